What follows belongs to an exercise in optimizing a design on an open flow for small area, a short achievable clock period and few clock cycles; a production flow would make more cautious choices.
Function was checked by simulation only, so behaviour that the tests miss may differ from the original.
Order is by start time. A run may have started before the one above it ended, and the first run may already hold edits.
The series may have gaps, and a smaller design here may also do less where the tests do not look.

<file path="flow/config.mk">
export PLATFORM = sky130hd
export DESIGN_NAME = mp_top
export DESIGN_NICKNAME = mp_top
export VERILOG_FILES = /design/flow/design.v
export SDC_FILE = /design/flow/constraint.sdc
export NUM_CORES = 4
export LEC_CHECK = 0
export CAP_MARGIN = 20
export CORE_MARGIN = 2
export CORE_UTILIZATION = 40
export SLEW_MARGIN = 20
</file>
<file path="flow/constraint.sdc">
create_clock -name core_clock -period 12.5 [get_ports {clock}]
set_input_delay 2.5000 -clock core_clock [delete_from_list [all_inputs] [get_ports {clock}]]
set_output_delay 2.5000 -clock core_clock [all_outputs]
set_load 0.01 [all_outputs]
</file>
<file path="flow/design.v">
package mp_fixed_pkg;
    typedef logic signed [32-1:0] sample_t;
    typedef logic signed [2*32-1:0] acc_t;
    typedef logic [$clog2(4)-1:0] elem_idx_t;
    typedef logic [$clog2(8)-1:0] atom_idx_t;
    typedef logic [$clog2(8*4)-1:0] dict_addr_t;
    typedef logic [$clog2(2+1)-1:0] iter_idx_t;
    function automatic logic [$clog2(8*4)-1:0] dict_addr(
        input logic [$clog2(8)-1:0] atom, input logic [$clog2(4)-1:0] elem);
        logic [$clog2(8*4)-1:0] base;
        base = atom;
        dict_addr = base * 4 + elem;
    endfunction
    function automatic logic signed [32-1:0] fx_scale(
        input logic signed [2*32-1:0] value);
        fx_scale = value >>> 16;
    endfunction
endpackage
package mp_stage_pkg;
    typedef struct packed {
        logic      valid;
        logic [$clog2(8)-1:0] atom;
        logic signed [32-1:0] value;
        logic      last;
    } product_t;
    typedef struct packed {
        logic      valid;
        logic [$clog2(8)-1:0] location;
        logic signed [32-1:0] value;
    } winner_t;
    typedef struct packed {
        logic      en;
        logic [$clog2(4)-1:0] addr;
        logic signed [32-1:0] data;
    } sample_wr_t;
    typedef struct packed {
        logic       valid;
        logic [$clog2(8*4)-1:0] addr;
    } sample_rd_t;
    typedef enum logic {SEQ_IDLE, SEQ_RUN} seq_state_t;
    typedef enum logic [1:0] {CORR_IDLE, CORR_READ, CORR_DRAIN} corr_state_t;
    typedef enum logic [1:0] {UPD_IDLE, UPD_READ, UPD_FLUSH, UPD_FINISH} upd_state_t;
endpackage
`timescale 1ns/1ps
module mp_residual_bank
(
    input  logic       clock,
    input  logic       reset_n,
    input  logic       busy,
    input  mp_stage_pkg::sample_wr_t host_wr,
    input  mp_stage_pkg::sample_wr_t upd_wr,
    input  mp_stage_pkg::sample_rd_t corr_rd,
    input  mp_stage_pkg::sample_rd_t upd_rd,
    output mp_fixed_pkg::sample_t    rd_data
);
    mp_fixed_pkg::sample_t    mem [4];
    mp_stage_pkg::sample_wr_t wr;
    mp_stage_pkg::sample_rd_t rd;
    always_comb begin
        wr = busy ? upd_wr : host_wr;
        rd = corr_rd.valid ? corr_rd : upd_rd;
    end
    always_ff @(posedge clock) begin
        if (wr.en) begin
            mem[wr.addr] <= wr.data;
        end
        if (!reset_n) begin
            rd_data <= '0;
        end else if (rd.valid) begin
            rd_data <= mem[mp_fixed_pkg::elem_idx_t'(rd.addr)];
        end
    end
endmodule
`timescale 1ns/1ps
module mp_dict_bank
(
    input  logic       clock,
    input  logic       busy,
    input  logic       host_wr_en,
    input  mp_fixed_pkg::dict_addr_t host_wr_addr,
    input  mp_fixed_pkg::sample_t    host_wr_data,
    input  mp_stage_pkg::sample_rd_t corr_rd,
    input  mp_stage_pkg::sample_rd_t upd_rd,
    output mp_fixed_pkg::sample_t    rd_data
);
    mp_fixed_pkg::sample_t    mem [8 * 4];
    mp_stage_pkg::sample_rd_t rd;
    assign rd = corr_rd.valid ? corr_rd : upd_rd;
    always_ff @(posedge clock) begin
        if (host_wr_en && !busy) begin
            mem[host_wr_addr] <= host_wr_data;
        end
        if (rd.valid) begin
            rd_data <= mem[rd.addr];
        end
    end
endmodule
`timescale 1ns/1ps
module mp_sequencer
(
    input  logic clock,
    input  logic reset_n,
    input  logic start,
    input  logic iter_done,
    output logic iter_start,
    output logic busy,
    output logic done
);
    mp_stage_pkg::seq_state_t state;
    mp_fixed_pkg::iter_idx_t  iter_cnt;
    assign busy = (state == mp_stage_pkg::SEQ_RUN);
    always_ff @(posedge clock) begin
        if (!reset_n) begin
            state      <= mp_stage_pkg::SEQ_IDLE;
            iter_cnt   <= '0;
            iter_start <= 1'b0;
            done       <= 1'b0;
        end else begin
            iter_start <= 1'b0;
            done       <= 1'b0;
            case (state)
                mp_stage_pkg::SEQ_IDLE: begin
                    if (start) begin
                        state      <= mp_stage_pkg::SEQ_RUN;
                        iter_cnt   <= '0;
                        iter_start <= 1'b1;
                    end
                end
                mp_stage_pkg::SEQ_RUN: begin
                    if (iter_done) begin
                        if (iter_cnt == mp_fixed_pkg::iter_idx_t'(2 - 1)) begin
                            state <= mp_stage_pkg::SEQ_IDLE;
                            done  <= 1'b1;
                        end else begin
                            iter_cnt   <= iter_cnt + mp_fixed_pkg::iter_idx_t'(1);
                            iter_start <= 1'b1;
                        end
                    end
                end
                default: begin
                    state <= mp_stage_pkg::SEQ_IDLE;
                end
            endcase
        end
    end
endmodule
`timescale 1ns/1ps
module mp_correlator
(
    input  logic       clock,
    input  logic       reset_n,
    input  logic       iter_start,
    output mp_stage_pkg::sample_rd_t res_rd,
    output mp_stage_pkg::sample_rd_t dict_rd,
    input  mp_fixed_pkg::sample_t    res_data,
    input  mp_fixed_pkg::sample_t    dict_data,
    output mp_stage_pkg::product_t   product
);
    mp_stage_pkg::corr_state_t state;
    mp_fixed_pkg::atom_idx_t   atom;
    mp_fixed_pkg::elem_idx_t   elem;
    mp_fixed_pkg::acc_t        acc;
    mp_fixed_pkg::acc_t        term;
    logic        data_ok;
    assign term = mp_fixed_pkg::acc_t'(res_data) * mp_fixed_pkg::acc_t'(dict_data);
    always_comb begin
        res_rd.valid  = (state == mp_stage_pkg::CORR_READ);
        res_rd.addr   = mp_fixed_pkg::dict_addr_t'(elem);
        dict_rd.valid = (state == mp_stage_pkg::CORR_READ);
        dict_rd.addr  = mp_fixed_pkg::dict_addr(atom, elem);
    end
    always_ff @(posedge clock) begin
        if (!reset_n) begin
            state         <= mp_stage_pkg::CORR_IDLE;
            atom          <= '0;
            elem          <= '0;
            acc           <= '0;
            data_ok       <= 1'b0;
            product.valid <= 1'b0;
            product.last  <= 1'b0;
        end else begin
            data_ok       <= (state == mp_stage_pkg::CORR_READ);
            product.valid <= 1'b0;
            product.last  <= 1'b0;
            case (state)
                mp_stage_pkg::CORR_IDLE: begin
                    if (iter_start) begin
                        state <= mp_stage_pkg::CORR_READ;
                        atom  <= '0;
                        elem  <= '0;
                        acc   <= '0;
                    end
                end
                mp_stage_pkg::CORR_READ: begin
                    if (data_ok) begin
                        acc <= acc + term;
                    end
                    if (elem == mp_fixed_pkg::elem_idx_t'(4 - 1)) begin
                        state <= mp_stage_pkg::CORR_DRAIN;
                        elem  <= '0;
                    end else begin
                        elem <= elem + mp_fixed_pkg::elem_idx_t'(1);
                    end
                end
                mp_stage_pkg::CORR_DRAIN: begin
                    product.valid <= 1'b1;
                    product.atom  <= atom;
                    product.value <= mp_fixed_pkg::fx_scale(acc + term);
                    product.last  <= (atom == mp_fixed_pkg::atom_idx_t'(8 - 1));
                    acc           <= '0;
                    if (atom == mp_fixed_pkg::atom_idx_t'(8 - 1)) begin
                        state <= mp_stage_pkg::CORR_IDLE;
                    end else begin
                        atom  <= atom + mp_fixed_pkg::atom_idx_t'(1);
                        state <= mp_stage_pkg::CORR_READ;
                    end
                end
                default: begin
                    state <= mp_stage_pkg::CORR_IDLE;
                end
            endcase
        end
    end
endmodule
`timescale 1ns/1ps
module mp_argmax
(
    input  logic     clock,
    input  logic     reset_n,
    input  mp_stage_pkg::product_t product,
    output mp_stage_pkg::winner_t  winner
);
    mp_fixed_pkg::sample_t   best_mag;
    mp_fixed_pkg::sample_t   best_val;
    mp_fixed_pkg::atom_idx_t best_loc;
    mp_fixed_pkg::sample_t   cur_mag;
    logic      take;
    always_comb begin
        cur_mag = (product.value < 0) ? -product.value : product.value;
        take    = $unsigned(cur_mag) > $unsigned(best_mag);
    end
    always_ff @(posedge clock) begin
        if (!reset_n) begin
            winner.valid <= 1'b0;
            best_mag     <= '0;
            best_val     <= '0;
            best_loc     <= '0;
        end else begin
            winner.valid <= 1'b0;
            if (product.valid) begin
                if (product.last) begin
                    winner.valid    <= 1'b1;
                    winner.location <= take ? product.atom : best_loc;
                    winner.value    <= take ? product.value : best_val;
                    best_mag        <= '0;
                    best_val        <= '0;
                    best_loc        <= '0;
                end else if (take) begin
                    best_mag <= cur_mag;
                    best_val <= product.value;
                    best_loc <= product.atom;
                end
            end
        end
    end
endmodule
`timescale 1ns/1ps
module mp_updater
(
    input  logic       clock,
    input  logic       reset_n,
    input  logic       start,
    input  logic       busy,
    input  mp_stage_pkg::winner_t    winner,
    output mp_stage_pkg::sample_rd_t res_rd,
    output mp_stage_pkg::sample_rd_t dict_rd,
    input  mp_fixed_pkg::sample_t    res_data,
    input  mp_fixed_pkg::sample_t    dict_data,
    output mp_stage_pkg::sample_wr_t res_wr,
    output logic       iter_done,
    input  mp_fixed_pkg::atom_idx_t  x_rd_addr,
    output mp_fixed_pkg::sample_t    x_rd_data
);
    mp_fixed_pkg::sample_t    x_mem [8];
    mp_stage_pkg::upd_state_t state;
    mp_fixed_pkg::elem_idx_t  elem;
    mp_fixed_pkg::elem_idx_t  elem_d;
    logic       data_ok;
    mp_fixed_pkg::atom_idx_t  loc;
    mp_fixed_pkg::sample_t    coef;
    mp_fixed_pkg::sample_t    scaled;
    assign scaled = mp_fixed_pkg::fx_scale(mp_fixed_pkg::acc_t'(coef) * mp_fixed_pkg::acc_t'(dict_data));
    always_comb begin
        res_rd.valid  = (state == mp_stage_pkg::UPD_READ);
        res_rd.addr   = mp_fixed_pkg::dict_addr_t'(elem);
        dict_rd.valid = (state == mp_stage_pkg::UPD_READ);
        dict_rd.addr  = mp_fixed_pkg::dict_addr(loc, elem);
    end
    always_ff @(posedge clock) begin
        if (start && !busy) begin
            for (int i = 0; i < 8; i++) begin
                x_mem[i] <= '0;
            end
        end else if (winner.valid) begin
            x_mem[winner.location] <= x_mem[winner.location] + winner.value;
        end
        x_rd_data <= x_mem[x_rd_addr];
    end
    always_ff @(posedge clock) begin
        if (!reset_n) begin
            state     <= mp_stage_pkg::UPD_IDLE;
            elem      <= '0;
            data_ok   <= 1'b0;
            res_wr.en <= 1'b0;
            iter_done <= 1'b0;
        end else begin
            iter_done   <= 1'b0;
            data_ok     <= (state == mp_stage_pkg::UPD_READ);
            elem_d      <= elem;
            res_wr.en   <= data_ok;
            res_wr.addr <= elem_d;
            res_wr.data <= res_data - scaled;
            case (state)
                mp_stage_pkg::UPD_IDLE: begin
                    if (winner.valid) begin
                        loc   <= winner.location;
                        coef  <= winner.value;
                        elem  <= '0;
                        state <= mp_stage_pkg::UPD_READ;
                    end
                end
                mp_stage_pkg::UPD_READ: begin
                    if (elem == mp_fixed_pkg::elem_idx_t'(4 - 1)) begin
                        state <= mp_stage_pkg::UPD_FLUSH;
                    end else begin
                        elem <= elem + mp_fixed_pkg::elem_idx_t'(1);
                    end
                end
                mp_stage_pkg::UPD_FLUSH: state <= mp_stage_pkg::UPD_FINISH;
                mp_stage_pkg::UPD_FINISH: begin
                    iter_done <= 1'b1;
                    state     <= mp_stage_pkg::UPD_IDLE;
                end
                default: state <= mp_stage_pkg::UPD_IDLE;
            endcase
        end
    end
endmodule
`timescale 1ns/1ps
module mp_top
(
    input  logic       clock,
    input  logic       reset_n,
    input  logic       start,
    input  logic       y_wr_en,
    input  mp_fixed_pkg::elem_idx_t  y_wr_addr,
    input  mp_fixed_pkg::sample_t    y_wr_data,
    input  logic       dict_wr_en,
    input  mp_fixed_pkg::dict_addr_t dict_wr_addr,
    input  mp_fixed_pkg::sample_t    dict_wr_data,
    input  mp_fixed_pkg::atom_idx_t  x_rd_addr,
    output mp_fixed_pkg::sample_t    x_rd_data,
    output logic       busy,
    output logic       done
);
    logic       iter_start;
    logic       iter_done;
    mp_fixed_pkg::sample_t    res_data;
    mp_fixed_pkg::sample_t    dict_data;
    mp_stage_pkg::sample_rd_t corr_res_rd;
    mp_stage_pkg::sample_rd_t corr_dict_rd;
    mp_stage_pkg::sample_rd_t upd_res_rd;
    mp_stage_pkg::sample_rd_t upd_dict_rd;
    mp_stage_pkg::sample_wr_t upd_res_wr;
    mp_stage_pkg::sample_wr_t y_wr;
    assign y_wr.en   = y_wr_en;
    assign y_wr.addr = y_wr_addr;
    assign y_wr.data = y_wr_data;
    mp_stage_pkg::product_t   product;
    mp_stage_pkg::winner_t    winner;
    mp_sequencer mp_sequencer_inst (
        .clock(clock), .reset_n(reset_n), .start(start), .iter_done(iter_done),
        .iter_start(iter_start), .busy(busy), .done(done)
    );
    mp_residual_bank mp_residual_bank_inst (
        .clock(clock), .reset_n(reset_n), .busy(busy),
        .host_wr(y_wr), .upd_wr(upd_res_wr),
        .corr_rd(corr_res_rd), .upd_rd(upd_res_rd), .rd_data(res_data)
    );
    mp_dict_bank mp_dict_bank_inst (
        .clock(clock), .busy(busy),
        .host_wr_en(dict_wr_en), .host_wr_addr(dict_wr_addr), .host_wr_data(dict_wr_data),
        .corr_rd(corr_dict_rd), .upd_rd(upd_dict_rd), .rd_data(dict_data)
    );
    mp_correlator mp_correlator_inst (
        .clock(clock), .reset_n(reset_n), .iter_start(iter_start),
        .res_rd(corr_res_rd), .dict_rd(corr_dict_rd),
        .res_data(res_data), .dict_data(dict_data), .product(product)
    );
    mp_argmax mp_argmax_inst (
        .clock(clock), .reset_n(reset_n), .product(product), .winner(winner)
    );
    mp_updater mp_updater_inst (
        .clock(clock), .reset_n(reset_n), .start(start), .busy(busy), .winner(winner),
        .res_rd(upd_res_rd), .dict_rd(upd_dict_rd),
        .res_data(res_data), .dict_data(dict_data), .res_wr(upd_res_wr),
        .iter_done(iter_done), .x_rd_addr(x_rd_addr), .x_rd_data(x_rd_data)
    );
endmodule
</file>
<file path="flow/run.sh">
#!/bin/bash
# synth_recipe.tcl (not shown) runs the flow's synth.tcl, then flattens the netlist and writes it again
# the make line also repeats each setting of config.mk as NAME=value (left out here)
make -C /OpenROAD-flow-scripts/flow DESIGN_CONFIG=/design/flow/config.mk WORK_HOME=/design/flow/orfs CLKGATE_MAP_FILE= SYNTH_SCRIPT=/design/flow/synth_recipe.tcl finish
</file>
==> flow_summary.json, run 1 <==
{
  "numPortBuffers": 112,
  "grt_pass1_vias": 89700,
  "skew_ns": 0.112,
  "synth_top_flop_cell": "edfxtp_1",
  "clk_pin_slew_ns": 0.06,
  "synth_largest_area_cell": "edfxtp_1",
  "htree_num_levels": 4,
  "synth_warnings": 6,
  "use_met1": 0.284,
  "drc": 0,
  "arrival_ns": 11.40,
  "final_hold_viol_count": 0,
  "synth_top_area_frac": 0.359,
  "synth_edf_count": 1581,
  "relSlewSlack": 0.227,
  "fillers": 30200,
  "cp-start-kind": "flip-flop",
  "cts_resized": 0,
  "cap_viol_max_count": 0,
  "fin_crit_ns": 10.78,
  "critPathKind": "flip-flop to flip-flop",
  "avgRoutedWirePerCell_um": 24.0,
  "synth_cells": 10800,
  "cts.sink_count": 1786,
  "grt_max_degree": 94,
  "gr-usage-met2": 0.381,
  "async_reset_ff_frac": 0,
  "max_stage_delay_ns": 0.64,
  "crit_top_cell": "fa_1",
  "grt_pass1_wl_um": 563000,
  "io_pins": 113,
  "synth.distinct_cells": 94,
  "cts_buffers": 192,
  "synthToLayoutAreaGrowth_pct": 9.49,
  "period_share": 0.863,
  "post_cts_buffers": 0,
  "die_h_um": 579,
  "die_x_um": 579,
  "row_count": 211,
  "grt-busiest-layer": "met2",
  "slew_violations": 0,
  "nets": 13000,
  "synth_area_leaders": "edfxtp_1, fa_1, mux4_2",
  "grt_antenna_before_repair": 27,
  "drive_gt1_frac": 0.107,
  "hold_path.class": "flip-flop to flip-flop",
  "synth.avg_cell_area_um2": 12.2,
  "worst_pin_slew_ns": 1.16,
  "cts_tree": "built",
  "via_per_inst": 5.36,
  "routed_wl_um": 368000,
  "cp_slowest_cell": "edfxtp_1",
  "dp_hpwl_um": 257000,
  "setup_viol": 0,
  "grt_util_met3": 0.0324,
  "drt-pass1-iter-count": 5,
  "synth-seq-cells": 1786,
  "grt.overflow.total": 0,
  "globalplace.congestion": 0.901,
  "clk_latency_ns": 0.90,
  "vias": 81900,
  "grt_setup_unrepaired": "no",
  "track_usage": 0.224,
  "cp.required_ns": 13.12,
  "worst_setup_path_end_kind": "flip-flop",
  "final.setup.tns_ns": 0,
  "root_buffer": "clkbuf_16",
  "synth.yosys.seq_area_share": 0.390,
  "clk_path_buf_depth": 4,
  "dieArea_um2": 336000,
  "core_um2": 330000,
  "drtIter0Drc": 6483,
  "synth_nets": 13100,
  "worstPathMaxFanout": 50,
  "fmax_ghz": 0.0927,
  "initial_core_util": 0.401,
  "status": "finished clean",
  "cts_hold_buf": 0,
  "antenna_left": 0,
  "syn_area_um2": 132000
}
-- worst paths after layout --
| path | start | depth (start not counted) | endpoint | slack [ns] |
|---|---|---|---|---|
| min | mp_updater_inst.elem_d[0] | 0 | mp_updater_inst.res_wr[32] | 0.42 |
| max reg2reg | mp_dict_bank_inst.rd_data[4] | 34 | mp_updater_inst.res_wr[31] | 1.72 |
| max | mp_dict_bank_inst.rd_data[4] | 34 | mp_updater_inst.res_wr[31] | 1.72 |
| min reg2reg | mp_updater_inst.elem_d[0] | 0 | mp_updater_inst.res_wr[32] | 0.42 |
-- state kept, by name, indices dropped and copies added, names as in the netlist, 32 cells and up, named ones only --
signal and count:
mp_dict_bank_inst.mem 1024, mp_correlator_inst.acc 48, mp_updater_inst.x_mem 256, mp_updater_inst.x_rd_data 32, mp_correlator_inst.product 37, mp_dict_bank_inst.rd_data 32
mp_updater_inst.coef 32, mp_argmax_inst.best_mag 32, mp_updater_inst.res_wr 35, mp_argmax_inst.best_val 32, mp_argmax_inst.winner 36, mp_residual_bank_inst.rd_data 32
mp_residual_bank_inst.mem 128
-- Yosys cell counts, types with 109 or more instances --
cell / n
nand2_1: 1579
mux4_2: 416
dfxtp_1: 205
edfxtp_1: 1581
mux2_2: 134
nand3_1: 190
o21ai_0: 109
fa_1: 1744
and2_1: 669
a21oi_1: 175
clkbuf_1: 510
ha_1: 451
xnor2_1: 170
inv_1: 1787
nor2_1: 383
-- logic make-up (layout without fill, tap and decap cells) --
family / after synthesis / in the layout / synth area share
multiplexers: 561 / 561 / 0.0830
other: 0 / 13 / 0
AO/OA/AOI/OAI: 628 / 628 / 0.0316
adder cells (fa/ha/maj): 2195 / 2195 / 0.306
buffers and inverters: 2395 / 2466 / 0.0688
XOR/XNOR: 230 / 230 / 0.0153
flip-flops: 1786 / 1786 / 0.390
AND/OR/NAND/NOR: 3045 / 3045 / 0.106
-- cell type report --
| class | count | area [um2] | share of cell area |
|---|---|---|---|
| Inverter | 1788 | 6710 | 0.0463 |
| Tap cell | 4366 | 5460 | 0.0377 |
| Timing Repair Buffer | 327 | 2730 | 0.0188 |
| Antenna cell | 13 | 32.5 | 0.000224 |
| Multi-Input combinational cell | 6659 | 72100 | 0.498 |
| Sequential cell | 1786 | 51600 | 0.356 |
| Clock buffer | 252 | 5220 | 0.0360 |
| Clock inverter | 99 | 1120 | 0.00773 |
-- layout by cell type (no fill, tap or decap), types with 27 or more instances in the layout --
cell / n
a21o_1: 69
a21oi_1: 175
a22o_1: 83
a22oi_1: 31
and2_1: 669
buf_4: 208
clkbuf_1: 47
clkbuf_16: 197
clkdlybuf4s50_1: 93
clkinv_2: 28
dfxtp_1: 202
edfxtp_1: 1581
fa_1: 1744
ha_1: 451
inv_1: 1786
mux2_2: 134
mux4_2: 416
nand2_1: 1572
nand2b_1: 42
nand3_1: 190
nor2_1: 345
nor2_4: 32
nor2b_1: 34
nor3_1: 30
o21a_1: 27
o21ai_0: 96
xnor2_1: 170
xor2_1: 59
-- critical path: cells and delay by family, from the launching register on --
family                     cells  cell delay, ns
AOI/OAI and AO/OA             13            2.95
xor gates and xnor gates       2            0.20
adders and majority gates     10            4.70
buffers and inverters          3            0.73
DFF                            1            0.64
and+or+nand+nor                6            1.30
-- per-stage QoR --
| stage | utilization | cells | area, um2 | hold WS (ns) | setup WS [ns] |
|---|---|---|---|---|---|
| after detailed placement | 0.420 | 14900 | 139000 | 0.405 | 1.79 |
| after floorplan | - | 10800 | 132000 | 0.400 | 3.35 |
| final | 0.439 | 15300 | 145000 | 0.415 | 1.72 |
| after global routing | 0.439 | 15300 | 145000 | 0.434 | 1.22 |
| after CTS | 0.439 | 15300 | 145000 | 0.416 | 1.75 |
| after global placement | 0.420 | 14900 | 139000 | 0.415 | 1.70 |
-- routing by layer --
metal	part of all wire	vias up
met3	0.063	668
met2	0.50	2804
met4	0.052	20
met1	0.39	43400
li1	-	35000
met5	0.00033	-
Testbench counts, summed over its fixed seeds: cycles 14,240.
Power of run 1 is not shown: default switching activity piles up to over one toggle a cycle in this logic, so the estimate is an artifact.
--- run 2: outline of the changes from run 1 ---
flow/design.v: 409 -> 4263 lines; modules unchanged: 0
  mp_booth_lane: new, 2835 lines, shown in part
  mp_csa8: new, 1246 lines, not shown
  mp_top: edited, 60 -> 137 lines
  removed: mp_residual_bank, mp_dict_bank, mp_sequencer, mp_correlator, mp_argmax, mp_updater
  code outside the modules changed too, not shown
==> module mp_booth_lane as of run 2, first 98 of 2835 lines <==
module mp_booth_lane (
    input  logic [31:0] x,
    input  logic [31:0] y,
    output logic [47:0] s,
    output logic [47:0] c
);
    logic one0, two0, neg0;
    logic pp0_0;
    logic pp0_1;
    logic pp0_2;
    logic pp0_3;
    logic pp0_4;
    logic pp0_5;
    logic pp0_6;
    logic pp0_7;
    logic pp0_8;
    logic pp0_9;
    logic pp0_10;
    logic pp0_11;
    logic pp0_12;
    logic pp0_13;
    logic pp0_14;
    logic pp0_15;
    logic pp0_16;
    logic pp0_17;
    logic pp0_18;
    logic pp0_19;
    logic pp0_20;
    logic pp0_21;
    logic pp0_22;
    logic pp0_23;
    logic pp0_24;
    logic pp0_25;
    logic pp0_26;
    logic pp0_27;
    logic pp0_28;
    logic pp0_29;
    logic pp0_30;
    logic pp0_31;
    logic pp0_32;
    logic pp0_33;
    logic one1, two1, neg1;
    logic pp1_0;
    logic pp1_1;
    logic pp1_2;
    logic pp1_3;
    logic pp1_4;
    logic pp1_5;
    logic pp1_6;
    logic pp1_7;
    logic pp1_8;
    logic pp1_9;
    logic pp1_10;
    logic pp1_11;
    logic pp1_12;
    logic pp1_13;
    logic pp1_14;
    logic pp1_15;
    logic pp1_16;
    logic pp1_17;
    logic pp1_18;
    logic pp1_19;
    logic pp1_20;
    logic pp1_21;
    logic pp1_22;
    logic pp1_23;
    logic pp1_24;
    logic pp1_25;
    logic pp1_26;
    logic pp1_27;
    logic pp1_28;
    logic pp1_29;
    logic pp1_30;
    logic pp1_31;
    logic pp1_32;
    logic pp1_33;
    logic one2, two2, neg2;
    logic pp2_0;
    logic pp2_1;
    logic pp2_2;
    logic pp2_3;
    logic pp2_4;
    logic pp2_5;
    logic pp2_6;
    logic pp2_7;
    logic pp2_8;
    logic pp2_9;
    logic pp2_10;
    logic pp2_11;
    logic pp2_12;
    logic pp2_13;
    logic pp2_14;
    logic pp2_15;
    logic pp2_16;
    logic pp2_17;
    logic pp2_18;
    logic pp2_19;
    logic pp2_20;
==> module mp_top as of run 2 <==
module mp_top
(
    input  logic        clock,
    input  logic        reset_n,
    input  logic        start,
    input  logic        y_wr_en,
    input  logic [1:0]  y_wr_addr,
    input  logic [31:0] y_wr_data,
    input  logic        dict_wr_en,
    input  logic [4:0]  dict_wr_addr,
    input  logic [31:0] dict_wr_data,
    input  logic [2:0]  x_rd_addr,
    output logic [31:0] x_rd_data,
    output logic        busy,
    output logic        done
);
    logic [4:0]  ph;
    logic        accept;
    logic [31:0] dmem [32];
    logic [31:0] r [4];
    logic [31:0] yreg [4];
    logic [47:0] bs [4];
    logic [47:0] bc [4];
    logic [31:0] pb;
    logic [31:0] best_mag;
    logic [31:0] best_val;
    logic [2:0]  best_loc;
    logic [31:0] best_xval;
    logic [2:0]  w1;
    logic [31:0] p1;
    logic [2:0]  xa;
    logic [3:0]  sup;
    assign accept = start && !busy;
    always_ff @(posedge clock) begin
        if (!reset_n) begin
            ph   <= '0;
            busy <= 1'b0;
            done <= 1'b0;
        end else begin
            done <= (ph == 5'd22);
            if (accept) busy <= 1'b1;
            else if (ph == 5'd22) busy <= 1'b0;
            if (accept) ph <= (ph == 5'd23) ? 5'd24 : 5'd1;
            else if (ph == 5'd24) ph <= busy ? 5'd1 : 5'd0;
            else if (ph != 5'd0) ph <= ph + 5'd1;
        end
    end
    always_ff @(posedge clock) begin
        if (dict_wr_en && !busy) dmem[dict_wr_addr] <= dict_wr_data;
    end
    logic        spec;
    logic [2:0]  ratom;
    logic        c_take;
    always_comb begin
        spec = (ph == 5'd10) || (ph == 5'd22);
        if (spec) ratom = best_loc;
        else if (ph >= 5'd1 && ph <= 5'd7) ratom = ph[2:0];
        else if (ph >= 5'd12 && ph <= 5'd19) ratom = 3'(ph - 5'd12);
        else ratom = 3'd0;
    end
    always_ff @(posedge clock) begin
        for (int i = 0; i < 4; i++) begin
            yreg[i] <= (spec && c_take) ? dmem[28 + i] : dmem[{ratom, 2'(i)}];
        end
    end
    logic        a_upd;
    logic [31:0] ax [4];
    logic [47:0] as [4];
    logic [47:0] ac [4];
    assign a_upd = (ph == 5'd11) || (ph == 5'd23);
    for (genvar i = 0; i < 4; i++) begin : g_lane
        assign ax[i] = a_upd ? best_val : r[i];
        mp_booth_lane lane (.x(ax[i]), .y(yreg[i]), .s(as[i]), .c(ac[i]));
    end
    always_ff @(posedge clock) begin
        for (int i = 0; i < 4; i++) begin
            bs[i] <= as[i];
            bc[i] <= ac[i];
        end
    end
    logic [47:0] ss, sc, acc;
    mp_csa8 csa (
        .v0(bs[0]), .v1(bc[0]), .v2(bs[1]), .v3(bc[1]),
        .v4(bs[2]), .v5(bc[2]), .v6(bs[3]), .v7(bc[3]),
        .s(ss), .c(sc)
    );
    assign acc = ss + sc;
    always_ff @(posedge clock) begin
        pb <= acc[47:16];
    end
    logic        b_upd_run;
    logic        b_upd_post;
    logic [47:0] prod [4];
    assign b_upd_run  = (ph == 5'd12);
    assign b_upd_post = (ph == 5'd24);
    always_comb begin
        for (int i = 0; i < 4; i++) prod[i] = bs[i] + bc[i];
    end
    always_ff @(posedge clock) begin
        for (int i = 0; i < 4; i++) begin
            if (y_wr_en && !busy && y_wr_addr == 2'(i)) begin
                r[i] <= y_wr_data;
            end else if (b_upd_run || (b_upd_post && !sup[i] && reset_n)) begin
                r[i] <= r[i] - prod[i][47:16];
            end
            sup[i] <= y_wr_en && !busy && y_wr_addr == 2'(i);
        end
    end
    logic        c_val;
    logic [2:0]  c_atom;
    logic [31:0] c_mag;
    logic [31:0] c_xval;
    always_comb begin
        c_val  = (ph >= 5'd3 && ph <= 5'd10) || (ph >= 5'd15 && ph <= 5'd22);
        c_atom = (ph <= 5'd10) ? 3'(ph - 5'd3) : 3'(ph - 5'd15);
        c_mag  = pb[31] ? -pb : pb;
        c_take = (c_atom == 3'd0) || (c_mag > best_mag);
        c_xval = pb + ((c_atom == w1) ? p1 : 32'd0);
    end
    always_ff @(posedge clock) begin
        if (c_val && c_take) begin
            best_mag  <= c_mag;
            best_val  <= pb;
            best_loc  <= c_atom;
            best_xval <= c_xval;
        end
        if (ph == 5'd11) begin
            w1 <= best_loc;
            p1 <= best_val;
        end
    end
    always_ff @(posedge clock) begin
        xa <= x_rd_addr;
    end
    assign x_rd_data = (xa == best_loc) ? best_xval :
                       (xa == w1) ? p1 : 32'd0;
endmodule
--- a/flow/config.mk
+++ b/flow/config.mk
@@ -5,6 +5,7 @@
 export SDC_FILE = /design/flow/constraint.sdc
 export NUM_CORES = 4
 export LEC_CHECK = 0
+export ABC_AREA = 1
 export CAP_MARGIN = 20
 export CORE_MARGIN = 2
 export CORE_UTILIZATION = 40
==> run 2 against run 1 <==
  * Clock skew rose by 0.020 ns
  * Flip-flop and latch count rose by 53
  * Sequential share of layout area fell by 8.2 points
  * Routed wire length rose by 87%
  * Synthesized area rose by 26%
  * Core utilization fell by 0.37 points
  * Worst hold slack improved by 0.043 ns
  * Die area rose by 26%
  * Synthesized cell count rose by 65%
  * Critical path depth fell by 12
  * Count of clock-buffer cells in the layout rose by 39
  * First-iteration DRC count rose to 2.7 times the previous value
  * Highest routed layer unchanged
==> flow_summary.json, run 2 <==
{
  "avgRoutedWirePerCell_um": 29.7,
  "synth_warnings": 15,
  "clk_pin_slew_ns": 0.07,
  "synth_area_leaders": "edfxtp_1, fa_1, xor2_1",
  "period_share": 0.686,
  "post_cts_buffers": 0,
  "synth_largest_area_cell": "edfxtp_1",
  "grt_setup_unrepaired": "no",
  "synth-seq-cells": 1839,
  "seq_area_um2": 49700,
  "track_usage": 0.319,
  "final_cell_mix": "inv_1, xor2_1, fa_1",
  "antenna_left": 0,
  "worstPathMaxFanout": 46,
  "routed_wl_um": 689000,
  "cts_buffers": 219,
  "numPortBuffers": 112,
  "skew_ns": 0.132,
  "dpl_worst_slack_ns": 4.00,
  "grt.overflow.total": 0,
  "final_util": 0.436,
  "worst_setup_path_end_kind": "flip-flop",
  "drt-pass1-iter-count": 7,
  "cap_viol_max_count": 0,
  "dp_cells": 22700,
  "grt_pass1_wl_um": 974000,
  "syn_area_um2": 167000,
  "core_um2": 416000,
  "final_common_cell": "inv_1",
  "synth_cells": 17900,
  "synth_common_cells": "inv_1, xor2_1, fa_1",
  "yosys.cell_count.top_type": "inv_1",
  "drc": 0,
  "globalplace.congestion": 1.04,
  "final.setup.tns_ns": 0,
  "grt_max_degree": 175,
  "arrival_ns": 9.40,
  "root_buffer": "clkbuf_16",
  "cts.sink_count": 1839,
  "final_hold_viol_count": 0,
  "async_reset_ff_frac": 0,
  "nets": 19900,
  "grt_pass1_vias": 133000,
  "cp.required_ns": 13.32,
  "synth.yosys.seq_area_share": 0.298,
  "synth_top_area_frac": 0.231,
  "dp_hpwl_um": 497000,
  "postLayoutSetupSlackWorst_ns": 3.93,
  "cts_resized": 0,
  "vias": 135000,
  "drive_gt1_frac": 0.0753,
  "critPathKind": "flip-flop to flip-flop",
  "worst_pin_slew_ns": 1.20,
  "hold_path.class": "flip-flop to flip-flop",
  "htree_num_levels": 4,
  "die_h_um": 650,
  "synth_top_flop_cell": "edfxtp_1",
  "fin_crit_ns": 8.57,
  "largest_register": "dmem",
  "largest_registers": "dmem x1024, bs x192, bc x188",
  "slew_violations": 0,
  "stdcell_count": 23200,
  "synth_nets": 20300,
  "cts_tree": "built",
  "dieArea_um2": 422000,
  "row_count": 237,
  "cp-start-kind": "flip-flop",
  "multi_input_area_um2": 102000,
  "fillers": 40300,
  "relSlewSlack": 0.195,
  "cts_hold_buf": 0,
  "clk_path_buf_depth": 4,
  "fmax_ghz": 0.117,
  "synthToLayoutAreaGrowth_pct": 8.63,
  "io_pins": 113,
  "grt_antenna_before_repair": 41,
  "drtIter0Drc": 17200,
  "initial_core_util": 0.401,
  "largest_register_ffs": 1024,
  "status": "finished clean",
  "clk_latency_ns": 1.00,
  "synth.distinct_cells": 61,
  "setup_viol": 0,
  "via_per_inst": 5.83,
  "synth_edf_count": 1285,
  "synth.avg_cell_area_um2": 9.34,
  "die_x_um": 650
}
-- run 2: cell count changes after synthesis, sizes merged, moves of 395 or more --
cell	delta
xor2	+1886
o22ai	+1758
inv	+1136
o21ai	+993
nor2	+757
and2	-660
mux4	-416
o211ai	+395
-- run 2: metrics by stage --
stage          cell area, um2  hold slack (ns)
6_report               181000            0.458
5_1_grt                181000            0.466
4_1_cts                181000            0.456
3_5_place_dp           174000            0.444
3_3_place_gp           174000            0.432
2_1_floorplan          167000            0.418
-- run 2: worst paths after layout --
kind	slack, ns	to	cells after the start	from
max reg2reg	3.93	bc[0][35]	22	ph[0]
min	0.46	p1[30]	0	best_val[30]
min reg2reg	0.46	p1[30]	0	best_val[30]
max	3.93	bc[0][35]	22	ph[0]
-- run 2: worst max-delay path, cell delays in order (launching register included) --
cell and delay, ns:
dfxtp_1 0.47, ha_1 0.34, inv_1 0.11, nor2_1 0.15
nand2_2 0.30, nand2_8 0.46, inv_2 0.21, or2_1 0.55
o21ai_4 0.20, buf_4 0.58, inv_1 0.55, nand2_1 0.25
nand2_1 0.36, buf_4 0.39, o22ai_1 0.22, xor2_1 0.28
fa_1 0.50, fa_1 0.52, fa_1 0.51, fa_1 0.43
fa_1 0.52, inv_1 0.05, fa_1 0.43
-- run 2: cell families after synthesis --
kind of cell / Yosys count / synth area share
flops: 1839 / 0.298
mux: 3 / 0.000180
buf+inv: 4050 / 0.0936
compound gates: 4116 / 0.158
fa+ha+maj: 2371 / 0.256
xor+xnor: 2121 / 0.111
simple gates: 3367 / 0.0831
-- run 2: area by class of cell --
cell class              instances  share of cell area
diodes                         15            0.000207
clock buffers                 291              0.0334
clock inverters               120             0.00728
inverters                    2959              0.0614
multi-input cells           12000               0.564
flip-flops and latches       1839               0.274
well taps                    5497              0.0379
repair buffers                472              0.0216
-- run 2: per-layer routing --
layer / wire, um / vias up / GRT usage
met4: 40400 / 26 / 0.158
met2: 291000 / 8090 / 0.471
li1: - / 58600 / -
met1: 274000 / 66700 / 0.424
met3: 83200 / 1753 / 0.0959
met5: 278 / - / 0.00125
Testbench counts for the RTL of run 2, summed over its fixed seeds: cycles 4,256.
Power of run 2 is left out for the same reason.
==> run 3: changes to the inputs <==
--- a/flow/design.v
+++ b/flow/design.v
@@ -4141,9 +4141,12 @@
     output logic        done
 );
     logic [4:0]  ph;
+    logic [4:0]  ph_n;
     logic        accept;
     logic [31:0] dmem [32];
     logic [31:0] r [4];
+    logic [31:0] r_n [4];
+    logic [31:0] xreg [4];
     logic [31:0] yreg [4];
     logic [47:0] bs [4];
     logic [47:0] bc [4];
@@ -4156,47 +4159,62 @@
     logic [31:0] p1;
     logic [2:0]  xa;
     logic [3:0]  sup;
+    logic        r_spec;
+    logic [2:0]  r_atom;
+    logic        b_upd_run;
+    logic        b_upd_post;
+    logic        c_val;
+    logic        c_first;
+    logic [2:0]  c_atom;
     assign accept = start && !busy;
+    always_comb begin
+        if (accept) ph_n = (ph == 5'd23) ? 5'd24 : 5'd1;
+        else if (ph == 5'd24) ph_n = busy ? 5'd1 : 5'd0;
+        else if (ph != 5'd0) ph_n = ph + 5'd1;
+        else ph_n = 5'd0;
+    end
     always_ff @(posedge clock) begin
         if (!reset_n) begin
-            ph   <= '0;
-            busy <= 1'b0;
-            done <= 1'b0;
+            ph         <= '0;
+            busy       <= 1'b0;
+            done       <= 1'b0;
+            b_upd_run  <= 1'b0;
+            b_upd_post <= 1'b0;
+            c_val      <= 1'b0;
         end else begin
             done <= (ph == 5'd22);
             if (accept) busy <= 1'b1;
             else if (ph == 5'd22) busy <= 1'b0;
-            if (accept) ph <= (ph == 5'd23) ? 5'd24 : 5'd1;
-            else if (ph == 5'd24) ph <= busy ? 5'd1 : 5'd0;
-            else if (ph != 5'd0) ph <= ph + 5'd1;
+            ph         <= ph_n;
+            b_upd_run  <= (ph_n == 5'd12);
+            b_upd_post <= (ph_n == 5'd24);
+            c_val      <= (ph_n >= 5'd3 && ph_n <= 5'd10) || (ph_n >= 5'd15 && ph_n <= 5'd22);
         end
     end
     always_ff @(posedge clock) begin
+        r_spec  <= (ph_n == 5'd10) || (ph_n == 5'd22);
+        if (ph_n >= 5'd1 && ph_n <= 5'd7) r_atom <= ph_n[2:0];
+        else if (ph_n >= 5'd12 && ph_n <= 5'd19) r_atom <= 3'(ph_n - 5'd12);
+        else r_atom <= 3'd0;
+        c_first <= (ph_n == 5'd3) || (ph_n == 5'd15);
+        c_atom  <= (ph_n <= 5'd10) ? 3'(ph_n - 5'd3) : 3'(ph_n - 5'd15);
+    end
+    always_ff @(posedge clock) begin
         if (dict_wr_en && !busy) dmem[dict_wr_addr] <= dict_wr_data;
     end
-    logic        spec;
-    logic [2:0]  ratom;
     logic        c_take;
-    always_comb begin
-        spec = (ph == 5'd10) || (ph == 5'd22);
-        if (spec) ratom = best_loc;
-        else if (ph >= 5'd1 && ph <= 5'd7) ratom = ph[2:0];
-        else if (ph >= 5'd12 && ph <= 5'd19) ratom = 3'(ph - 5'd12);
-        else ratom = 3'd0;
-    end
+    logic        pick7;
+    assign pick7 = r_spec && c_take;
     always_ff @(posedge clock) begin
         for (int i = 0; i < 4; i++) begin
-            yreg[i] <= (spec && c_take) ? dmem[28 + i] : dmem[{ratom, 2'(i)}];
+            yreg[i] <= pick7 ? dmem[28 + i] : dmem[{(r_spec ? best_loc : r_atom), 2'(i)}];
+            xreg[i] <= r_spec ? (c_take ? pb : best_val) : r_n[i];
         end
     end
-    logic        a_upd;
-    logic [31:0] ax [4];
     logic [47:0] as [4];
     logic [47:0] ac [4];
-    assign a_upd = (ph == 5'd11) || (ph == 5'd23);
     for (genvar i = 0; i < 4; i++) begin : g_lane
-        assign ax[i] = a_upd ? best_val : r[i];
-        mp_booth_lane lane (.x(ax[i]), .y(yreg[i]), .s(as[i]), .c(ac[i]));
+        mp_booth_lane lane (.x(xreg[i]), .y(yreg[i]), .s(as[i]), .c(ac[i]));
     end
     always_ff @(posedge clock) begin
         for (int i = 0; i < 4; i++) begin
@@ -4214,33 +4232,30 @@
     always_ff @(posedge clock) begin
         pb <= acc[47:16];
     end
-    logic        b_upd_run;
-    logic        b_upd_post;
     logic [47:0] prod [4];
-    assign b_upd_run  = (ph == 5'd12);
-    assign b_upd_post = (ph == 5'd24);
     always_comb begin
-        for (int i = 0; i < 4; i++) prod[i] = bs[i] + bc[i];
-    end
-    always_ff @(posedge clock) begin
         for (int i = 0; i < 4; i++) begin
+            prod[i] = bs[i] + bc[i];
             if (y_wr_en && !busy && y_wr_addr == 2'(i)) begin
-                r[i] <= y_wr_data;
-            end else if (b_upd_run || (b_upd_post && !sup[i] && reset_n)) begin
-                r[i] <= r[i] - prod[i][47:16];
+                r_n[i] = y_wr_data;
+            end else if (b_upd_run || (b_upd_post && !sup[i])) begin
+                r_n[i] = r[i] - prod[i][47:16];
+            end else begin
+                r_n[i] = r[i];
             end
+        end
+    end
+    always_ff @(posedge clock) begin
+        for (int i = 0; i < 4; i++) begin
+            r[i] <= r_n[i];
             sup[i] <= y_wr_en && !busy && y_wr_addr == 2'(i);
         end
     end
-    logic        c_val;
-    logic [2:0]  c_atom;
     logic [31:0] c_mag;
     logic [31:0] c_xval;
     always_comb begin
-        c_val  = (ph >= 5'd3 && ph <= 5'd10) || (ph >= 5'd15 && ph <= 5'd22);
-        c_atom = (ph <= 5'd10) ? 3'(ph - 5'd3) : 3'(ph - 5'd15);
         c_mag  = pb[31] ? -pb : pb;
-        c_take = (c_atom == 3'd0) || (c_mag > best_mag);
+        c_take = c_first || (c_mag > best_mag);
         c_xval = pb + ((c_atom == w1) ? p1 : 32'd0);
     end
     always_ff @(posedge clock) begin
@@ -4250,7 +4265,7 @@
             best_loc  <= c_atom;
             best_xval <= c_xval;
         end
-        if (ph == 5'd11) begin
+        if (b_upd_run) begin
             w1 <= best_loc;
             p1 <= best_val;
         end
--- a/flow/config.mk
+++ b/flow/config.mk
@@ -9,4 +9,5 @@
 export CAP_MARGIN = 20
 export CORE_MARGIN = 2
 export CORE_UTILIZATION = 40
+export SETUP_SLACK_MARGIN = 5
 export SLEW_MARGIN = 20
==> run 3 against run 2 <==
  * Cell count is 3.3% higher
  * Count of clock-buffer cells in the layout fell by 4
  * Routed wire length is 3.2% lower
  * Setup slack improved by 2.6 ns
  * Non-clock buffer count rose by 24
  * Synthesized area is 1.2% higher
  * Global-route usage fell by 1.4 points
  * Worst hold slack got worse by 0.0074 ns
  * Register-to-register slack better by 2.6 ns
  * Flip-flop and latch count is 139 higher
==> flow_summary.json, run 3 <==
{
  "drt-pass1-iter-count": 9,
  "fin_crit_ns": 5.99,
  "globalplace.congestion": 1.03,
  "postLayoutSetupSlackWorst_ns": 6.51,
  "largest_register_ffs": 1024,
  "skew_ns": 0.0958,
  "largest_registers": "dmem x1024, bs x192, bc x188",
  "final_common_cell": "inv_1",
  "yosys.cell_count.top_type": "inv_1",
  "synth_cells": 18500,
  "synth_area_leaders": "fa_1, edfxtp_1, xor2_1",
  "syn_area_um2": 169000,
  "synth_comb_area_leader": "adder cells",
  "synth-compound-area-share": 0.152,
  "critPathKind": "flip-flop to flip-flop",
  "die_x_um": 654,
  "synthMuxAreaShare": 0.000726,
  "synthXorXnorAreaFrac": 0.113,
  "setup_viol": 0,
  "via_per_inst": 5.79,
  "grt_pass1_wl_um": 952000,
  "htree_num_levels": 4,
  "io_pins": 113,
  "die_h_um": 654,
  "relSlewSlack": 0.197,
  "grt_setup_unrepaired": "no",
  "vias": 139000,
  "cts_resized": 0,
  "synthSimpleGateAreaFrac": 0.0850,
  "synth_nets": 20900,
  "hold_slack_ns": 0.451,
  "final.setup.tns_ns": 0,
  "synth.distinct_cells": 67,
  "largest_register": "dmem",
  "grt.overflow.total": 0,
  "slew_violations": 0,
  "synth_warnings": 17,
  "grt_pass1_vias": 135000,
  "synth_common_cells": "inv_1, nand2_1, xor2_1",
  "fmax_ghz": 0.167,
  "row_count": 238,
  "arrival_ns": 6.81,
  "avgRoutedWirePerCell_um": 27.9,
  "cp-start-kind": "flip-flop",
  "worst_pin_slew_ns": 1.20,
  "synth_top_flop_cell": "edfxtp_1",
  "dieArea_um2": 427000,
  "gr-usage-met2": 0.453,
  "status": "finished clean",
  "synth_edf_count": 1157,
  "worst_setup_path_end_kind": "flip-flop",
  "track_usage": 0.305,
  "async_reset_ff_frac": 0,
  "drc": 0,
  "dpl_worst_slack_ns": 6.55,
  "clk_latency_ns": 1.00,
  "grt_max_degree": 259,
  "synthToLayoutAreaGrowth_pct": 8.77,
  "hold_path.class": "flip-flop to flip-flop",
  "root_buffer": "clkbuf_16",
  "grt_util_met3": 0.104,
  "synth.avg_cell_area_um2": 9.14,
  "clk_pin_slew_ns": 0.06,
  "nets": 20500,
  "numPortBuffers": 112,
  "initial_core_util": 0.402,
  "cp.required_ns": 13.32,
  "cts_tree": "built",
  "grt_antenna_before_repair": 53,
  "synth_top_area_frac": 0.208,
  "drive_gt1_frac": 0.0560,
  "grt-busiest-layer": "met2",
  "synth-seq-cells": 1978,
  "antenna_left": 0,
  "worstPathMaxFanout": 193,
  "cts_buffers": 224,
  "clk_path_buf_depth": 4,
  "final_cell_mix": "inv_1, nand2_1, xor2_1",
  "cts_hold_buf": 0,
  "routed_wl_um": 667000,
  "synth.yosys.seq_area_share": 0.303,
  "synth_largest_area_cell": "fa_1",
  "synthAdderAreaFrac": 0.254,
  "cap_viol_max_count": 0,
  "dp_hpwl_um": 474000,
  "core_um2": 420000,
  "use_met1": 0.396,
  "drtIter0Drc": 16500,
  "final_hold_viol_count": 0,
  "post_cts_buffers": 0,
  "period_share": 0.479,
  "cts.sink_count": 1978
}
[run 3: cell types whose count changed after synthesis, moves of 210 or more]
cell     change
nand2_1    +670
a21oi_1    +284
o22ai_1    +283
nor2_1     -269
dfxtp_1    +267
o22ai_2    -251
o21ai_0    -210
[run 3: final cells by class]
type,count,area [um2]
well taps,5640,7060
clock buffers,287,6140
inverters,2955,11100
flip-flops and latches,1978,51200
multi-input cells,12400,103000
fillers,40700,236000
repair buffers,496,4160
clock inverters,133,1380
diodes,59,148
[run 3: logic make-up after synthesis]
| group | Yosys count |
|---|---|
| muxes | 10 |
| adders and majority gates | 2373 |
| xor gates and xnor gates | 2181 |
| buffers and inverters | 4106 |
| DFF | 1978 |
| and+or+nand+nor | 3567 |
| AOI/OAI and AO/OA | 4257 |
[run 3: final timing paths]
check             slack, ns          end        start  cells after the start
setup / recovery       6.51  yreg[1][15]        pb[1]                     24
hold / removal         0.45        p1[8]  best_val[8]                      0
setup reg to reg       6.51  yreg[1][15]        pb[1]                     24
hold reg to reg        0.45        p1[8]  best_val[8]                      0
[run 3: metal layers]
metal / share of wire / wire, um / up-vias
li1: - / - / 60400
met1: 0.39 / 262000 / 67900
met2: 0.42 / 283000 / 8543
met3: 0.13 / 84700 / 1870
met4: 0.056 / 37600 / 24
met5: 0.00025 / 166 / -
[run 3: per-stage QoR]
stage	util	cells	cell area (um2)
after detailed placement	0.418	23400	176000
after global placement	0.418	23400	176000
final	0.437	23900	184000
after floorplan	-	18500	169000
after global routing	0.437	23900	184000
after CTS	0.436	23900	183000
[run 3: worst max-delay path, stage by stage, from the launching register on]
cell	delay, ns
dfxtp_1	0.32
inv_1	0.16
ha_1	0.18
inv_1	0.07
nor3_4	0.20
nand4_1	0.17
nor4_1	0.32
nand4_1	0.30
o31ai_1	0.47
nand2_1	0.12
xor2_1	0.18
ha_1	0.30
nand2_1	0.05
nor2_1	0.11
nand4_1	0.15
nor4_2	0.21
nand2_1	0.10
nand2_1	0.06
nand2_1	0.07
nand2_2	0.07
buf_4	0.59
nand2_8	0.53
buf_12	0.45
o211ai_1	0.26
o21ai_0	0.13
Testbench counts for the RTL of run 3, summed over its fixed seeds: cycles 4,256.
Power of run 3 is left out for the same reason.
==> run 4: changes to the inputs <==
--- a/flow/config.mk
+++ b/flow/config.mk
@@ -9,5 +9,4 @@
 export CAP_MARGIN = 20
 export CORE_MARGIN = 2
 export CORE_UTILIZATION = 40
-export SETUP_SLACK_MARGIN = 5
 export SLEW_MARGIN = 20
==> run 4 against run 3 <==
  * Sequential share of layout area is essentially flat
  * Critical path depth is the same
  * Non-clock buffer count grew 8
  * Register-to-register slack lost 0.88 ns
  * Via count shrank 0.57%
  * Flip-flop and latch count is the same
  * Critical path type unchanged
  * Maximum frequency shrank 13%
  * Clock skew shrank 0.017 ns
  * First-iteration DRC count grew 0.36%
  * Largest cell class unchanged
  * Die area is the same
  * Setup slack lost 0.88 ns
  * Still clean
==> flow_summary.json, run 4 <==
{
  "path_buf_inv": 5,
  "drtIter0Drc": 16600,
  "hold_path.class": "flip-flop to flip-flop",
  "largest_register": "dmem",
  "grt_pass1_wl_um": 951000,
  "cts.sink_count": 1978,
  "synth_top_flop_cell": "edfxtp_1",
  "period_share": 0.549,
  "arrival_ns": 7.76,
  "final_common_cell": "inv_1",
  "synth.distinct_cells": 67,
  "clk_latency_ns": 0.98,
  "synth_area_leaders": "fa_1, edfxtp_1, xor2_1",
  "largest_register_ffs": 1024,
  "dp_hpwl_um": 473000,
  "via_per_inst": 5.76,
  "fillers": 40900,
  "clk_pin_slew_ns": 0.07,
  "core_um2": 420000,
  "multi_input_area_um2": 102000,
  "worstPathMaxFanout": 68,
  "io_pins": 113,
  "synth_nets": 20900,
  "globalplace.congestion": 1.05,
  "row_count": 238,
  "cts_hold_buf": 0,
  "synth_cells": 18500,
  "die_x_um": 654,
  "status": "finished clean",
  "vias": 138000,
  "track_usage": 0.305,
  "slew_violations": 0,
  "grt_antenna_before_repair": 66,
  "cts_resized": 0,
  "avgRoutedWirePerCell_um": 27.9,
  "synth_warnings": 17,
  "root_buffer": "clkbuf_16",
  "fmax_ghz": 0.146,
  "grt.overflow.total": 0,
  "initial_core_util": 0.402,
  "crit_family": "simple AND/OR/NAND/NOR gates",
  "synth_largest_area_cell": "fa_1",
  "cp.required_ns": 13.40,
  "final.setup.tns_ns": 0,
  "ff2ff_setup_slack_ns": 5.63,
  "grt_max_degree": 252,
  "drive_gt1_frac": 0.0563,
  "routed_wl_um": 667000,
  "yosys.cell_count.top_type": "inv_1",
  "numPortBuffers": 112,
  "post_cts_buffers": 0,
  "worst_pin_slew_ns": 1.32,
  "cts_buffers": 226,
  "cp-start-kind": "flip-flop",
  "synth-seq-cells": 1978,
  "syn_area_um2": 169000,
  "synth_top_area_frac": 0.208,
  "async_reset_ff_frac": 0,
  "synth_edf_count": 1157,
  "skew_ns": 0.0783,
  "synthToLayoutAreaGrowth_pct": 8.80,
  "fin_crit_ns": 6.87,
  "drt-pass1-iter-count": 7,
  "final_cell_mix": "inv_1, nand2_1, xor2_1",
  "relSlewSlack": 0.122,
  "worst_setup_path_end_kind": "flip-flop",
  "synth.avg_cell_area_um2": 9.14,
  "path_cells": "inv_1 > ha_1 > inv_1 > nor3_4 > nand4_1 > nor4_1 > nand4_1 > o31ai_1 > nand2_1 > xor2_1 > ha_1 > nand2_1 > nor2_1 > nand4_1 > nor4_2 > nand3_1 > nand2_1 > nand2_2 > buf_4 > nand2_8 > buf_4 > buf_4 > o211ai_1 > o21ai_0",
  "drc": 0,
  "setup_viol": 0,
  "synth.yosys.seq_area_share": 0.303,
  "grt_setup_unrepaired": "no",
  "final_hold_viol_count": 0,
  "largest_registers": "dmem x1024, bs x192, bc x188",
  "max_stage_delay_ns": 0.66,
  "cp_slowest_cell": "buf_4",
  "seq_area_um2": 51200,
  "critPathKind": "flip-flop to flip-flop",
  "cap_viol_max_count": 0,
  "htree_num_levels": 4,
  "clk_path_buf_depth": 4,
  "synth_common_cells": "inv_1, nand2_1, xor2_1",
  "antenna_left": 0,
  "die_h_um": 654,
  "cts_tree": "built",
  "grt_pass1_vias": 134000,
  "dieArea_um2": 427000,
  "nets": 20500
}
run 4: kinds of logic after synthesis:
kind of cell,after synthesis,synth area share
xor gates and xnor gates,2181,0.113
adders and majority gates,2373,0.254
buffers and inverters,4106,0.0929
and+or+nand+nor,3567,0.0850
muxes,10,0.000726
AOI/OAI and AO/OA,4257,0.152
DFF,1978,0.303
run 4: per-stage QoR:
| step | instances | setup WS [ns] | utilization | hold WS (ns) | cell area (um2) |
|---|---|---|---|---|---|
| finish | 23900 | 5.63 | 0.437 | 0.324 | 184000 |
| global route | 23900 | 5.14 | 0.437 | 0.335 | 184000 |
| CTS | 23900 | 5.40 | 0.437 | 0.315 | 183000 |
| floorplan | 18500 | 4.88 | - | 0.373 | 169000 |
| global placement | 23500 | 5.31 | 0.418 | 0.345 | 176000 |
| detailed placement | 23500 | 5.39 | 0.418 | 0.340 | 176000 |
run 4: final timing paths:
| path | from | cells after the start | end |
|---|---|---|---|
| setup / recovery | pb[1] | 24 | yreg[0][6] |
| hold / removal | xreg[0][3] | 0 | bc[0][2] |
| setup reg to reg | pb[1] | 24 | yreg[0][6] |
| hold reg to reg | xreg[0][3] | 0 | bc[0][2] |
run 4: layout make-up:
| type | instances | share of cell area |
|---|---|---|
| Multi-Input combinational cell | 12400 | 0.558 |
| Sequential cell | 1978 | 0.279 |
| Inverter | 2955 | 0.0605 |
| Tap cell | 5640 | 0.0384 |
| Clock buffer | 302 | 0.0343 |
| Timing Repair Buffer | 504 | 0.0227 |
| Clock inverter | 123 | 0.00708 |
| Antenna cell | 53 | 0.000722 |
run 4: per-layer routing:
layer / share of wire / GRT usage / vias up
met5: 0.00096 / 0.00543 / -
met4: 0.059 / 0.158 / 34
met3: 0.13 / 0.109 / 1906
met2: 0.42 / 0.445 / 8268
met1: 0.39 / 0.397 / 67300
li1: - / - / 60300
Power of run 4 is left out for the same reason.
==> run 5: changes to the inputs <==
--- a/flow/design.v
+++ b/flow/design.v
@@ -4157,7 +4157,6 @@
     logic [31:0] best_xval;
     logic [2:0]  w1;
     logic [31:0] p1;
-    logic [2:0]  xa;
     logic [3:0]  sup;
     logic        r_spec;
     logic [2:0]  r_atom;
@@ -4232,14 +4231,21 @@
     always_ff @(posedge clock) begin
         pb <= acc[47:16];
     end
-    logic [47:0] prod [4];
+    logic [16:0] lo [4];
+    logic [31:0] us [4];
+    logic [31:0] uc [4];
+    logic [32:0] usum [4];
     always_comb begin
         for (int i = 0; i < 4; i++) begin
-            prod[i] = bs[i] + bc[i];
+            lo[i]   = {1'b0, bs[i][15:0]} + {1'b0, bc[i][15:0]};
+            us[i]   = r[i] ^ bs[i][47:16] ^ bc[i][47:16];
+            uc[i]   = {(r[i][30:0] & ~bs[i][46:16]) | (r[i][30:0] & ~bc[i][46:16]) |
+                       (~bs[i][46:16] & ~bc[i][46:16]), ~lo[i][16]};
+            usum[i] = {us[i], 1'b1} + {uc[i], 1'b1};
             if (y_wr_en && !busy && y_wr_addr == 2'(i)) begin
                 r_n[i] = y_wr_data;
             end else if (b_upd_run || (b_upd_post && !sup[i])) begin
-                r_n[i] = r[i] - prod[i][47:16];
+                r_n[i] = usum[i][32:1];
             end else begin
                 r_n[i] = r[i];
             end
@@ -4252,10 +4258,12 @@
         end
     end
     logic [31:0] c_mag;
+    logic [31:0] c_ones;
     logic [31:0] c_xval;
     always_comb begin
         c_mag  = pb[31] ? -pb : pb;
-        c_take = c_first || (c_mag > best_mag);
+        c_ones = pb ^ {32{pb[31]}};
+        c_take = c_first || (c_ones > best_mag) || (pb[31] && c_ones == best_mag);
         c_xval = pb + ((c_atom == w1) ? p1 : 32'd0);
     end
     always_ff @(posedge clock) begin
@@ -4270,9 +4278,17 @@
             p1 <= best_val;
         end
     end
+    logic sel_best;
+    logic sel_w1;
+    logic sel_best_n;
+    logic sel_w1_n;
+    always_comb begin
+        sel_best_n = (c_val && c_take) ? (x_rd_addr == c_atom) : (x_rd_addr == best_loc);
+        sel_w1_n   = (x_rd_addr == (b_upd_run ? best_loc : w1)) && !sel_best_n;
+    end
     always_ff @(posedge clock) begin
-        xa <= x_rd_addr;
+        sel_best <= sel_best_n;
+        sel_w1   <= sel_w1_n;
     end
-    assign x_rd_data = (xa == best_loc) ? best_xval :
-                       (xa == w1) ? p1 : 32'd0;
+    assign x_rd_data = ({32{sel_best}} & best_xval) | ({32{sel_w1}} & p1);
 endmodule
--- a/flow/config.mk
+++ b/flow/config.mk
@@ -9,4 +9,5 @@
 export CAP_MARGIN = 20
 export CORE_MARGIN = 2
 export CORE_UTILIZATION = 40
+export SETUP_SLACK_MARGIN = 5
 export SLEW_MARGIN = 20
==> run 5 against run 4 <==
  * Worst hold slack better by 0.030 ns
  * Non-clock buffer count is 13 higher
  * Core utilization hardly changed
  * Maximum frequency is 19% higher
  * Count of clock-buffer cells in the layout is 28 lower
  * Die area is 3.7% lower
  * Cell count is 6.2% lower
  * Via count is 6.6% lower
  * Routed wire length is 6.4% lower
  * Synthesized area is 3.7% lower
  * Critical path depth is 6 lower
  * Largest cell class unchanged
  * Highest routed layer unchanged
==> flow_summary.json, run 5 <==
{
  "status": "finished clean",
  "largest_register": "dmem",
  "worst_pin_slew_ns": 1.32,
  "cp-start-kind": "flip-flop",
  "worstPathMaxFanout": 32,
  "cts_hold_buf": 0,
  "hold_path.class": "flip-flop to flip-flop",
  "largest_register_ffs": 1024,
  "htree_num_levels": 4,
  "cts_buffers": 221,
  "synth-seq-cells": 1977,
  "relSlewSlack": 0.116,
  "final_cell_mix": "inv_1, xor2_1, o22ai_1",
  "cp.required_ns": 13.26,
  "synth_comb_area_leader": "adder cells",
  "grt_pass1_vias": 128000,
  "row_count": 234,
  "final_util": 0.438,
  "cp_slowest_cell": "dfxtp_1",
  "antenna_left": 0,
  "dp_hpwl_um": 431000,
  "cap_viol_max_count": 0,
  "whs_path_depth": 0,
  "routed_wl_um": 624000,
  "synth_cells": 17200,
  "drive_gt1_frac": 0.0593,
  "synthXorXnorAreaFrac": 0.112,
  "synth.distinct_cells": 66,
  "synthToLayoutAreaGrowth_pct": 9.09,
  "root_buffer": "clkbuf_16",
  "grt_max_degree": 170,
  "fmax_ghz": 0.174,
  "synth_top_area_frac": 0.231,
  "die_x_um": 642,
  "dieArea_um2": 412000,
  "numPortBuffers": 112,
  "largest_registers": "dmem x1024, bs x192, bc x188",
  "cts.sink_count": 1977,
  "vias": 129000,
  "synth_warnings": 23,
  "setup_viol": 0,
  "fin_crit_ns": 5.75,
  "r2r_cells": 18,
  "crit_top_cell": "fa_1",
  "path_buf_inv": 9,
  "crit_family": "adder cells",
  "multi_input_area_um2": 97300,
  "dp_cells": 22000,
  "async_reset_ff_frac": 0,
  "post_cts_buffers": 0,
  "via_per_inst": 5.73,
  "path_cells": "buf_4 > inv_2 > buf_4 > o21ai_2 > buf_4 > a21oi_1 > xor2_1 > inv_1 > fa_1 > inv_1 > fa_1 > fa_1 > inv_1 > fa_1 > inv_1 > fa_1 > inv_1 > fa_1",
  "synth.yosys.seq_area_share": 0.314,
  "cts_tree": "built",
  "drt-pass1-iter-count": 7,
  "synth_top_flop_cell": "edfxtp_1",
  "initial_core_util": 0.401,
  "final.setup.tns_ns": 0,
  "grt_pass1_wl_um": 896000,
  "final_common_cell": "inv_1",
  "globalplace.congestion": 1.04,
  "grt_setup_unrepaired": "no",
  "arrival_ns": 6.51,
  "synth_edf_count": 1154,
  "io_pins": 113,
  "period_share": 0.460,
  "worst_setup_path_end_kind": "flip-flop",
  "cts_resized": 0,
  "max_stage_delay_ns": 0.60,
  "syn_area_um2": 163000,
  "seq_area_um2": 51100,
  "clk_pin_slew_ns": 0.07,
  "slew_violations": 0,
  "cp.depth": 18,
  "synth_nets": 19700,
  "clk_latency_ns": 0.96,
  "synth_largest_area_cell": "fa_1",
  "drc": 0,
  "synth_area_leaders": "fa_1, edfxtp_1, xor2_1",
  "synthSimpleGateAreaFrac": 0.0735,
  "yosys.cell_count.top_type": "inv_1",
  "grt_antenna_before_repair": 50,
  "synth-compound-area-share": 0.139,
  "grt.overflow.total": 0,
  "clk_path_buf_depth": 4,
  "skew_ns": 0.0914,
  "synth.avg_cell_area_um2": 9.44,
  "final_hold_viol_count": 0,
  "fillers": 39000,
  "synthAdderAreaFrac": 0.269,
  "track_usage": 0.298,
  "synthMuxAreaShare": 0.000654,
  "drtIter0Drc": 15500,
  "core_um2": 406000,
  "die_h_um": 642,
  "critPathKind": "flip-flop to flip-flop",
  "nets": 19300,
  "synth_common_cells": "inv_1, xor2_1, o22ai_1",
  "stdcell_count": 22500,
  "avgRoutedWirePerCell_um": 27.8
}
## run 5: cell count changes after synthesis, moves of 44 or more
cell,before,now
nand3_1,276,180
ha_1,620,495
inv_1,2869,2625
o211ai_1,339,40
nor2_1,862,931
xnor2_1,186,122
a21oi_1,835,768
fa_1,1753,1877
a32oi_1,128,0
o22ai_1,1788,1916
nand2_1,2169,1741
clkbuf_1,807,851
## run 5: metrics by stage
stage / area [um2] / hold WS [ns] / setup slack, ns
final: 177000 / 0.355 / 6.75
after global routing: 177000 / 0.365 / 6.56
after CTS: 177000 / 0.352 / 6.88
after detailed placement: 170000 / 0.341 / 6.91
after global placement: 170000 / 0.337 / 6.96
after floorplan: 163000 / 0.372 / 7.70
## run 5: layout make-up
type | count | area share
Tap cell | 5428 | 0.0383
Sequential cell | 1977 | 0.288
Clock buffer | 274 | 0.0336
Multi-Input combinational cell | 11400 | 0.548
Timing Repair Buffer | 517 | 0.0235
Clock inverter | 136 | 0.0102
Antenna cell | 37 | 0.000522
Inverter | 2711 | 0.0575
## run 5: worst paths after layout
path / startpoint / endpoint / slack (ns)
hold reg to reg: xreg[3][1] / bc[3][0] / 0.35
setup reg to reg: xreg[3][7] / bc[3][39] / 6.75
hold / removal: xreg[3][1] / bc[3][0] / 0.35
setup / recovery: xreg[3][7] / bc[3][39] / 6.75
## run 5: per-layer routing
| metal | wire (um) | track usage | part of all wire | vias up |
|---|---|---|---|---|
| li1 | - | - | - | 55600 |
| met1 | 244000 | 0.388 | 0.39 | 63500 |
| met2 | 261000 | 0.435 | 0.42 | 7791 |
| met3 | 77900 | 0.100 | 0.12 | 1813 |
| met4 | 40500 | 0.164 | 0.065 | 24 |
| met5 | 189 | 0.000354 | 0.00030 | - |
## run 5: worst reg2reg max path, delay by kind of cell (launching register included)
kind                     cells  cell delay (ns)
AO/OA/AOI/OAI                2             0.34
flip-flops                   1             0.60
buffers and inverters        9             1.48
adder cells (fa/ha/maj)      6             2.77
XOR/XNOR                     1             0.46
## run 5: cell families (layout without fill, tap and decap cells)
group	count (synthesis)	after routing
mux	10	10
buf+inv	3868	3638
simple gates	3018	3018
flops	1977	1977
fa+ha+maj	2372	2372
compound gates	3896	3896
other cells	0	37
xor+xnor	2089	2089
Testbench counts for the RTL of run 5, summed over its fixed seeds: cycles 4,256.
Power of run 5 is left out for the same reason.
==> run 6: changes to the inputs <==
==> flow/flow/run.sh (new file) <==
#!/bin/bash
set -euo pipefail
export SETUP_SLACK_MARGIN=7.5
bash standard.sh > standard_flow.log 2>&1
==> flow/standard.sh (new file) <==
#!/bin/bash
# synth_recipe.tcl (not shown) runs the flow's synth.tcl, then flattens the netlist and writes it again
# the make line also repeats each setting of config.mk as NAME=value (left out here)
make -C /OpenROAD-flow-scripts/flow DESIGN_CONFIG=/design/flow/config.mk WORK_HOME=/design/flow/orfs CLKGATE_MAP_FILE= SYNTH_SCRIPT=/design/flow/synth_recipe.tcl "${@:-finish}"
--- a/flow/config.mk
+++ b/flow/config.mk
@@ -9,5 +9,4 @@
 export CAP_MARGIN = 20
 export CORE_MARGIN = 2
 export CORE_UTILIZATION = 40
-export SETUP_SLACK_MARGIN = 5
 export SLEW_MARGIN = 20
removed: flow/run.sh
==> run 6 against run 5 <==
  * Cell area increased by 1.2%
  * Count of clock-buffer cells in the layout unchanged
  * Routed wire length increased by 0.71%
  * Register-to-register slack improved by 0.77 ns
  * Non-clock buffer count increased by 58
  * Die area unchanged
  * Clock skew increased by 0.0094 ns
  * Setup slack improved by 0.77 ns
  * Critical endpoint is now bc[1][27]
==> flow_summary.json, run 6 <==
{
  "max_stage_delay_ns": 0.59,
  "cts_hold_buf": 0,
  "cp.required_ns": 13.29,
  "grt.overflow.total": 0,
  "synth_largest_area_cell": "fa_1",
  "syn_area_um2": 163000,
  "numPortBuffers": 112,
  "antenna_left": 0,
  "synth_warnings": 23,
  "cts_tree": "built",
  "drive_gt1_frac": 0.0698,
  "cp.depth": 14,
  "clk_path_buf_depth": 4,
  "drt-pass1-iter-count": 8,
  "synth_common_cells": "inv_1, xor2_1, o22ai_1",
  "largest_register": "dmem",
  "cts.sink_count": 1977,
  "synth_area_leaders": "fa_1, edfxtp_1, xor2_1",
  "arrival_ns": 5.77,
  "skew_ns": 0.101,
  "postLayoutSetupSlackWorst_ns": 7.52,
  "worstPathMaxFanout": 23,
  "relSlewSlack": 0.0988,
  "whs_path_depth": 0,
  "path_cells": "clkbuf_8 > nand2_1 > nand2_2 > buf_6 > o22ai_1 > xor2_1 > fa_1 > inv_1 > fa_1 > fa_1 > fa_1 > inv_1 > fa_1 > fa_1",
  "status": "finished clean",
  "routed_wl_um": 629000,
  "cap_viol_max_count": 0,
  "stdcell_count": 22500,
  "worst_setup_path_end_kind": "flip-flop",
  "cts_buffers": 221,
  "clk_pin_slew_ns": 0.07,
  "worst_pin_slew_ns": 1.35,
  "grt_pass1_wl_um": 898000,
  "synth_cells": 17200,
  "cp-start-kind": "flip-flop",
  "htree_num_levels": 4,
  "fin_crit_ns": 4.98,
  "avgRoutedWirePerCell_um": 27.9,
  "io_pins": 113,
  "final.setup.tns_ns": 0,
  "crit_top_cell": "fa_1",
  "async_reset_ff_frac": 0,
  "path_buf_inv": 4,
  "fmax_ghz": 0.201,
  "multi_input_area_um2": 97800,
  "vias": 130000,
  "clk_latency_ns": 0.96,
  "drc": 0,
  "synth_edf_count": 1154,
  "fillers": 38800,
  "via_per_inst": 5.76,
  "dieArea_um2": 412000,
  "nets": 19300,
  "synth_top_flop_cell": "edfxtp_1",
  "largest_registers": "dmem x1024, bs x192, bc x188",
  "cp_slowest_cell": "fa_1",
  "dp_cells": 22000,
  "critPathKind": "flip-flop to flip-flop",
  "final_hold_viol_count": 0,
  "period_share": 0.398,
  "final_util": 0.443,
  "largest_register_ffs": 1024,
  "initial_core_util": 0.401,
  "setup_viol": 0,
  "synth_nets": 19700,
  "final_cell_mix": "inv_1, xor2_1, o22ai_1",
  "synth.yosys.seq_area_share": 0.314,
  "track_usage": 0.299,
  "seq_area_um2": 51200,
  "grt_setup_unrepaired": "yes",
  "grt_antenna_before_repair": 52,
  "final_common_cell": "inv_1",
  "yosys.cell_count.top_type": "inv_1",
  "synth.avg_cell_area_um2": 9.44,
  "dp_hpwl_um": 431000,
  "root_buffer": "clkbuf_16",
  "hold_path.class": "flip-flop to flip-flop",
  "dpl_worst_slack_ns": 6.91,
  "grt_pass1_vias": 128000,
  "drtIter0Drc": 15700,
  "crit_family": "adder cells",
  "globalplace.congestion": 1.04,
  "row_count": 234,
  "grt_max_degree": 170,
  "synth-seq-cells": 1977,
  "synthToLayoutAreaGrowth_pct": 10.4,
  "slew_violations": 0,
  "die_h_um": 642,
  "r2r_cells": 14,
  "synth.distinct_cells": 66,
  "die_x_um": 642,
  "synth_top_area_frac": 0.231,
  "core_um2": 406000
}
run 6: cell counts after synthesis:
No cell type changed its count.
run 6: final timing paths:
| check | from | end | slack, ns |
|---|---|---|---|
| setup / recovery | xreg[1][1] | bc[1][27] | 7.52 |
| hold / removal | xreg[3][1] | bc[3][0] | 0.37 |
| setup reg to reg | xreg[1][1] | bc[1][27] | 7.52 |
| hold reg to reg | xreg[3][1] | bc[3][0] | 0.37 |
run 6: cell families after synthesis:
kind of cell | Yosys count | synth area share
multiplexers | 10 | 0.000654
AND/OR/NAND/NOR | 3018 | 0.0735
XOR/XNOR | 2089 | 0.112
AO/OA/AOI/OAI | 3896 | 0.139
flip-flops | 1977 | 0.314
adder cells (fa/ha/maj) | 2372 | 0.269
buffers and inverters | 3868 | 0.0907
run 6: repair_timing:
action | in CTS | in global routing
setup buffers | 12 | 39
gates cloned | 3 | 10
resized for setup | 160 | 279
pin swaps | 5 | 21
hold endpoints to repair | 0 | 0
endpoints found under the setup margin | 270 | 256
run 6: area by class of cell:
cell class	count	share of cell area
timing repair inverter	4	0.000153
clock inverter	136	0.0101
antenna	40	0.000557
clock buffer	274	0.0332
tap	5428	0.0378
timing repair buffer	575	0.0309
inverter	2711	0.0577
multi-input combinational	11400	0.545
sequential	1977	0.285
run 6: worst reg2reg max path: stages, from the launching register on:
cell and delay [ns]:
dfxtp_1 0.33, clkbuf_8 0.30, nand2_1 0.23, nand2_2 0.26
buf_6 0.27, o22ai_1 0.14, xor2_1 0.21, fa_1 0.59
inv_1 0.08, fa_1 0.50, fa_1 0.43, fa_1 0.51
inv_1 0.05, fa_1 0.56, fa_1 0.41
run 6: metal layers:
metal,global-route usage,up-vias,wire length [um],part of all wire
li1,-,55700,-,-
met1,0.388,64000,244000,0.39
met2,0.436,8222,262000,0.42
met3,0.101,1908,80500,0.13
met4,0.164,38,41400,0.066
met5,0.000118,-,491,0.00078
run 6: through the flow:
| step | cell area (um2) | hold slack (ns) |
|---|---|---|
| 2_1_floorplan | 163000 | 0.372 |
| 3_3_place_gp | 170000 | 0.337 |
| 3_5_place_dp | 170000 | 0.341 |
| 4_1_cts | 178000 | 0.364 |
| 5_1_grt | 180000 | 0.387 |
| 6_report | 180000 | 0.374 |
Power of run 6 is left out for the same reason.
==> run 7: changes to the inputs <==
--- a/flow/design.v
+++ b/flow/design.v
@@ -4154,21 +4154,35 @@
     logic [31:0] best_mag;
     logic [31:0] best_val;
     logic [2:0]  best_loc;
+    logic [7:0]  best_oh;
     logic [31:0] best_xval;
     logic [2:0]  w1;
     logic [31:0] p1;
     logic [3:0]  sup;
     logic        r_spec;
-    logic [2:0]  r_atom;
-    logic        b_upd_run;
+    logic        r_p6;
+    logic        r_late;
+    logic [7:0]  r_oh;
+    logic        b_upd_a;
+    logic        b_upd_b;
+    logic        b_upd_c;
     logic        b_upd_post;
     logic        c_val;
+    logic        c_at6;
+    logic        c_at7;
+    logic        rec1;
+    logic        win6;
+    logic        win7;
+    logic        c_take;
+    logic        win_a;
     logic        c_first;
     logic [2:0]  c_atom;
     assign accept = start && !busy;
     always_comb begin
         if (accept) ph_n = (ph == 5'd23) ? 5'd24 : 5'd1;
         else if (ph == 5'd24) ph_n = busy ? 5'd1 : 5'd0;
+        else if (ph == 5'd10) ph_n = win_a ? 5'd13 : 5'd11;
+        else if (ph == 5'd11) ph_n = (win6 && !win7) ? 5'd13 : 5'd12;
         else if (ph != 5'd0) ph_n = ph + 5'd1;
         else ph_n = 5'd0;
     end
@@ -4177,7 +4191,9 @@
             ph         <= '0;
             busy       <= 1'b0;
             done       <= 1'b0;
-            b_upd_run  <= 1'b0;
+            b_upd_a    <= 1'b0;
+            b_upd_b    <= 1'b0;
+            b_upd_c    <= 1'b0;
             b_upd_post <= 1'b0;
             c_val      <= 1'b0;
         end else begin
@@ -4185,29 +4201,45 @@
             if (accept) busy <= 1'b1;
             else if (ph == 5'd22) busy <= 1'b0;
             ph         <= ph_n;
-            b_upd_run  <= (ph_n == 5'd12);
+            b_upd_a    <= (ph_n == 5'd10);
+            b_upd_b    <= (ph_n == 5'd11);
+            b_upd_c    <= (ph_n == 5'd12);
             b_upd_post <= (ph_n == 5'd24);
             c_val      <= (ph_n >= 5'd3 && ph_n <= 5'd10) || (ph_n >= 5'd15 && ph_n <= 5'd22);
         end
     end
     always_ff @(posedge clock) begin
-        r_spec  <= (ph_n == 5'd10) || (ph_n == 5'd22);
-        if (ph_n >= 5'd1 && ph_n <= 5'd7) r_atom <= ph_n[2:0];
-        else if (ph_n >= 5'd12 && ph_n <= 5'd19) r_atom <= 3'(ph_n - 5'd12);
-        else r_atom <= 3'd0;
+        r_spec  <= (ph_n == 5'd8) || (ph_n == 5'd22);
+        r_p6    <= (ph_n == 5'd9);
+        r_late  <= (ph_n == 5'd10);
+        if (ph_n >= 5'd1 && ph_n <= 5'd7) r_oh <= 8'd1 << ph_n[2:0];
+        else if (ph_n >= 5'd13 && ph_n <= 5'd19) r_oh <= 8'd1 << 3'(ph_n - 5'd12);
+        else r_oh <= 8'd1;
+        c_at6   <= (ph_n == 5'd9);
+        c_at7   <= (ph_n == 5'd10);
+        rec1    <= (ph == 5'd10);
         c_first <= (ph_n == 5'd3) || (ph_n == 5'd15);
         c_atom  <= (ph_n <= 5'd10) ? 3'(ph_n - 5'd3) : 3'(ph_n - 5'd15);
     end
     always_ff @(posedge clock) begin
         if (dict_wr_en && !busy) dmem[dict_wr_addr] <= dict_wr_data;
     end
-    logic        c_take;
-    logic        pick7;
-    assign pick7 = r_spec && c_take;
+    logic [7:0]  rsel;
+    logic [31:0] yn [4];
+    assign win_a = !win6 && !c_take;
+    assign rsel = r_spec ? (c_take ? (8'd1 << c_atom) : best_oh) :
+                  r_p6 ? 8'h40 : (r_late && !win_a) ? 8'h80 : r_oh;
+    always_comb begin
+        for (int i = 0; i < 4; i++) begin
+            yn[i] = '0;
+            for (int j = 0; j < 8; j++) yn[i] = yn[i] | ({32{rsel[j]}} & dmem[j * 4 + i]);
+        end
+    end
     always_ff @(posedge clock) begin
         for (int i = 0; i < 4; i++) begin
-            yreg[i] <= pick7 ? dmem[28 + i] : dmem[{(r_spec ? best_loc : r_atom), 2'(i)}];
-            xreg[i] <= r_spec ? (c_take ? pb : best_val) : r_n[i];
+            yreg[i] <= yn[i];
+            xreg[i] <= (r_p6 || (r_late && !win_a) || (r_spec && c_take)) ? pb :
+                       r_spec ? best_val : r_n[i];
         end
     end
     logic [47:0] as [4];
@@ -4244,7 +4276,8 @@
             usum[i] = {us[i], 1'b1} + {uc[i], 1'b1};
             if (y_wr_en && !busy && y_wr_addr == 2'(i)) begin
                 r_n[i] = y_wr_data;
-            end else if (b_upd_run || (b_upd_post && !sup[i])) begin
+            end else if ((b_upd_a && win_a) || (b_upd_b && win6 && !win7) || b_upd_c ||
+                         (b_upd_post && !sup[i])) begin
                 r_n[i] = usum[i][32:1];
             end else begin
                 r_n[i] = r[i];
@@ -4271,9 +4304,12 @@
             best_mag  <= c_mag;
             best_val  <= pb;
             best_loc  <= c_atom;
+            best_oh   <= 8'd1 << c_atom;
             best_xval <= c_xval;
         end
-        if (b_upd_run) begin
+        if (c_at6) win6 <= c_take;
+        if (c_at7) win7 <= c_take;
+        if (rec1) begin
             w1 <= best_loc;
             p1 <= best_val;
         end
@@ -4284,7 +4320,7 @@
     logic sel_w1_n;
     always_comb begin
         sel_best_n = (c_val && c_take) ? (x_rd_addr == c_atom) : (x_rd_addr == best_loc);
-        sel_w1_n   = (x_rd_addr == (b_upd_run ? best_loc : w1)) && !sel_best_n;
+        sel_w1_n   = (x_rd_addr == (rec1 ? best_loc : w1)) && !sel_best_n;
     end
     always_ff @(posedge clock) begin
         sel_best <= sel_best_n;
==> run 7 against run 6 <==
  * Count of clock-buffer cells in the layout up 36
  * Via count up 1.0%
  * Die area down 0.64%
  * Clock skew down 0.0092 ns
  * First-iteration DRC count up 8.6%
  * Sequential share of layout area up 0.15 points
  * Maximum frequency down 0.80%
  * Cell area up 0.55%
  * Critical path depth down 1
  * Worst hold slack better by 0.074 ns
==> flow_summary.json, run 7 <==
{
  "worst_setup_path_end_kind": "flip-flop",
  "ff2ff_setup_slack_ns": 7.48,
  "grt_antenna_before_repair": 41,
  "grt_pass1_wl_um": 934000,
  "track_usage": 0.317,
  "multi_input_area_um2": 97800,
  "syn_area_um2": 162000,
  "synth_warnings": 25,
  "slew_violations": 0,
  "startpoint": "xreg[3][7]",
  "synth_edf_count": 1164,
  "largest_register": "dmem",
  "synth_cells": 17100,
  "die_x_um": 640,
  "drtIter0Drc": 17000,
  "clk_latency_ns": 1.01,
  "fillers": 38400,
  "r2r-end": "bs[3][35]",
  "hold_start": "dmem[26][26]",
  "setup_viol": 0,
  "clk_pin_slew_ns": 0.07,
  "worst_pin_slew_ns": 1.17,
  "nets": 19400,
  "largest_registers": "dmem x1024, bs x192, bc x188",
  "routed_wl_um": 666000,
  "synth_nets": 19600,
  "dp_hpwl_um": 454000,
  "grt.overflow.total": 0,
  "final_hold_viol_count": 0,
  "grt_setup_unrepaired": "yes",
  "synth_top_area_frac": 0.233,
  "vias": 131000,
  "use_met1": 0.410,
  "worstPathMaxFanout": 17,
  "initial_core_util": 0.401,
  "final.setup.tns_ns": 0,
  "synth_area_leaders": "fa_1, edfxtp_1, xor2_1",
  "skew_ns": 0.0917,
  "endpoint": "bs[3][35]",
  "synthToLayoutAreaGrowth_pct": 11.8,
  "synth.yosys.seq_area_share": 0.319,
  "final_common_cell": "nand2_1",
  "relSlewSlack": 0.218,
  "cp-start-kind": "flip-flop",
  "dieArea_um2": 409000,
  "numPortBuffers": 112,
  "avgRoutedWirePerCell_um": 29.5,
  "hold_path.class": "flip-flop to flip-flop",
  "cap_viol_max_count": 0,
  "htree_num_levels": 4,
  "die_h_um": 640,
  "postLayoutSetupSlackWorst_ns": 7.48,
  "cts_tree": "built",
  "r2r-start": "xreg[3][7]",
  "synth-seq-cells": 1997,
  "drc": 0,
  "globalplace.congestion": 1.02,
  "period_share": 0.402,
  "io_pins": 113,
  "synth.avg_cell_area_um2": 9.43,
  "r2r_cells": 13,
  "largest_register_ffs": 1024,
  "dpl_worst_slack_ns": 6.55,
  "fin_crit_ns": 5.02,
  "drive_gt1_frac": 0.0784,
  "seq_area_um2": 51700,
  "critPathKind": "flip-flop to flip-flop",
  "cts.sink_count": 1997,
  "grt_max_degree": 106,
  "status": "finished clean",
  "grt_util_met3": 0.105,
  "synth.distinct_cells": 57,
  "fmax_ghz": 0.199,
  "gr-usage-met2": 0.463,
  "grt-busiest-layer": "met2",
  "synth_largest_area_cell": "fa_1",
  "async_reset_ff_frac": 0,
  "core_um2": 403000,
  "cts_buffers": 228,
  "arrival_ns": 5.87,
  "whs_path_depth": 2,
  "cp.required_ns": 13.35,
  "via_per_inst": 5.81,
  "final_cell_mix": "nand2_1, inv_1, xor2_1",
  "grt_pass1_vias": 129000,
  "synth_common_cells": "nand2_1, inv_1, xor2_1",
  "yosys.cell_count.top_type": "nand2_1",
  "row_count": 233,
  "drt-pass1-iter-count": 12,
  "root_buffer": "clkbuf_16",
  "synth_top_flop_cell": "edfxtp_1",
  "clk_path_buf_depth": 4,
  "antenna_left": 0
}
run 7: how the worst min path moves through the flow:
stage,end
final,yreg[2][26]
after global routing,p1[31]
after CTS,p1[31]
after global placement,p1[11]
after detailed placement,p1[31]
after floorplan,bc[0][0]
run 7: per-layer routing:
layer / share of wire / vias up
met5: 0.00040 / -
met4: 0.068 / 28
met3: 0.13 / 2132
met2: 0.42 / 9295
met1: 0.38 / 64600
li1: - / 55100
run 7: area by class of cell:
cell class                      count  area share
Timing Repair Buffer              653      0.0393
Clock inverter                    118     0.00711
Inverter                         2463      0.0527
Timing Repair inverter              7    0.000291
Clock buffer                      310      0.0352
Multi-Input combinational cell  11600       0.541
Sequential cell                  1997       0.286
Tap cell                         5405      0.0374
Antenna cell                       24    0.000333
run 7: timing repair:
item / in CTS / in global routing
setup buffers: 44 / 61
endpoints found under the setup margin: 652 / 414
cloned: 19 / 20
pin swaps: 16 / 30
resized for setup: 312 / 348
hold buffers: 0 / 0
run 7: metrics by stage:
step	cell area [um2]	std cells	hold WS [ns]	utilization
4_1_cts	178000	22500	0.451	0.443
3_3_place_gp	169000	22000	0.432	0.419
3_5_place_dp	169000	22000	0.436	0.419
6_report	181000	22600	0.448	0.449
5_1_grt	181000	22500	0.466	0.448
2_1_floorplan	162000	17100	0.350	-
run 7: kinds of logic (layout without fill, tap and decap cells):
group	Yosys count	in the layout	share of synthesized area
DFF	1997	1997	0.319
xor gates and xnor gates	2129	2129	0.115
AOI/OAI and AO/OA	2504	2508	0.0936
muxes	8	8	0.000526
and+or+nand+nor	4566	4570	0.116
adders and majority gates	2372	2372	0.271
buffers and inverters	3555	3551	0.0846
other	0	24	0
run 7: critical path: stages, from the launching register on:
cell	delay (ns)
dfxtp_1	0.38
buf_12	0.22
clkinvlp_4	0.14
buf_4	0.18
o21ai_2	0.56
o22ai_1	0.16
xor2_1	0.21
fa_1	0.46
fa_1	0.47
fa_1	0.56
inv_1	0.06
fa_1	0.44
fa_1	0.55
fa_1	0.50
Testbench counts for the RTL of run 7, summed over its fixed seeds: cycles 4,043.
Power of run 7 is left out for the same reason.
--- run 8: outline of the changes from run 7 ---
flow/design.v: 4330 -> 4322 lines; modules unchanged: 1
  mp_booth_lane: edited, 2835 -> 2835 lines, shown in part
  mp_csa8: edited, 1246 -> 1238 lines, not shown
==> module mp_booth_lane as of run 8, first 98 of 2835 lines <==
module mp_booth_lane (
    input  logic [31:0] x,
    input  logic [31:0] y,
    output logic [47:0] s,
    output logic [47:0] c
);
    logic one0, two0, neg0;
    logic pp0_0;
    logic pp0_1;
    logic pp0_2;
    logic pp0_3;
    logic pp0_4;
    logic pp0_5;
    logic pp0_6;
    logic pp0_7;
    logic pp0_8;
    logic pp0_9;
    logic pp0_10;
    logic pp0_11;
    logic pp0_12;
    logic pp0_13;
    logic pp0_14;
    logic pp0_15;
    logic pp0_16;
    logic pp0_17;
    logic pp0_18;
    logic pp0_19;
    logic pp0_20;
    logic pp0_21;
    logic pp0_22;
    logic pp0_23;
    logic pp0_24;
    logic pp0_25;
    logic pp0_26;
    logic pp0_27;
    logic pp0_28;
    logic pp0_29;
    logic pp0_30;
    logic pp0_31;
    logic pp0_32;
    logic pp0_33;
    logic one1, two1, neg1;
    logic pp1_0;
    logic pp1_1;
    logic pp1_2;
    logic pp1_3;
    logic pp1_4;
    logic pp1_5;
    logic pp1_6;
    logic pp1_7;
    logic pp1_8;
    logic pp1_9;
    logic pp1_10;
    logic pp1_11;
    logic pp1_12;
    logic pp1_13;
    logic pp1_14;
    logic pp1_15;
    logic pp1_16;
    logic pp1_17;
    logic pp1_18;
    logic pp1_19;
    logic pp1_20;
    logic pp1_21;
    logic pp1_22;
    logic pp1_23;
    logic pp1_24;
    logic pp1_25;
    logic pp1_26;
    logic pp1_27;
    logic pp1_28;
    logic pp1_29;
    logic pp1_30;
    logic pp1_31;
    logic pp1_32;
    logic pp1_33;
    logic one2, two2, neg2;
    logic pp2_0;
    logic pp2_1;
    logic pp2_2;
    logic pp2_3;
    logic pp2_4;
    logic pp2_5;
    logic pp2_6;
    logic pp2_7;
    logic pp2_8;
    logic pp2_9;
    logic pp2_10;
    logic pp2_11;
    logic pp2_12;
    logic pp2_13;
    logic pp2_14;
    logic pp2_15;
    logic pp2_16;
    logic pp2_17;
    logic pp2_18;
    logic pp2_19;
    logic pp2_20;
==> run 8 against run 7 <==
  * Synthesized cell count down 2.1%
  * Register-to-register slack worse by 0.14 ns
  * Critical endpoint is now pb[26]
  * Die area down 0.53%
  * Maximum frequency down 2.6%
  * Flip-flop and latch count unchanged
  * Routed wire length up 2.4%
  * Count of clock-buffer cells in the layout down 16
  * Critical path type unchanged
  * Global-route usage up 0.79 points
==> flow_summary.json, run 8 <==
{
  "drt-pass1-iter-count": 7,
  "dp_hpwl_um": 455000,
  "numPortBuffers": 112,
  "final_hold_viol_count": 0,
  "io_pins": 113,
  "seq_area_um2": 51900,
  "crit_family": "adder cells",
  "grt_pass1_vias": 128000,
  "grt_setup_unrepaired": "yes",
  "hold_start": "dmem[29][17]",
  "synth_nets": 19200,
  "root_buffer": "clkbuf_16",
  "fmax_ghz": 0.194,
  "cts.sink_count": 1997,
  "final_util": 0.453,
  "synthToLayoutAreaGrowth_pct": 12.7,
  "hold_path.class": "flip-flop to flip-flop",
  "initial_core_util": 0.402,
  "die_x_um": 638,
  "largest_register_ffs": 1024,
  "dpl_worst_slack_ns": 6.17,
  "synth_edf_count": 1164,
  "cts_buffers": 222,
  "dieArea_um2": 407000,
  "synth.yosys.seq_area_share": 0.321,
  "cts_tree": "built",
  "track_usage": 0.324,
  "die_h_um": 638,
  "synth-seq-cells": 1997,
  "synth_top_area_frac": 0.238,
  "path_cells": "fa_1 > clkinvlp_4 > fa_1 > fa_1 > fa_1 > inv_1 > ha_1 > a21oi_1 > o21ai_0 > a21oi_1 > o2111ai_1 > xor2_1",
  "synth_top_flop_cell": "edfxtp_1",
  "clk_latency_ns": 0.99,
  "largest_register": "dmem",
  "cp.required_ns": 13.25,
  "final_cell_mix": "nand2_1, inv_1, xor2_1",
  "core_um2": 400000,
  "drtIter0Drc": 18700,
  "grt_pass1_wl_um": 949000,
  "row_count": 232,
  "r2r-end": "pb[26]",
  "via_per_inst": 5.94,
  "avgRoutedWirePerCell_um": 30.8,
  "htree_num_levels": 4,
  "path_buf_inv": 2,
  "vias": 132000,
  "status": "finished clean",
  "holdPathEnd": "yreg[1][17]",
  "postLayoutSetupSlackWorst_ns": 7.34,
  "crit_top_cell": "fa_1",
  "cp-start-kind": "flip-flop",
  "whs_path_depth": 2,
  "synth_largest_area_cell": "fa_1",
  "ff2ff_setup_slack_ns": 7.34,
  "skew_ns": 0.108,
  "grt_max_degree": 129,
  "critPathKind": "flip-flop to flip-flop",
  "synth_cells": 16800,
  "synth.avg_cell_area_um2": 9.58,
  "routed_wl_um": 682000,
  "r2r-start": "bs[0][39]",
  "relSlewSlack": 0.145,
  "hold_slack_ns": 0.409,
  "multi_input_area_um2": 97900,
  "yosys.cell_count.top_type": "nand2_1",
  "r2r_cells": 12,
  "largest_registers": "dmem x1024, bs x192, bc x188",
  "cap_viol_max_count": 0,
  "cp_slowest_cell": "fa_1",
  "max_stage_delay_ns": 0.65,
  "period_share": 0.413,
  "nets": 19100,
  "final.setup.tns_ns": 0,
  "drc": 0,
  "worst_setup_path_end_kind": "flip-flop",
  "antenna_left": 0,
  "slew_violations": 0,
  "drive_gt1_frac": 0.0910,
  "syn_area_um2": 161000,
  "globalplace.congestion": 1.09,
  "synth_common_cells": "nand2_1, inv_1, xor2_1",
  "synth.distinct_cells": 58,
  "synth_area_leaders": "fa_1, edfxtp_1, xor2_1",
  "grt_antenna_before_repair": 47,
  "worstPathMaxFanout": 4,
  "fillers": 37600,
  "cts_hold_buf": 0,
  "grt.overflow.total": 0,
  "clk_path_buf_depth": 4,
  "worst_pin_slew_ns": 1.28,
  "clk_pin_slew_ns": 0.07,
  "async_reset_ff_frac": 0,
  "setup_viol": 0,
  "fin_crit_ns": 5.16,
  "arrival_ns": 5.90,
  "final_common_cell": "nand2_1",
  "synth_warnings": 25
}
run 8: cell count changes in the layout (fill, tap and decap cells not counted), moves of 33 or more:
cell	before	now
dfxtp_1	775	717
and3_1	93	0
a21oi_1	298	460
buf_12	66	105
clkdlybuf4s50_1	112	79
nand3_1	410	372
inv_1	2321	2098
nor2_1	571	499
dfxtp_4	11	47
nand2_1	3074	2970
xor2_1	1976	2012
run 8: cells by family after synthesis:
group                      synth area share
and+or+nand+nor                       0.107
buffers and inverters                0.0811
AOI/OAI and AO/OA                    0.0974
adders and majority gates             0.276
xor gates and xnor gates              0.117
DFF                                   0.321
muxes                              0.000140
run 8: worst max path at each step:
stage | end | cells past startpoint | from | slack [ns]
2_1_floorplan | bc[2][31] | 17 | xreg[2][19] | 7.51
3_3_place_gp | yreg[0][31] | 26 | pb[31] | 6.16
3_5_place_dp | yreg[1][13] | 26 | pb[31] | 6.17
4_1_cts | pb[24] | 19 | bc[1][25] | 7.44
5_1_grt | bc[3][33] | 15 | xreg[3][7] | 7.44
6_report | pb[26] | 12 | bs[0][39] | 7.34
run 8: layer usage:
layer	global-route usage	wire length (um)	up-vias
met5	0.00532	514	-
met4	0.194	50500	26
met3	0.125	100000	2413
met2	0.460	277000	10100
met1	0.417	254000	64700
li1	-	-	54400
run 8: per-stage QoR:
stage                     instance area, um2  instances
after global placement                167000      21400
after global routing                  181000      22100
after CTS                             178000      22000
final                                 181000      22100
after floorplan                       161000      16800
after detailed placement              168000      21500
run 8: final cells by class:
cell class              instances  area share
diodes                         56    0.000774
clock buffers                 294      0.0341
clock inverters               121     0.00801
inverters                    2229      0.0482
multi-input cells           11500       0.540
flip-flops and latches       1997       0.287
well taps                    5265      0.0364
repair buffers                721      0.0454
repair inverters                5    0.000193
run 8: repair_timing:
item / in CTS / in global routing
setup buffers: 56 / 108
resized for setup: 506 / 434
setup endpoints to repair: 668 / 356
pin swaps: 26 / 74
endpoints found under the hold margin: 0 / 0
gates cloned: 25 / 25
run 8: tightest hold or removal path, stage by stage (launching register included):
cell and delay (ns):
edfxtp_1 0.32, a21oi_1 0.06, nand2_1 0.05
Testbench counts for the RTL of run 8, summed over its fixed seeds: cycles 4,043.
Power of run 8 is left out for the same reason.
==> run 9: too many edits to list; what changed since run 8 <==
flow/design.v: 4322 -> 4346 lines; modules unchanged: 0
  mp_booth_lane: edited, 2835 -> 2837 lines, shown in part
  mp_csa8: edited, 1238 -> 1246 lines, not shown
  mp_top: edited, 204 -> 218 lines
==> module mp_booth_lane, changes in run 9, first 46 of 2135 lines <==
@@ -1,5 +1,7 @@
 module mp_booth_lane (
-    input  logic [31:0] x,
+    input  logic [15:0] one,
+    input  logic [15:0] two,
+    input  logic [15:0] neg,
     input  logic [31:0] y,
     output logic [47:0] s,
     output logic [47:0] c
@@ -1354,9 +1356,9 @@
     logic t860;
     logic t861;
     logic t862;
-    assign one0 = x[0] ^ 1'b0;
-    assign two0 = (x[1] & ~x[0] & ~1'b0) | (~x[1] & x[0] & 1'b0);
-    assign neg0 = x[1];
+    assign one0 = one[0];
+    assign two0 = two[0];
+    assign neg0 = neg[0];
     assign pp0_0 = ((one0 & y[0]) | (two0 & 1'b0)) ^ neg0;
     assign pp0_1 = ((one0 & y[1]) | (two0 & y[0])) ^ neg0;
     assign pp0_2 = ((one0 & y[2]) | (two0 & y[1])) ^ neg0;
@@ -1391,9 +1393,9 @@
     assign pp0_31 = ((one0 & y[31]) | (two0 & y[30])) ^ neg0;
     assign pp0_32 = ((one0 & y[31]) | (two0 & y[31])) ^ neg0;
     assign pp0_33 = ~(((one0 & y[31]) | (two0 & y[31])) ^ neg0);
-    assign one1 = x[2] ^ x[1];
-    assign two1 = (x[3] & ~x[2] & ~x[1]) | (~x[3] & x[2] & x[1]);
-    assign neg1 = x[3];
+    assign one1 = one[1];
+    assign two1 = two[1];
+    assign neg1 = neg[1];
     assign pp1_0 = ((one1 & y[0]) | (two1 & 1'b0)) ^ neg1;
     assign pp1_1 = ((one1 & y[1]) | (two1 & y[0])) ^ neg1;
     assign pp1_2 = ((one1 & y[2]) | (two1 & y[1])) ^ neg1;
@@ -1428,9 +1430,9 @@
     assign pp1_31 = ((one1 & y[31]) | (two1 & y[30])) ^ neg1;
     assign pp1_32 = ((one1 & y[31]) | (two1 & y[31])) ^ neg1;
     assign pp1_33 = ~(((one1 & y[31]) | (two1 & y[31])) ^ neg1);
-    assign one2 = x[4] ^ x[3];
-    assign two2 = (x[5] & ~x[4] & ~x[3]) | (~x[5] & x[4] & x[3]);
-    assign neg2 = x[5];
+    assign one2 = one[2];
+    assign two2 = two[2];
+    assign neg2 = neg[2];
     assign pp2_0 = ((one2 & y[0]) | (two2 & 1'b0)) ^ neg2;
==> module mp_top, changes in run 9 <==
@@ -20,7 +20,9 @@
     logic [31:0] dmem [32];
     logic [31:0] r [4];
     logic [31:0] r_n [4];
-    logic [31:0] xreg [4];
+    logic [15:0] xone [4];
+    logic [15:0] xtwo [4];
+    logic [15:0] xneg [4];
     logic [31:0] yreg [4];
     logic [47:0] bs [4];
     logic [47:0] bc [4];
@@ -109,17 +111,29 @@
             for (int j = 0; j < 8; j++) yn[i] = yn[i] | ({32{rsel[j]}} & dmem[j * 4 + i]);
         end
     end
+    logic [31:0] xn [4];
+    always_comb begin
+        for (int i = 0; i < 4; i++) begin
+            xn[i] = (r_p6 || (r_late && !win_a) || (r_spec && c_take)) ? pb :
+                    r_spec ? best_val : r_n[i];
+        end
+    end
     always_ff @(posedge clock) begin
         for (int i = 0; i < 4; i++) begin
             yreg[i] <= yn[i];
-            xreg[i] <= (r_p6 || (r_late && !win_a) || (r_spec && c_take)) ? pb :
-                       r_spec ? best_val : r_n[i];
+            for (int k = 0; k < 16; k++) begin
+                xone[i][k] <= xn[i][2*k] ^ ((k == 0) ? 1'b0 : xn[i][2*k-1]);
+                xtwo[i][k] <= (xn[i][2*k+1] & ~xn[i][2*k] & ~((k == 0) ? 1'b0 : xn[i][2*k-1])) |
+                              (~xn[i][2*k+1] & xn[i][2*k] & ((k == 0) ? 1'b0 : xn[i][2*k-1]));
+                xneg[i][k] <= xn[i][2*k+1];
+            end
         end
     end
     logic [47:0] as [4];
     logic [47:0] ac [4];
     for (genvar i = 0; i < 4; i++) begin : g_lane
-        mp_booth_lane lane (.x(xreg[i]), .y(yreg[i]), .s(as[i]), .c(ac[i]));
+        mp_booth_lane lane (.one(xone[i]), .two(xtwo[i]), .neg(xneg[i]), .y(yreg[i]),
+                            .s(as[i]), .c(ac[i]));
     end
     always_ff @(posedge clock) begin
         for (int i = 0; i < 4; i++) begin
@@ -188,17 +202,17 @@
             p1 <= best_val;
         end
     end
-    logic sel_best;
-    logic sel_w1;
-    logic sel_best_n;
-    logic sel_w1_n;
-    always_comb begin
-        sel_best_n = (c_val && c_take) ? (x_rd_addr == c_atom) : (x_rd_addr == best_loc);
-        sel_w1_n   = (x_rd_addr == (rec1 ? best_loc : w1)) && !sel_best_n;
-    end
-    always_ff @(posedge clock) begin
-        sel_best <= sel_best_n;
-        sel_w1   <= sel_w1_n;
-    end
-    assign x_rd_data = ({32{sel_best}} & best_xval) | ({32{sel_w1}} & p1);
+    logic [2:0]  bl_n;
+    logic [31:0] bx_n;
+    logic [2:0]  w1_n;
+    logic [31:0] p1_n;
+    always_comb begin
+        bl_n = (c_val && c_take) ? c_atom : best_loc;
+        bx_n = (c_val && c_take) ? c_xval : best_xval;
+        w1_n = rec1 ? best_loc : w1;
+        p1_n = rec1 ? best_val : p1;
+    end
+    always_ff @(posedge clock) begin
+        x_rd_data <= (x_rd_addr == bl_n) ? bx_n : (x_rd_addr == w1_n) ? p1_n : 32'd0;
+    end
 endmodule
==> flow/flow/run.sh (replaced) <==
#!/bin/bash
set -euo pipefail
export SETUP_SLACK_MARGIN=8.0
bash standard.sh > standard_flow.log 2>&1
==> run 9 against run 8 <==
  * Cell area increased by 4.4%
  * Clock skew is 0.0026 ns lower
  * Core utilization increased by 0.46 points
  * Global-route usage up 1.9 points
  * Cell count grew 4.6%
  * Flip-flop and latch count is 94 higher
  * First-iteration DRC count up 5.6%
  * Routed wire length grew 9.1%
  * Non-clock buffer count grew 109
  * Synthesized area is 3.2% higher
  * Setup slack improved by 0.54 ns
  * Critical path type unchanged
  * Largest cell class unchanged
  * Highest routed layer unchanged
==> flow_summary.json, run 9 <==
{
  "status": "finished clean",
  "cp_slowest_cell": "fa_2",
  "synth_top_flop_cell": "edfxtp_1",
  "hold_path.class": "flip-flop to flip-flop",
  "cp-start-kind": "flip-flop",
  "path_buf_inv": 3,
  "worst_setup_path_end_kind": "flip-flop",
  "largest_register": "dmem",
  "synth_warnings": 31,
  "globalplace.congestion": 1.05,
  "final_hold_viol_count": 0,
  "synth.distinct_cells": 60,
  "drive_gt1_frac": 0.118,
  "nets": 19900,
  "io_pins": 113,
  "cts.sink_count": 2091,
  "skew_ns": 0.106,
  "crit_family": "adder cells",
  "setup_viol": 0,
  "track_usage": 0.344,
  "grt_antenna_before_repair": 76,
  "synth_largest_area_cell": "fa_1",
  "relSlewSlack": 0.0570,
  "final.setup.tns_ns": 0,
  "path_cells": "clkinvlp_4 > fa_2 > inv_1 > fa_1 > fa_1 > fa_1 > ha_1 > nand2_1 > o21ai_1 > a21oi_2 > buf_4 > nand2_2 > nand2_1 > nand2_1 > xor2_2",
  "synth_top_area_frac": 0.231,
  "largest_registers": "dmem x1024, bs x192, bc x188",
  "grt_max_degree": 129,
  "numPortBuffers": 112,
  "synth_nets": 19900,
  "dp_hpwl_um": 502000,
  "yosys.cell_count.top_type": "inv_1",
  "die_x_um": 648,
  "die_h_um": 648,
  "cts_buffers": 238,
  "htree_num_levels": 4,
  "cap_viol_max_count": 0,
  "clk_path_buf_depth": 4,
  "synth_area_leaders": "fa_1, edfxtp_1, dfxtp_1",
  "dieArea_um2": 420000,
  "cp.required_ns": 13.40,
  "initial_core_util": 0.401,
  "critPathKind": "flip-flop to flip-flop",
  "cts_tree": "built",
  "synth.avg_cell_area_um2": 9.51,
  "clk_pin_slew_ns": 0.08,
  "drc": 0,
  "drtIter0Drc": 19700,
  "fin_crit_ns": 4.61,
  "grt_pass1_wl_um": 1020000,
  "core_um2": 413000,
  "synth.yosys.seq_area_share": 0.319,
  "worst_pin_slew_ns": 1.41,
  "max_stage_delay_ns": 0.70,
  "synth_edf_count": 1097,
  "worstPathMaxFanout": 4,
  "synth_common_cells": "inv_1, nand2_1, xor2_1",
  "arrival_ns": 5.51,
  "grt.overflow.total": 0,
  "async_reset_ff_frac": 0,
  "routed_wl_um": 744000,
  "largest_register_ffs": 1024,
  "synth_cells": 17400,
  "syn_area_um2": 166000,
  "final_common_cell": "inv_1",
  "fmax_ghz": 0.217,
  "fillers": 39100,
  "grt_setup_unrepaired": "yes",
  "cts_hold_buf": 0,
  "via_per_inst": 5.95,
  "final_cell_mix": "inv_1, nand2_1, xor2_1",
  "final_util": 0.458,
  "slew_violations": 0,
  "drt-pass1-iter-count": 10,
  "root_buffer": "clkbuf_16",
  "period_share": 0.369,
  "synthToLayoutAreaGrowth_pct": 14.0,
  "antenna_left": 0,
  "row_count": 236,
  "vias": 138000,
  "synth-seq-cells": 2091,
  "grt_pass1_vias": 134000,
  "avgRoutedWirePerCell_um": 32.1,
  "clk_latency_ns": 1.04
}
## run 9: changes by cell type after synthesis, sizes merged, moves of 34 or more
cell    previous run  this run
a211oi            25       134
a21oi            471       408
a22o               0       225
buf              307       341
clkbuf           788       752
dfxtp            833       994
edfxtp          1164      1097
inv             2196      2832
nand2           3050      2474
nand3            378       444
nor2             572       676
## run 9: area by class of cell
type                    instances  area, um2  area share
clock buffers                 326       6790      0.0359
clock inverters               121       1480     0.00781
repair inverters                8       60.1    0.000318
inverters                    2887      11400      0.0602
multi-input cells           11400     100000       0.531
flip-flops and latches       2091      53300       0.282
repair buffers                830       8690      0.0459
diodes                         57        143    0.000754
well taps                    5474       6850      0.0362
## run 9: worst reg2reg max path, stage by stage (launching register included)
cell	delay, ns
dfxtp_2	0.35
clkinvlp_4	0.23
fa_2	0.71
inv_1	0.08
fa_1	0.46
fa_1	0.48
fa_1	0.47
ha_1	0.45
nand2_1	0.20
o21ai_1	0.35
a21oi_2	0.16
buf_4	0.16
nand2_2	0.07
nand2_1	0.05
nand2_1	0.10
xor2_2	0.17
## run 9: worst paths after layout
check / start / endpoint / slack [ns] / cells after the start
setup / recovery: bs[2][28] / pb[24] / 7.89 / 15
hold / removal: dmem[25][24] / yreg[1][24] / 0.44 / 2
setup reg to reg: bs[2][28] / pb[24] / 7.89 / 15
hold reg to reg: dmem[25][24] / yreg[1][24] / 0.44 / 2
## run 9: through the flow
| step | hold WS (ns) | worst slack, ns | instance area, um2 | instances |
|---|---|---|---|---|
| floorplan | 0.329 | 7.76 | 166000 | 17400 |
| global placement | 0.432 | 6.51 | 173000 | 22400 |
| detailed placement | 0.435 | 6.63 | 173000 | 22400 |
| CTS | 0.440 | 7.90 | 185000 | 23000 |
| global route | 0.454 | 7.82 | 189000 | 23100 |
| finish | 0.443 | 7.89 | 189000 | 23200 |
## run 9: kinds of logic after synthesis
logic type	after synthesis	synth area share
buffers and inverters	3980	0.0927
flip-flops	2091	0.319
AO/OA/AOI/OAI	2941	0.111
adder cells (fa/ha/maj)	2391	0.267
AND/OR/NAND/NOR	3874	0.0959
XOR/XNOR	2164	0.114
## run 9: layer usage
metal / track usage / vias up / routed length [um]
met1: 0.442 / 68000 / 278000
met2: 0.492 / 10500 / 305000
met4: 0.205 / 68 / 55900
li1: - / 56700 / -
met5: 0.00266 / - / 659
met3: 0.127 / 2554 / 104000
## run 9: repair_timing
action	4_1_cts	5_1_grt
setup endpoints to repair	655	521
gates resized for setup	790	672
setup buffers	134	133
gates cloned	17	22
pin swaps	109	220
Testbench counts for the RTL of run 9, summed over its fixed seeds: cycles 4,043.
Power of run 9 is left out for the same reason.
==> run 10: changes to the inputs <==
==> flow/flow/run.sh (replaced) <==
#!/bin/bash
set -euo pipefail
export SETUP_SLACK_MARGIN=7.5
bash standard.sh > standard_flow.log 2>&1
--- a/flow/config.mk
+++ b/flow/config.mk
@@ -8,5 +8,5 @@
 export ABC_AREA = 1
 export CAP_MARGIN = 20
 export CORE_MARGIN = 2
-export CORE_UTILIZATION = 40
+export CORE_UTILIZATION = 48
 export SLEW_MARGIN = 20
==> run 10 against run 9 <==
  * Routed wire length is 4.7% lower
  * Critical path depth grew 4
  * Setup slack worse by 0.48 ns
  * Cell area fell by 4.1%
==> flow_summary.json, run 10 <==
{
  "dieArea_um2": 350000,
  "synth_top_area_frac": 0.231,
  "synth.yosys.seq_area_share": 0.319,
  "final_cell_mix": "inv_1, nand2_1, xor2_1",
  "multi_input_area_um2": 98500,
  "largest_register": "dmem",
  "largest_register_ffs": 1024,
  "io_pins": 113,
  "synth_comb_area_leader": "adder cells",
  "row_count": 215,
  "cts_tree": "built",
  "largest_registers": "dmem x1024, bs x192, bc x188",
  "cts_hold_buf": 0,
  "clk_path_buf_depth": 4,
  "fillers": 31600,
  "arrival_ns": 5.91,
  "cts.sink_count": 2091,
  "synthSimpleGateAreaFrac": 0.0959,
  "synth.avg_cell_area_um2": 9.51,
  "die_x_um": 592,
  "relSlewSlack": 0.0717,
  "via_per_inst": 6.16,
  "grt_max_degree": 129,
  "root_buffer": "clkbuf_16",
  "avgRoutedWirePerCell_um": 32.2,
  "async_reset_ff_frac": 0,
  "worstPathMaxFanout": 65,
  "synth_area_leaders": "fa_1, edfxtp_1, dfxtp_1",
  "final_common_cell": "inv_1",
  "syn_area_um2": 166000,
  "core_um2": 344000,
  "synth_common_cells": "inv_1, nand2_1, xor2_1",
  "period_share": 0.407,
  "drtIter0Drc": 18700,
  "vias": 136000,
  "yosys.cell_count.top_type": "inv_1",
  "fmax_ghz": 0.196,
  "synth_warnings": 31,
  "worst_pin_slew_ns": 1.39,
  "synthMuxAreaShare": 0,
  "globalplace.congestion": 1.08,
  "cp.required_ns": 13.32,
  "worst_setup_path_end_kind": "flip-flop",
  "drive_gt1_frac": 0.0700,
  "status": "finished clean",
  "drc": 0,
  "antenna_left": 0,
  "routed_wl_um": 709000,
  "final_hold_viol_count": 0,
  "slew_violations": 0,
  "grt.overflow.total": 0,
  "final.setup.tns_ns": 0,
  "synth_largest_area_cell": "fa_1",
  "cts_buffers": 233,
  "drt-pass1-iter-count": 14,
  "seq_area_um2": 52900,
  "initial_core_util": 0.483,
  "synth.distinct_cells": 60,
  "grt_pass1_vias": 132000,
  "grt_pass1_wl_um": 993000,
  "synthXorXnorAreaFrac": 0.114,
  "die_h_um": 592,
  "synth_nets": 19900,
  "synth-seq-cells": 2091,
  "cap_viol_max_count": 0,
  "critPathKind": "flip-flop to flip-flop",
  "clk_latency_ns": 1.00,
  "clk_pin_slew_ns": 0.09,
  "dp_hpwl_um": 491000,
  "grt_setup_unrepaired": "yes",
  "nets": 19700,
  "hold_path.class": "flip-flop to flip-flop",
  "synth-compound-area-share": 0.111,
  "track_usage": 0.400,
  "htree_num_levels": 4,
  "final_cell_area_um2": 181000,
  "placed_cell_area_um2": 172000,
  "cp-start-kind": "flip-flop",
  "numPortBuffers": 112,
  "synthAdderAreaFrac": 0.267,
  "synth_edf_count": 1097,
  "synthToLayoutAreaGrowth_pct": 9.36,
  "setup_viol": 0,
  "skew_ns": 0.0954,
  "synth_cells": 17400,
  "synth_top_flop_cell": "edfxtp_1",
  "grt_antenna_before_repair": 54,
  "fin_crit_ns": 5.09
}
-- run 10: cell counts after synthesis --
No cell type changed its count.
-- run 10: final cells by class --
cell class                      count  area share
Antenna cell                       65    0.000897
Timing Repair inverter              3    0.000110
Sequential cell                  2091       0.292
Clock buffer                      308      0.0350
Multi-Input combinational cell  11400       0.543
Tap cell                         4557      0.0314
Clock inverter                    128     0.00836
Inverter                         2887      0.0609
Timing Repair Buffer              613      0.0283
-- run 10: per-stage QoR --
| stage | setup WS [ns] | hold slack, ns | utilization | std cells |
|---|---|---|---|---|
| 5_1_grt | 7.47 | 0.447 | 0.528 | 22000 |
| 3_3_place_gp | 6.62 | 0.431 | 0.499 | 21400 |
| 3_5_place_dp | 6.59 | 0.438 | 0.500 | 21400 |
| 4_1_cts | 7.46 | 0.428 | 0.524 | 21900 |
| 6_report | 7.41 | 0.421 | 0.528 | 22000 |
| 2_1_floorplan | 7.76 | 0.329 | - | 17400 |
-- run 10: final timing paths --
kind                              startpoint           to  slack, ns  cells past startpoint
worst max-delay path                  pb[31]   xtwo[0][3]       7.41                     19
worst min register to register  dmem[24][17]  yreg[0][17]       0.42                      2
worst min-delay path            dmem[24][17]  yreg[0][17]       0.42                      2
worst max register to register        pb[31]   xtwo[0][3]       7.41                     19
-- run 10: layer usage --
layer / GRT usage / wire length (um)
met1: 0.511 / 264000
met2: 0.572 / 294000
met4: 0.256 / 53600
met3: 0.145 / 97900
met5: 0 / 315
-- run 10: logic make-up (layout without fill, tap and decap cells) --
family | count (synthesis) | count (layout)
other | 0 | 65
DFF | 2091 | 2091
AOI/OAI and AO/OA | 2941 | 2942
and+or+nand+nor | 3874 | 3876
xor gates and xnor gates | 2164 | 2164
buffers and inverters | 3980 | 3939
adders and majority gates | 2391 | 2391
-- run 10: critical path, cell delays in order, from the launching register on --
cell and delay [ns]:
dfxtp_2 0.35, buf_8 0.37, xor2_1 0.20, ha_1 0.26
a21oi_1 0.16, o21ai_0 0.12, a21oi_1 0.37, nand2_1 0.12
o21bai_2 0.27, nand2_4 0.25, inv_4 0.18, nand2_2 0.08
nand2_4 0.26, and2_4 0.40, buf_16 0.39, nor2_4 0.20
inv_1 0.59, nand2_1 0.17, nand3_1 0.12, nand2_1 0.05
-- run 10: timing repair --
item / 4_1_cts / 5_1_grt
setup buffers: 30 / 57
cloned: 5 / 1
endpoints found under the setup margin: 322 / 320
gates resized for setup: 111 / 193
pin swaps: 8 / 41
Power of run 10 is left out for the same reason.
==> run 11: changes to the inputs <==
==> flow/flow/run.sh (replaced) <==
#!/bin/bash
set -euo pipefail
export SETUP_SLACK_MARGIN=8.0
bash standard.sh > standard_flow.log 2>&1
==> run 11 against run 10 <==
  * Highest routed layer unchanged
  * Core utilization grew 1.5 points
  * Maximum frequency increased by 9.3%
  * Synthesized cell count unchanged
  * Cell area up 2.8%
  * Flip-flop and latch count unchanged
  * Global-route usage fell by 0.23 points
  * Worst hold slack lost 0.0025 ns
  * Routed wire length increased by 0.12%
  * Synthesized area did not move
  * Still clean on timing, DRC and antenna
  * Register-to-register slack better by 0.43 ns
==> flow_summary.json, run 11 <==
{
  "synth.distinct_cells": 60,
  "worst_setup_path_end_kind": "flip-flop",
  "antenna_left": 0,
  "synth_nets": 19900,
  "root_buffer": "clkbuf_16",
  "fillers": 30800,
  "final.setup.tns_ns": 0,
  "cap_viol_max_count": 0,
  "synth_common_cells": "inv_1, nand2_1, xor2_1",
  "grt.overflow.total": 0,
  "grt-busiest-layer": "met2",
  "via_per_inst": 6.17,
  "grt_max_degree": 129,
  "largest_register_ffs": 1024,
  "worstPathMaxFanout": 5,
  "synth.avg_cell_area_um2": 9.51,
  "synth_largest_area_cell": "fa_1",
  "fmax_ghz": 0.215,
  "grt_antenna_before_repair": 35,
  "path_buf_inv": 4,
  "row_count": 215,
  "worst_pin_slew_ns": 1.38,
  "hold_path.class": "flip-flop to flip-flop",
  "period_share": 0.373,
  "postLayoutSetupSlackWorst_ns": 7.84,
  "crit_family": "adder cells",
  "synthToLayoutAreaGrowth_pct": 12.4,
  "dpl_worst_slack_ns": 6.32,
  "fin_crit_ns": 4.66,
  "gr-usage-met2": 0.565,
  "largest_register": "dmem",
  "synth-seq-cells": 2091,
  "grt_pass1_vias": 132000,
  "drive_gt1_frac": 0.115,
  "max_stage_delay_ns": 0.64,
  "grt_setup_unrepaired": "yes",
  "vias": 137000,
  "drt-pass1-iter-count": 8,
  "initial_core_util": 0.483,
  "core_um2": 344000,
  "io_pins": 113,
  "synth_top_flop_cell": "edfxtp_1",
  "clk_path_buf_depth": 4,
  "nets": 19800,
  "numPortBuffers": 112,
  "synth_warnings": 31,
  "setup_viol": 0,
  "skew_ns": 0.0843,
  "status": "finished clean",
  "synth.yosys.seq_area_share": 0.319,
  "crit_top_cell": "nand2_1",
  "cts_buffers": 232,
  "dp_hpwl_um": 484000,
  "cts_tree": "built",
  "drc": 0,
  "cp.required_ns": 13.38,
  "synth_top_area_frac": 0.231,
  "htree_num_levels": 4,
  "syn_area_um2": 166000,
  "cts.sink_count": 2091,
  "routed_wl_um": 710000,
  "die_x_um": 592,
  "cp_slowest_cell": "fa_1",
  "globalplace.congestion": 1.12,
  "yosys.cell_count.top_type": "inv_1",
  "cts_hold_buf": 0,
  "dieArea_um2": 350000,
  "cp-start-kind": "flip-flop",
  "drtIter0Drc": 19500,
  "synth_edf_count": 1097,
  "final_cell_mix": "inv_1, nand2_1, xor2_1",
  "grt_pass1_wl_um": 990000,
  "track_usage": 0.397,
  "async_reset_ff_frac": 0,
  "die_h_um": 592,
  "final_hold_viol_count": 0,
  "largest_registers": "dmem x1024, bs x192, bc x188",
  "final_common_cell": "inv_1",
  "synth_cells": 17400,
  "clk_pin_slew_ns": 0.08,
  "critPathKind": "flip-flop to flip-flop",
  "relSlewSlack": 0.0756,
  "avgRoutedWirePerCell_um": 32.0,
  "clk_latency_ns": 1.04,
  "arrival_ns": 5.53,
  "slew_violations": 0,
  "synth_area_leaders": "fa_1, edfxtp_1, dfxtp_1",
  "path_cells": "clkinvlp_4 > fa_1 > inv_2 > fa_2 > fa_1 > fa_1 > ha_4 > a21oi_4 > inv_2 > a31oi_4 > nor3_1 > nor4_2 > nand2_2 > nand2_1 > o211ai_1 > nand2_1 > nand2_2 > a21oi_4 > inv_1 > nand2_1 > nand2_1",
  "grt_util_met3": 0.147,
  "use_met1": 0.512
}
run 11: cell counts after synthesis:
No cell type changed its count.
run 11: path summary, 6_finish.rpt:
path	start	endpoint	slack (ns)	depth (start not counted)
max	bc[1][18]	pb[26]	7.84	21
max reg2reg	bc[1][18]	pb[26]	7.84	21
min	dmem[24][8]	yreg[0][8]	0.42	2
min reg2reg	dmem[24][8]	yreg[0][8]	0.42	2
run 11: tightest hold or removal path, delay by kind of cell (launching register included):
kind             cells  cell delay (ns)
AO/OA/AOI/OAI        1             0.06
flip-flops           1             0.32
AND/OR/NAND/NOR      1             0.04
run 11: cell type report:
cell class / instances / area (um2) / area share
multi-input combinational: 11400 / 100000 / 0.538
clock inverter: 131 / 1480 / 0.00791
tap: 4557 / 5700 / 0.0306
timing repair buffer: 765 / 7720 / 0.0414
timing repair inverter: 10 / 75.1 / 0.000403
antenna: 35 / 87.6 / 0.000470
sequential: 2091 / 53300 / 0.286
inverter: 2887 / 11400 / 0.0611
clock buffer: 306 / 6470 / 0.0347
run 11: metal layers:
metal,routed length (um),part of all wire,vias up
met5,519,0.00073,-
met4,54400,0.077,36
met3,101000,0.14,2588
met2,291000,0.41,10300
met1,263000,0.37,67300
li1,-,-,56500
run 11: timing repair:
action / in CTS / in global routing
endpoints found under the setup margin: 705 / 466
pin swaps: 114 / 205
gates resized for setup: 721 / 725
setup buffers: 108 / 124
gates cloned: 12 / 11
run 11: cell families (layout without fill, tap and decap cells):
kind of cell,Yosys count,count (layout),share of synthesized area
adder cells (fa/ha/maj),2391,2391,0.267
flip-flops,2091,2091,0.319
other,0,35,0
buffers and inverters,3980,4099,0.0927
XOR/XNOR,2164,2164,0.114
AO/OA/AOI/OAI,2941,2941,0.111
AND/OR/NAND/NOR,3874,3877,0.0959
run 11: per-stage QoR:
stage	cell area (um2)	utilization	hold WS, ns	std cells
global placement	172000	0.500	0.430	21400
floorplan	166000	-	0.329	17400
detailed placement	172000	0.500	0.436	21400
CTS	183000	0.532	0.425	22000
global route	186000	0.543	0.455	22100
finish	186000	0.543	0.418	22200
Power of run 11 is left out for the same reason.

-- static timing again, ports no longer ideal --
Ports are ideal in the flow. The routed layouts listed here were re-timed in OpenROAD.
Step 1 sets driving cells, clkbuf_16 on the clock port and buf_2 on the other inputs (assumed; they add their load-dependent delay and slew).
Step 2 times the ports against the registers' clock, not the clock port: input delays grow and output delays shrink by t, the midpoint of the rising clock arrivals with the driver on.
a / b / c = ideal / step 1 / step 2; a / b = the first two.
| run | t, ns | setup slack, ns | worst slew at a driven data input, ns |
|---|---|---|---|
| run 1 | 0.938 | 1.715 / 1.715 / 1.715 | 0.16 |
| run 2 | 1.047 | 3.929 / 3.929 / 3.929 | 0.11 |
| run 3 | 1.064 | 6.513 / 6.513 / 6.513 | 0.20 |
| run 4 | 1.059 | 5.633 / 5.633 / 5.633 | 0.09 |
| run 5 | 1.027 | 6.748 / 6.748 / 6.748 | 0.13 |
| run 6 | 1.018 | 7.520 / 7.520 / 6.727 | 0.13 |
| run 7 | 1.075 | 7.480 / 7.480 / 7.049 | 0.09 |
| run 8 | 1.040 | 7.344 / 7.344 / 6.618 | 0.05 |
| run 9 | 1.111 | 7.889 / 7.889 / 7.083 | 0.05 |
| run 10 | 1.057 | 7.409 / 7.409 / 6.728 | 0.06 |
| run 11 | 1.093 | 7.844 / 7.844 / 6.993 | 0.05 |
After both steps setup and hold are still met in every run listed. The setup slack of run 11, which loses most, moves by 0.000 ns with the drivers and by -0.851 ns with both steps.
